Background: an optimization exercise with open tools, aiming at small area, a short achievable clock period and few clock cycles. Do not read the settings as production practice. RTL that was checked went through simulation tests only; none was proved equivalent to the original. Runs are listed by start time; runs that overlapped did not see each other's results, and the first one shown may already differ from the original design. The series may have gaps, and a smaller design here may also do less where the tests do not look. Function not checked in run 1: the RTL went through the layout flow alone. Power figures rest on the tool's default switching activity, not on a simulated workload.

## flow/config.mk

```make
export PLATFORM = sky130hd
export DESIGN_NAME = ex_stage
export DESIGN_NICKNAME = ex_stage
export VERILOG_FILES = /design/flow/design.v
export SDC_FILE = /design/flow/constraint.sdc
export NUM_CORES = 4
export LEC_CHECK = 0
export CAP_MARGIN = 20
export CORE_MARGIN = 2
export CORE_UTILIZATION = 40
export PLACE_DENSITY = 0.6
export SETUP_SLACK_MARGIN = 0.2
export SLEW_MARGIN = 20
```

## flow/constraint.sdc

```tcl
create_clock -name core_clock -period 5.7 [get_ports {clk}]
set_input_delay 1.1400 -clock core_clock [delete_from_list [all_inputs] [get_ports {clk}]]
set_output_delay 1.1400 -clock core_clock [all_outputs]
set_load 0.01 [all_outputs]
```

## flow/design.v

```verilog
module ex_stage #(
    parameter int XLEN = 64,
    parameter int MD_W = 32
) (
    input  logic            clk,
    input  logic            reset,
    input  logic            Ex_valid_in,
    input  logic [1:0]      Ex_op_in,
    input  logic [2:0]      Ex_op2_in,
    input  logic [5:0]      Ex_op3_in,
    input  logic [4:0]      Ex_regD_in,
    input  logic [XLEN-1:0] Ex_rs1_in,
    input  logic [XLEN-1:0] Ex_rs2_in,
    input  logic [31:0]     Ex_valD_in,
    input  logic            mem_ready,
    output logic            ex_ready,
    output logic [XLEN-1:0] Ex_alures_out,
    output logic [4:0]      Ex_regD_out,
    output logic [1:0]      Ex_op_out,
    output logic [2:0]      Ex_op2_out,
    output logic [5:0]      Ex_op3_out,
    output logic [31:0]     Ex_valD_out,
    output logic            Ex_divzero_out
);
    localparam int CW = $clog2(MD_W);
    localparam int SW = $clog2(XLEN);
    localparam int PW = 2 * MD_W;
    typedef enum logic [1:0] {IDLE, BUSY, DONE} state_t;
    state_t state, state_nx;
    logic [CW-1:0] count;
    logic            accept, is_md, is_div, is_sgn;
    logic [MD_W-1:0] opa, opb, mag_a, mag_b;
    logic [XLEN-1:0] alu_res, md_res;
    logic [PW-1:0]   md_a, md_acc;
    logic [MD_W-1:0] md_b;
    logic            md_div, md_neg, md_dz;
    logic [1:0]      l_op;
    logic [2:0]      l_op2;
    logic [5:0]      l_op3;
    logic [4:0]      l_regD;
    logic [31:0]     l_valD;
    assign ex_ready = (state == IDLE) && mem_ready;
    assign accept   = Ex_valid_in && ex_ready;
    assign is_md    = (Ex_op_in == 2'b10) && (Ex_op3_in[5:4] == 2'b00) && Ex_op3_in[3] && Ex_op3_in[1];
    assign is_div   = Ex_op3_in[2];
    assign is_sgn   = Ex_op3_in[0];
    assign opa      = Ex_rs1_in[MD_W-1:0];
    assign opb      = Ex_rs2_in[MD_W-1:0];
    assign mag_a    = (is_sgn && opa[MD_W-1]) ? -opa : opa;
    assign mag_b    = (is_sgn && opb[MD_W-1]) ? -opb : opb;
    always_comb begin
        alu_res = '0;
        case (Ex_op_in)
            2'b01: alu_res = Ex_rs1_in + Ex_rs2_in;
            2'b00: if (Ex_op2_in == 3'b100) alu_res = Ex_rs2_in;
            2'b10: begin
                case (Ex_op3_in)
                    6'b000000: alu_res = Ex_rs1_in + Ex_rs2_in;
                    6'b000100: alu_res = Ex_rs1_in - Ex_rs2_in;
                    6'b000001: alu_res = Ex_rs1_in & Ex_rs2_in;
                    6'b000010: alu_res = Ex_rs1_in | Ex_rs2_in;
                    6'b000011: alu_res = Ex_rs1_in ^ Ex_rs2_in;
                    6'b100101: alu_res = Ex_rs1_in << Ex_rs2_in[SW-1:0];
                    6'b100110: alu_res = Ex_rs1_in >> Ex_rs2_in[SW-1:0];
                    6'b100111: alu_res = $signed(Ex_rs1_in) >>> Ex_rs2_in[SW-1:0];
                    default:   alu_res = '0;
                endcase
            end
            default: alu_res = '0;
        endcase
    end
    logic [MD_W:0] rem_sh, rem_sub;
    logic          rem_ge;
    assign rem_sh  = {md_acc[MD_W-1:0], md_b[MD_W-1]};
    assign rem_sub = rem_sh - {1'b0, md_a[MD_W-1:0]};
    assign rem_ge  = rem_sh >= {1'b0, md_a[MD_W-1:0]};
    logic [PW-1:0]   prod;
    logic [MD_W-1:0] quo;
    assign prod = md_neg ? -md_acc : md_acc;
    assign quo  = md_neg ? -md_b : md_b;
    always_comb begin
        md_res = XLEN'(prod);
        if (md_dz)       md_res = '1;
        else if (md_div) md_res = {{(XLEN-MD_W){md_neg && (md_b != '0)}}, quo};
    end
    always_ff @(posedge clk or negedge reset) begin
        if (!reset) state <= IDLE;
        else        state <= state_nx;
    end
    always_comb begin
        state_nx = state;
        case (state)
            IDLE: if (accept && is_md) state_nx = (is_div && (opb == '0)) ? DONE : BUSY;
            BUSY: if (count == CW'(MD_W - 1)) state_nx = DONE;
            DONE: if (mem_ready) state_nx = IDLE;
            default: state_nx = IDLE;
        endcase
    end
    always_ff @(posedge clk or negedge reset) begin
        if (!reset) begin
            count  <= '0;
            md_a   <= '0;
            md_b   <= '0;
            md_acc <= '0;
            md_div <= 1'b0;
            md_neg <= 1'b0;
            md_dz  <= 1'b0;
            l_op   <= '0;
            l_op2  <= '0;
            l_op3  <= '0;
            l_regD <= '0;
            l_valD <= '0;
        end else if (accept && is_md) begin
            count  <= '0;
            md_a   <= PW'(is_div ? mag_b : mag_a);
            md_b   <= is_div ? mag_a : mag_b;
            md_acc <= '0;
            md_div <= is_div;
            md_neg <= is_sgn && (opa[MD_W-1] ^ opb[MD_W-1]);
            md_dz  <= is_div && (opb == '0);
            l_op   <= Ex_op_in;
            l_op2  <= Ex_op2_in;
            l_op3  <= Ex_op3_in;
            l_regD <= Ex_regD_in;
            l_valD <= Ex_valD_in;
        end else if (state == BUSY) begin
            count <= count + 1'b1;
            if (md_div) begin
                md_acc <= PW'(rem_ge ? rem_sub[MD_W-1:0] : rem_sh[MD_W-1:0]);
                md_b   <= {md_b[MD_W-2:0], rem_ge};
            end else begin
                if (md_b[0]) md_acc <= md_acc + md_a;
                md_a <= md_a << 1;
                md_b <= md_b >> 1;
            end
        end
    end
    always_ff @(posedge clk or negedge reset) begin
        if (!reset) begin
            Ex_alures_out  <= '0;
            Ex_regD_out    <= '0;
            Ex_op_out      <= 2'b00;
            Ex_op2_out     <= 3'b100;
            Ex_op3_out     <= '0;
            Ex_valD_out    <= '0;
            Ex_divzero_out <= 1'b0;
        end else if (mem_ready) begin
            if (state == DONE) begin
                Ex_alures_out  <= md_res;
                Ex_regD_out    <= l_regD;
                Ex_op_out      <= l_op;
                Ex_op2_out     <= l_op2;
                Ex_op3_out     <= l_op3;
                Ex_valD_out    <= l_valD;
                Ex_divzero_out <= md_dz;
            end else if (accept && !is_md) begin
                Ex_alures_out  <= alu_res;
                Ex_regD_out    <= Ex_regD_in;
                Ex_op_out      <= Ex_op_in;
                Ex_op2_out     <= Ex_op2_in;
                Ex_op3_out     <= Ex_op3_in;
                Ex_valD_out    <= Ex_valD_in;
                Ex_divzero_out <= 1'b0;
            end else begin
                Ex_alures_out  <= '0;
                Ex_regD_out    <= '0;
                Ex_op_out      <= 2'b00;
                Ex_op2_out     <= 3'b100;
                Ex_op3_out     <= '0;
                Ex_valD_out    <= '0;
                Ex_divzero_out <= 1'b0;
            end
        end
    end
endmodule
```

## flow/run.sh

```bash
#!/bin/bash
# synth_recipe.tcl (not shown) runs the flow's synth.tcl, then flattens the netlist and writes it again
# the make line also repeats each setting of config.mk as NAME=value (left out here)
make -C /OpenROAD-flow-scripts/flow DESIGN_CONFIG=/design/flow/config.mk WORK_HOME=/design/flow/orfs CLKGATE_MAP_FILE= SYNTH_SCRIPT=/design/flow/synth_recipe.tcl finish
```

==> results of run 1 <==
==> power breakdown <==
part | switching (mW) | total (mW) | internal, mW
Clock | 1.02 | 2.27 | 1.25
Combinational | 6.37 | 10.6 | 4.22
Sequential | 0.968 | 3.92 | 2.95
==> cell usage in the layout, fill, tap and decap left out, drive strengths merged, types with 27 or more instances in the layout <==
cell type,netlist,final
a211oi,105,105
a22oi,89,89
o31ai,49,49
mux2i,265,265
o21bai,61,61
nor4,42,42
inv,281,285
dfrtp,329,329
nor2b,27,27
nand4,66,66
o21a,37,37
o221ai,40,40
mux4,48,48
nor2,704,704
o21ai,489,489
mux2,59,59
o22ai,37,37
a221oi,90,90
o211ai,91,91
xnor2,235,235
a21o,109,109
clkdlybuf4s50,0,282
a31oi,54,54
xor2,88,88
nor3,99,99
a21oi,594,594
o41ai,29,29
buf,67,464
clkbuf,393,39
nand2,653,653
and2,44,44
ha,310,310
or3,31,31
nand2b,42,42
nand3,111,111
==> final timing paths <==
path	start	end	slack, ns	cells past startpoint
worst max register to register	md_acc[0]	Ex_alures_out[50]	0.87	14
worst min-delay path	l_op3[1]	l_op3[1]	0.48	1
worst min register to register	l_op3[1]	l_op3[1]	0.48	1
min in group asynchronous	reset	md_a[11]	0.61	1
max in group asynchronous	reset	Ex_alures_out[52]	3.89	2
worst max-delay path	Ex_rs1_in[0]	Ex_alures_out[60]	0.34	17
==> cells by family (layout without fill, tap and decap cells) <==
family,after synthesis,in the layout,synth area share
adder cells (fa/ha/maj),314,314,0.08996
other,0,3,0
AO/OA/AOI/OAI,2085,2085,0.3044
multiplexers,372,372,0.09994
flip-flops,330,330,0.1877
XOR/XNOR,323,323,0.06428
AND/OR/NAND/NOR,1902,1902,0.1896
buffers and inverters,751,1093,0.06414
==> metrics by stage <==
step	power [mW]	hold slack [ns]	area, um^2	utilization	instances
floorplan	10.84	0.4347	44030	-	6077
global placement	14.11	0.4490	50560	0.4638	7777
detailed placement	14.18	0.4524	50560	0.4638	7777
CTS	16.54	0.4726	51640	0.4737	7833
global route	17.89	0.4816	51640	0.4737	7833
finish	16.78	0.4751	51640	0.4738	7836
==> layer usage <==
layer / track usage / up-vias / wire [um]
li1: - / 22730 / -
met1: 0.5505 / 24620 / 97060
met2: 0.6040 / 2969 / 100200
met3: 0.06815 / 539 / 23790
met4: 0.1922 / 8 / 13530
met5: 0 / - / 59
==> final cells by class <==
cell class,count,area share
clock inverter,17,0.004264
sequential,330,0.1600
clock buffer,39,0.01657
tap,1414,0.03426
antenna,3,0.0001454
timing repair buffer,746,0.1239
inverter,291,0.02120
multi-input combinational,4996,0.6396
==> worst max-delay path, stage by stage <==
cell	delay [ns]
clkdlybuf4s50_1	0.62
buf_4	0.22
ha_1	0.17
inv_1	0.06
fa_1	0.40
nand2b_1	0.22
a21o_1	0.22
a21o_1	0.20
o21ai_0	0.38
o221ai_1	0.39
a211o_1	0.41
and3_1	0.19
nor4_1	0.45
mux2i_1	0.13
and2_1	0.17
a2111oi_0	0.35
a21oi_1	0.14
==> impl_metrics.ini, run 1 <==
[clock_network]
postCtsSetupBuffers = 0
htree_levels = 1
clockRootBuffer = clkbuf_16
path_clk_slew_ns = 0.07
ctsHoldBuffers = 0
clk_latency_ns = 0.62
cts_sinks = 330
cts.repair.resized = 0
clock_path_buffers = 3
numCtsBuffers = 31
cts_tree = built

[sta]
tns_ns = 0
slew_headroom = 0.2600
rsz0062_at_grt = false
setup_viol = 0
skew_ns = 0.01276
period_share = 0.9409
period_needed_ns = 5.363
setup_ws_ns = 0.3367
fmax_mhz = 186.5
max_slew.worst_pin.slew_ns = 1.103
hold_viol = 0
drv_slew = 0

[finish]
syn_to_final_growth_pct = 17.35
multi_input_area_mm2 = 0.03303
nets = 6890
drive_above_1_share = 0.1072
regArea_mm2 = 0.008264
fillers = 11190
reg.largest.list = Ex_alures_out x64, md_a x64, md_acc x64

[synthesis]
synth_most_common_cell = nor2_1
yosysTopAreaCell = dfrtp_1
synthDistinctLibCells = 85
netlist_area_mm2 = 0.04401
synth_seq_cells = 330
synth_edf_count = 0
syn_inst = 6077
synth_nets = 6571
async_reset_ff_frac = 1.000
syn_area_per_cell_um2 = 7.242
ys.flop_type = dfrtp_1
synth.top_cell.area_share = 0.1871
netlist_top_cells_area = dfrtp_1 19%, ha_1 8.8%, a21oi_1 6.8%
yosysWarnings = 1
yosysSeqAreaShare = 0.1877
yosys-top-cells-count = 704 x nor2_1, 653 x nand2_1, 594 x a21oi_1

[placement]
gp_congestion = 1.097
dp_slack_ns = -0.05919
dp_hpwl_mm = 187.6
port_buffers = 293

[routing]
num_vias = 50870
ant_nets = 0
wl_per_cell_um = 29.94
drtIter0Drc = 6976
drc_errors = 0
vias_per_cell = 6.492
first_pass_iters = 8
wl_mm = 234.6

[critical_path]
critPathKind = in -> reg
startpoint_type = input pin
worstPathMaxFanout = 8
crit_arrival_ns = 5.85
cp-end-kind = register
worstPathRequired_ns = 6.19

[grt]
grt_pass1_vias = 47170
antenna_found_initial = 10
grt_first_pass_wirelength_mm = 334.0
grt_overflow_total = 0
grt_max_degree = 119
gr-usage-all-layers = 0.3999

[floorplan]
coreArea_mm2 = 0.1090
die_x_um = 335.7
top_level_ports = 294
dieArea_mm2 = 0.1127
initial_core_util = 0.4037
die_h_um = 335.7
num_rows = 121

[flow_run]
maxCapViolations = 0

[status]
outcome = timing/DRC/antenna clean

[power]
powerDensity_mw_per_mm2 = 324.9
max-vdd-ir-drop_uv = 301.2
leakage_nw = 22.49

[worst_hold_path]
worst_hold_path_type = reg -> reg
==> run 2: changes to the inputs <==
==> flow/design.v (replaced) <==
module ex_stage #(
    parameter int XLEN = 64,
    parameter int MD_W = 32
) (
    input  logic            clk,
    input  logic            reset,
    input  logic            Ex_valid_in,
    input  logic [1:0]      Ex_op_in,
    input  logic [2:0]      Ex_op2_in,
    input  logic [5:0]      Ex_op3_in,
    input  logic [4:0]      Ex_regD_in,
    input  logic [XLEN-1:0] Ex_rs1_in,
    input  logic [XLEN-1:0] Ex_rs2_in,
    input  logic [31:0]     Ex_valD_in,
    input  logic            mem_ready,
    output logic            ex_ready,
    output logic [XLEN-1:0] Ex_alures_out,
    output logic [4:0]      Ex_regD_out,
    output logic [1:0]      Ex_op_out,
    output logic [2:0]      Ex_op2_out,
    output logic [5:0]      Ex_op3_out,
    output logic [31:0]     Ex_valD_out,
    output logic            Ex_divzero_out
);
    localparam logic [2:0] S_ALU = 3'd0,   
                           S_FIN = 3'd1,   
                           S_MIT = 3'd2,   
                           S_DS1 = 3'd3,   
                           S_DS2 = 3'd4,   
                           S_DIT = 3'd5;   
    logic        ir_v, rdy_q;
    logic [2:0]  st, st_nx;
    logic [1:0]  ir_op;
    logic [2:0]  ir_op2;
    logic [5:0]  ir_op3;
    logic [4:0]  ir_rd;
    logic [31:0] ir_vd;
    logic [63:0] ir_a, ir_b;
    logic        s_add, s_sub, s_and, s_or, s_xor, s_sh, s_sll, s_sra, s_pb;
    logic [31:0] m_reg, q_reg;
    logic [5:0]  cnt;
    logic        sgn, dneg, dz, dqz, nxa;
    logic [63:0] sum, shy, shres, alu_res;
    logic        fill;
    function automatic logic [63:0] rev64(input logic [63:0] x);
        for (int i = 0; i < 64; i++) rev64[i] = x[63-i];
    endfunction
    ks_add #(64) u_alu_add (.a(ir_a), .b(ir_b), .cin(s_sub), .s(sum), .cout());
    assign fill = s_sra & ir_a[63];
    assign shy  = 64'($signed({fill, ir_a}) >>> ir_b[5:0]);
    assign shres = s_sll ? rev64(shy) : shy;
    assign alu_res = ({64{s_add | s_sub}} & sum)
                   | ({64{s_and}} & (ir_a & ir_b))
                   | ({64{s_or}}  & (ir_a | ir_b))
                   | ({64{s_xor}} & (ir_a ^ ir_b))
                   | ({64{s_sh}}  & shres)
                   | ({64{s_pb}}  & ir_b);
    logic go, ret, acc;
    assign go       = (st == S_ALU) || (st == S_FIN);
    assign ex_ready = mem_ready && rdy_q;
    assign acc      = Ex_valid_in && ex_ready;
    assign ret      = mem_ready && ir_v && go;
    function automatic logic [5:0] clz32(input logic [31:0] x);
        logic [7:0] z4;
        logic [1:0] l4 [8];
        logic [3:0] z8;
        logic [2:0] l8 [4];
        logic [1:0] z16;
        logic [3:0] l16 [2];
        logic [4:0] l32;
        for (int i = 0; i < 8; i++) begin
            logic [3:0] nb;
            nb = x[4*i +: 4];
            z4[i] = (nb == 4'd0);
            l4[i] = nb[3] ? 2'd0 : nb[2] ? 2'd1 : nb[1] ? 2'd2 : 2'd3;
        end
        for (int i = 0; i < 4; i++) begin
            z8[i] = z4[2*i+1] & z4[2*i];
            l8[i] = z4[2*i+1] ? {1'b1, l4[2*i]} : {1'b0, l4[2*i+1]};
        end
        for (int i = 0; i < 2; i++) begin
            z16[i] = z8[2*i+1] & z8[2*i];
            l16[i] = z8[2*i+1] ? {1'b1, l8[2*i]} : {1'b0, l8[2*i+1]};
        end
        l32 = z16[1] ? {1'b1, l16[0]} : {1'b0, l16[1]};
        clz32 = (z16[1] & z16[0]) ? 6'd32 : {1'b0, l32};
    endfunction
    logic d_md, d_div, d_sgn;
    logic d_add, d_sub, d_and, d_or, d_xor, d_sh, d_sll, d_sra, d_pb;
    assign d_md  = (Ex_op_in == 2'b10) && (Ex_op3_in[5:4] == 2'b00) && Ex_op3_in[3] && Ex_op3_in[1];
    assign d_div = Ex_op3_in[2];
    assign d_sgn = Ex_op3_in[0];
    assign d_add = (Ex_op_in == 2'b01) || (Ex_op_in == 2'b10 && Ex_op3_in == 6'b000000);
    assign d_sub = (Ex_op_in == 2'b10) && (Ex_op3_in == 6'b000100);
    assign d_and = (Ex_op_in == 2'b10) && (Ex_op3_in == 6'b000001);
    assign d_or  = (Ex_op_in == 2'b10) && (Ex_op3_in == 6'b000010);
    assign d_xor = (Ex_op_in == 2'b10) && (Ex_op3_in == 6'b000011);
    assign d_sll = (Ex_op_in == 2'b10) && (Ex_op3_in == 6'b100101);
    assign d_sra = (Ex_op_in == 2'b10) && (Ex_op3_in == 6'b100111);
    assign d_sh  = d_sll || d_sra || ((Ex_op_in == 2'b10) && (Ex_op3_in == 6'b100110));
    assign d_pb  = (Ex_op_in == 2'b00) && (Ex_op2_in == 3'b100);
    function automatic logic [2:0] nchunks(input logic [31:0] v, input logic s);
        if (s) begin
            if      (!(&v[31:23] || ~|v[31:23])) nchunks = 3'd4;
            else if (!(&v[23:15] || ~|v[23:15])) nchunks = 3'd3;
            else if (!(&v[15:7]  || ~|v[15:7]))  nchunks = 3'd2;
            else                                 nchunks = 3'd1;
        end else begin
            if      (|v[31:24]) nchunks = 3'd4;
            else if (|v[23:16]) nchunks = 3'd3;
            else if (|v[15:8])  nchunks = 3'd2;
            else                nchunks = 3'd1;
        end
    endfunction
    logic [2:0] na_in, nb_in;
    logic       swp;
    assign na_in = nchunks(Ex_rs1_in[31:0], d_sgn);
    assign nb_in = nchunks(Ex_rs2_in[31:0], d_sgn);
    assign swp   = na_in < nb_in;
    logic [5:0] lza_in, lzb_in, lza, lzb;
    assign lza_in = clz32((d_sgn & Ex_rs1_in[31]) ? ~Ex_rs1_in[31:0] : Ex_rs1_in[31:0]);
    assign lzb_in = clz32((d_sgn & Ex_rs2_in[31]) ? ~Ex_rs2_in[31:0] : Ex_rs2_in[31:0]);
    logic [31:0] m_in, q_in, q_al;
    logic [2:0]  n_in;
    logic        d_mul, utop;
    logic [63:0] a0_in;
    assign d_mul = d_md && !d_div;
    assign m_in  = swp ? Ex_rs2_in[31:0] : Ex_rs1_in[31:0];
    assign q_in  = swp ? Ex_rs1_in[31:0] : Ex_rs2_in[31:0];
    assign n_in  = swp ? na_in : nb_in;
    always_comb begin
        case (n_in)
            3'd4:    begin q_al = q_in;                a0_in = 64'hFFFF_FFFF_5555_5556; end
            3'd3:    begin q_al = {q_in[23:0], 8'd0};  a0_in = 64'hFFFF_FFFF_5555_5600; end
            3'd2:    begin q_al = {q_in[15:0], 16'd0}; a0_in = 64'hFFFF_FFFF_5556_0000; end
            default: begin q_al = {q_in[7:0], 24'd0};  a0_in = 64'hFFFF_FFFF_5600_0000; end
        endcase
    end
    assign utop = !d_sgn && q_al[31];
    logic [32:0] m33;
    logic [63:0] s_in, c_in, s_out, c_out;
    logic [63:0] rows [4];
    logic [8:0]  cb;
    logic [7:0]  inj;
    assign m33 = {sgn & m_reg[31], m_reg};
    assign cb  = q_reg[31:23];
    always_comb begin
        inj = 8'd0;
        for (int k = 0; k < 4; k++) begin
            logic one, two, neg;
            logic [33:0] mg;
            one = cb[2*k+1] ^ cb[2*k];
            two = (cb[2*k+2] & ~cb[2*k+1] & ~cb[2*k]) | (~cb[2*k+2] & cb[2*k+1] & cb[2*k]);
            neg = cb[2*k+2];
            mg  = ({34{one}} & {m33[32], m33}) | ({34{two}} & {m33, 1'b0});
            mg  = mg ^ {34{neg}};
            mg[33] = ~mg[33];
            rows[k] = 64'(mg) << (2 * k);
            inj[2*k] = neg;
        end
        s_in = {ir_a[55:0], 8'd0};
        c_in = {ir_b[55:0], inj};
    end
    function automatic logic [127:0] csa(input logic [63:0] x, input logic [63:0] y,
                                         input logic [63:0] z);
        logic [63:0] s, c;
        s = x ^ y ^ z;
        c = ((x & y) | (x & z) | (y & z)) << 1;
        csa = {s, c};
    endfunction
    always_comb begin
        logic [63:0] a1, b1, a2, b2, a3, b3, a4, b4;
        {a1, b1} = csa(rows[0], rows[1], rows[2]);
        {a2, b2} = csa(rows[3], s_in, c_in);
        {a3, b3} = csa(a1, b1, a2);
        {a4, b4} = csa(a3, b3, b2);
        s_out = a4;
        c_out = b4;
    end
    logic [31:0] dx, dy, magx, magy;
    logic        negx, negy;
    logic [6:0]  tdiv;
    logic [5:0]  skip, skip_c;
    logic        qzero, dzero, big;
    assign dx    = ir_a[31:0];
    assign dy    = ir_b[31:0];
    assign negx  = sgn & dx[31];
    assign negy  = sgn & dy[31];
    ks_add #(32) u_negx (.a(dx ^ {32{negx}}), .b(32'd0), .cin(negx), .s(magx), .cout());
    ks_add #(32) u_negy (.a(dy ^ {32{negy}}), .b(32'd0), .cin(negy), .s(magy), .cout());
    ks_add #(7) u_tdiv (.a({1'b0, lza}), .b({1'b0, ~lzb}), .cin(!nxa), .s(tdiv), .cout());
    ks_add #(6) u_skip (.a(tdiv[5:0]), .b(~6'd33), .cin(1'b1), .s(skip), .cout());
    assign dzero  = (dy == 32'd0);
    assign qzero  = tdiv[6] && (tdiv[5:0] != 6'd0);
    assign big    = !tdiv[6] && (tdiv[5:0] < 6'd33);
    assign skip_c = big ? 6'd0 : skip;
    logic [32:0] rsh, df;
    logic [31:0] dvs, nrem, ndq;
    logic        ge;
    assign dvs  = ir_b[63:32];
    assign rsh  = {ir_a[63:32], ir_a[31]};
    ks_add #(33) u_dsub (.a(rsh), .b(~{1'b0, dvs}), .cin(1'b1), .s(df), .cout(ge));
    assign nrem = ge ? df[31:0] : rsh[31:0];
    assign ndq  = {ir_a[30:0], ge};
    logic last;
    assign last = (st == S_DIT) ? (cnt == 6'd31) : (cnt == 6'd1);
    always_comb begin
        st_nx = st;
        case (st)
            S_MIT: if (last) st_nx = S_FIN;
            S_DS1: st_nx = S_DS2;
            S_DS2: st_nx = (dz || dqz) ? S_FIN : S_DIT;
            S_DIT: if (last) st_nx = S_FIN;
            default: ;
        endcase
    end
    always_ff @(posedge clk or negedge reset) begin
        if (!reset) begin
            ir_v  <= 1'b0;
            rdy_q <= 1'b1;
        end else begin
            if (acc)      ir_v <= 1'b1;
            else if (ret) ir_v <= 1'b0;
            if (acc)      rdy_q <= !d_md;
            else if (ret) rdy_q <= 1'b1;
            else          rdy_q <= !ir_v || (st_nx == S_ALU) || (st_nx == S_FIN);
        end
    end
    always_ff @(posedge clk) begin
        if (acc) begin
            ir_op  <= Ex_op_in;
            ir_op2 <= Ex_op2_in;
            ir_op3 <= Ex_op3_in;
            ir_rd  <= Ex_regD_in;
            ir_vd  <= Ex_valD_in;
            ir_a   <= d_mul ? a0_in : d_sll ? rev64(Ex_rs1_in) : Ex_rs1_in;
            lza    <= lza_in;
            lzb    <= lzb_in;
            nxa    <= d_sgn & Ex_rs1_in[31];
            ir_b   <= d_mul ? (utop ? {32'd0, m_in} : 64'd0) : d_sub ? ~Ex_rs2_in : Ex_rs2_in;
            st     <= d_md ? (d_div ? S_DS1 : S_MIT) : S_ALU;
            s_add  <= d_add;
            s_sub  <= d_sub;
            s_and  <= d_and;
            s_or   <= d_or;
            s_xor  <= d_xor;
            s_sh   <= d_sh;
            s_sll  <= d_sll;
            s_sra  <= d_sra;
            s_pb   <= d_pb;
            m_reg  <= m_in;
            q_reg  <= q_al;
            cnt    <= {3'd0, n_in};
            sgn    <= d_sgn;
            dz     <= 1'b0;
        end else begin
            st <= st_nx;
            case (st)
                S_MIT: begin
                    ir_a   <= s_out;
                    ir_b   <= c_out;
                    q_reg  <= {q_reg[23:0], 8'd0};
                    cnt    <= cnt - 6'd1;
                    if (last) begin
                        s_add <= 1'b1;
                        s_sub <= 1'b0; s_and <= 1'b0; s_or <= 1'b0; s_xor <= 1'b0;
                        s_sh  <= 1'b0; s_pb  <= 1'b0;
                    end
                end
                S_DS1: begin
                    dneg  <= negx ^ negy;
                    dz    <= dzero;
                    dqz   <= qzero;
                    cnt   <= skip_c;
                    ir_a  <= {rev64({32'd0, magx})};
                    ir_b  <= {magy, 26'd0, skip_c};
                    s_add <= 1'b0; s_sub <= 1'b0; s_and <= 1'b0; s_or <= 1'b0;
                    s_xor <= 1'b0; s_pb  <= 1'b0; s_sra <= 1'b0;
                    s_sh  <= 1'b1; s_sll <= 1'b1;
                end
                S_DS2: begin
                    s_sh  <= 1'b0;
                    s_sll <= 1'b0;
                    if (dz || dqz) begin
                        ir_a  <= {64{dz}};
                        ir_b  <= '0;
                        s_add <= 1'b1;
                    end else begin
                        ir_a  <= shres;
                    end
                end
                S_DIT: begin
                    cnt <= cnt + 6'd1;
                    if (last) begin
                        ir_a  <= '0;
                        ir_b  <= dneg ? ~{32'd0, ndq} : {32'd0, ndq};
                        s_add <= !dneg;
                        s_sub <= dneg;
                    end else begin
                        ir_a  <= {nrem, ndq};
                    end
                end
                default: ;
            endcase
        end
    end
    always_ff @(posedge clk or negedge reset) begin
        if (!reset) begin
            Ex_alures_out  <= '0;
            Ex_regD_out    <= '0;
            Ex_op_out      <= 2'b00;
            Ex_op2_out     <= 3'b100;
            Ex_op3_out     <= '0;
            Ex_valD_out    <= '0;
            Ex_divzero_out <= 1'b0;
        end else if (mem_ready) begin
            if (ir_v && go) begin
                Ex_alures_out  <= alu_res;
                Ex_regD_out    <= ir_rd;
                Ex_op_out      <= ir_op;
                Ex_op2_out     <= ir_op2;
                Ex_op3_out     <= ir_op3;
                Ex_valD_out    <= ir_vd;
                Ex_divzero_out <= dz;
            end else begin
                Ex_alures_out  <= '0;
                Ex_regD_out    <= '0;
                Ex_op_out      <= 2'b00;
                Ex_op2_out     <= 3'b100;
                Ex_op3_out     <= '0;
                Ex_valD_out    <= '0;
                Ex_divzero_out <= 1'b0;
            end
        end
    end
endmodule
module ks_add #(
    parameter int W = 64
) (
    input  logic [W-1:0] a,
    input  logic [W-1:0] b,
    input  logic         cin,
    output logic [W-1:0] s,
    output logic         cout
);
    logic [W-1:0] g, p, gg, pp, g2, p2;
    always_comb begin
        g  = a & b;
        p  = a ^ b;
        gg = g;
        pp = p;
        gg[0] = g[0] | (p[0] & cin);
        for (int d = 1; d < W; d = d * 2) begin
            g2 = gg;
            p2 = pp;
            for (int i = d; i < W; i++) begin
                g2[i] = gg[i] | (pp[i] & gg[i-d]);
                p2[i] = pp[i] & pp[i-d];
            end
            gg = g2;
            pp = p2;
        end
        s    = p ^ {gg[W-2:0], cin};
        cout = gg[W-1];
    end
endmodule
==> impl_metrics.ini, run 2 <==
[routing]
drtIter0Drc = 8611
wl_mm = 255.5
wl_per_cell_um = 34.32
vias_per_cell = 6.739
ant_nets = 0
drc_errors = 0
first_pass_iters = 9
num_vias = 50180

[finish]
final_cell_mix = 727 x nand2_1, 502 x nor2_1, 488 x a21oi_1
syn_to_final_growth_pct = 14.76
layout_commonest_cell = nand2_1
drive_above_1_share = 0.08994
reg.largest.list = Ex_alures_out x64, ir_a x64, ir_b x64
nets = 6434
final_area_mm2 = 0.05270

[worst_hold_path]
worst_hold_path_type = reg -> reg
hp-start = ir_vd[9]

[critical_path]
startpoint = ir_b[0]
path_common_cell = a21oi_1
critPathTopFamily = compound AO/OA/AOI/OAI gates
cp-endpoint = Ex_alures_out[32]
startpoint_type = register
slowest_stage = inv_1
worstPathRequired_ns = 6.27
cp-end-kind = register
critPathKind = reg -> reg
crit_arrival_ns = 5.71
path_depth = 12
worstPathMaxFanout = 69
rrSetupSlack_ns = 0.56
slowest_delay_ns = 0.76
crit_chain = buf_12, inv_1, mux4_2, o21a_1, a21oi_1, mux2_2, o21ai_0, mux2i_1, nand2_1, a21oi_1, a21oi_1, o21ai_0
reg2reg_depth = 12
r2r-start = ir_b[0]
path_buf_inv = 2
timing.rr.end = Ex_alures_out[32]

[sta]
drv_slew = 0
fmax_mhz = 194.6
rsz0062_at_grt = false
holdWs_ns = 0.4634
tns_ns = 0
period_share = 0.9018
max_slew.worst_pin.slew_ns = 1.257
skew_ns = 0.03980
setup_viol = 0
period_needed_ns = 5.140
hold_viol = 0
slew_headroom = 0.1382

[synthesis]
netlist_top_cells_area = edfxtp_1 17%, fa_1 6.7%, dfrtp_1 6.2%
synth_nets = 6382
syn_inst = 5834
netlist_area_mm2 = 0.04593
synth.top_cell.area_share = 0.1746
synth_most_common_cell = nand2_1
synth_seq_cells = 389
async_reset_ff_frac = 0.2956
synth_edf_count = 267
yosysSeqAreaShare = 0.2403
ys.flop_type = edfxtp_1
synthDistinctLibCells = 89
yosysWarnings = 13
syn_area_per_cell_um2 = 7.872
yosys-top-cells-count = 729 x nand2_1, 511 x nor2_1, 489 x a21oi_1
yosysTopAreaCell = edfxtp_1

[clock_network]
ctsHoldBuffers = 0
cts.repair.resized = 0
clk_latency_ns = 0.69
postCtsSetupBuffers = 0
path_clk_slew_ns = 0.06
clock_path_buffers = 3
htree_levels = 2
numCtsBuffers = 50
cts_tree = built
cts_sinks = 389
clockRootBuffer = clkbuf_16

[floorplan]
die_x_um = 342.8
coreArea_mm2 = 0.1140
die_h_um = 342.8
dieArea_mm2 = 0.1175
num_rows = 124
initial_core_util = 0.4027
top_level_ports = 294

[placement]
place_area_mm2 = 0.05101
dp_hpwl_mm = 199.0
port_buffers = 293
gp_congestion = 1.064

[flow_run]
maxCapViolations = 0

[grt]
gr-usage-all-layers = 0.4226
antenna_found_initial = 15
grt_pass1_vias = 45660
grt_overflow_total = 0
grt_max_degree = 136
grt_first_pass_wirelength_mm = 353.7

[status]
outcome = timing/DRC/antenna clean

[power]
leakage_nw = 21.07
max-vdd-ir-drop_uv = 274.6
powerDensity_mw_per_mm2 = 350.4
[run 2: power breakdown]
part	switching, mW	total (mW)	internal [mW]
Sequential	0.631	4.20	3.57
Clock	1.46	3.38	1.92
Combinational	7.02	10.9	3.87
[run 2: worst min-delay path by stage]
stage | to | cells past startpoint
final | Ex_valD_out[9] | 1
after global routing | Ex_valD_out[20] | 1
after CTS | Ex_valD_out[26] | 1
after detailed placement | Ex_op_out[0] | 1
after global placement | Ex_op2_out[1] | 1
after floorplan | Ex_op2_out[2] | 1
[run 2: area by class of cell]
cell class	instances	area, um^2
multi-input cells	4513	31480
diodes	7	17.52
clock inverters	29	347.8
clock buffers	63	1320
inverters	355	1343
flip-flops and latches	389	11040
repair buffers	577	5266
fillers	11370	61330
well taps	1512	1892
[run 2: logic make-up after synthesis]
group / share of synthesized area
buffers and inverters: 0.07672
adders and majority gates: 0.1320
AOI/OAI and AO/OA: 0.2740
and+or+nand+nor: 0.1607
DFF: 0.2403
xor gates and xnor gates: 0.04672
muxes: 0.06953
[run 2: worst register-to-register path, stage by stage (launching register included)]
cell and delay, ns:
edfxtp_1 0.53, buf_12 0.31, inv_1 0.81, mux4_2 0.69, o21a_1 0.28, a21oi_1 0.49, mux2_2 0.28, o21ai_0 0.20
mux2i_1 0.45, nand2_1 0.10, a21oi_1 0.75, a21oi_1 0.07, o21ai_0 0.11
[run 2: per-stage QoR]
stage | std cells | power [mW] | worst slack, ns | util
final | 7445 | 18.47 | 0.5600 | 0.4622
after global routing | 7439 | 18.89 | 0.4633 | 0.4620
after CTS | 7438 | 17.89 | 0.8347 | 0.4620
after detailed placement | 7346 | 14.49 | 0.1644 | 0.4474
after global placement | 7346 | 14.50 | 0.1476 | 0.4474
after floorplan | 5834 | 9.503 | 0.7615 | -
[run 2: routing by layer]
layer | track usage | up-vias | share of wire
li1 | - | 21300 | -
met1 | 0.5732 | 24370 | 0.39
met2 | 0.5966 | 3804 | 0.40
met3 | 0.1301 | 687 | 0.14
met4 | 0.2268 | 16 | 0.065
met5 | 0.01202 | - | 0.0012
Testbench counts for the RTL of run 2, summed over its fixed seeds: cycles 24,589.
==> run 3: changes to the inputs <==
--- a/flow/config.mk
+++ b/flow/config.mk
@@ -5,9 +5,10 @@
 export SDC_FILE = /design/flow/constraint.sdc
 export NUM_CORES = 4
 export LEC_CHECK = 0
+export ABC_CLOCK_PERIOD_IN_PS = 3500
 export CAP_MARGIN = 20
 export CORE_MARGIN = 2
 export CORE_UTILIZATION = 40
 export PLACE_DENSITY = 0.6
-export SETUP_SLACK_MARGIN = 0.2
+export SETUP_SLACK_MARGIN = 2.0
 export SLEW_MARGIN = 20
==> impl_metrics.ini, run 3 <==
[status]
outcome = timing/DRC/antenna clean

[sta]
max_slew.worst_pin.slew_ns = 1.141
rsz0062_at_grt = true
drv_slew = 0
setup_viol = 0
hold_viol = 0
tns_ns = 0
period_share = 0.7627
slew_headroom = 0.2394
holdWs_ns = 0.4465
skew_ns = 0.03180
fmax_mhz = 230.0
period_needed_ns = 4.347
setup_ws_ns = 1.353

[critical_path]
crit_arrival_ns = 4.72
rrSetupSlack_ns = 1.45
reg2reg_depth = 14
worstPathRequired_ns = 6.07
crit_chain = buf_8, or4_4, or3_4, o21ai_4, a311o_1, inv_2, ha_4, nand2_4, a31oi_4, nand2b_4, mux2_4, o2bb2ai_4, a221oi_4, buf_6, buf_8, nand2b_4, o221ai_2
startpoint_type = input pin
worstPathMaxFanout = 8
slowest_stage = or4_4
slowest_delay_ns = 0.53
r2r-start = q_reg[24]
timing.rr.end = ir_a[25]
cp-end-kind = register
critPathKind = in -> reg

[synthesis]
yosysWarnings = 13
synth_xor_area_frac = 0.04672
async_reset_ff_frac = 0.2956
synthDistinctLibCells = 89
yosysSeqAreaShare = 0.2403
synth_edf_count = 267
netlist_top_cells_area = edfxtp_1 17%, fa_1 6.7%, dfrtp_1 6.2%
ys.flop_type = edfxtp_1
netlist_area_mm2 = 0.04593
synth_compound_gate_area_share = 0.2740
yosysTopAreaCell = edfxtp_1
synthMuxAreaShare = 0.06953
synth_most_common_cell = nand2_1
synth_nets = 6382
synth_comb_area_leader = compound AO/OA/AOI/OAI gates
yosys-top-cells-count = 729 x nand2_1, 511 x nor2_1, 489 x a21oi_1
syn_inst = 5834
syn_area_per_cell_um2 = 7.872
synth_seq_cells = 389
yosys.area_share.simple = 0.1607
synth.top_cell.area_share = 0.1746
synthAdderAreaFrac = 0.1320

[flow_run]
maxCapViolations = 0

[grt]
grt_max_degree = 153
grt_pass1_vias = 49250
met1_usage = 0.5971
grt_overflow_total = 0
grt_first_pass_wirelength_mm = 381.7
gr-usage-all-layers = 0.4579
use_met2 = 0.6321
met3_usage = 0.1838
busiest_layer = met2
antenna_found_initial = 19

[finish]
reg.largest.list = Ex_alures_out x64, ir_a x64, ir_b x64
syn_to_final_growth_pct = 36.86
final_cell_mix = 708 x nand2_1, 557 x buf_4, 463 x nor2_1
final_area_mm2 = 0.06285
drive_above_1_share = 0.2658
layout_commonest_cell = nand2_1
nets = 6942

[power]
power_mw = 21.00
max-vdd-ir-drop_uv = 262.3
powerDensity_mw_per_mm2 = 334.2
leakage_nw = 25.28

[floorplan]
coreArea_mm2 = 0.1140
initial_core_util = 0.4027
dieArea_mm2 = 0.1175
die_x_um = 342.8
num_rows = 124
die_h_um = 342.8
top_level_ports = 294

[clock_network]
clk_latency_ns = 0.68
ctsHoldBuffers = 0
cts_sinks = 389
clock_path_buffers = 3
clockRootBuffer = clkbuf_16
htree_levels = 2
numCtsBuffers = 51
cts_tree = built
path_clk_slew_ns = 0.06

[routing]
vias_per_cell = 6.922
wl_per_cell_um = 35.69
first_pass_iters = 9
wl_mm = 284.3
num_vias = 55130
drc_errors = 0
ant_nets = 0
drtIter0Drc = 9462

[worst_hold_path]
hp-start = ir_vd[23]
worstHoldPathCells = 1
worst_hold_path_type = reg -> reg
holdPathEnd = Ex_valD_out[23]

[placement]
port_buffers = 293
gp_congestion = 1.085
place_area_mm2 = 0.05116
dp_hpwl_mm = 199.4
dp_slack_ns = 0.1407
==> run 3: cell counts after synthesis <==
Identical to the previous run, type by type.
==> run 3: critical path: cells and delay by family <==
| kind | cells | cell delay (ns) |
|---|---|---|
| and+or+nand+nor | 5 | 1.34 |
| AOI/OAI and AO/OA | 6 | 1.13 |
| buffers and inverters | 4 | 0.49 |
| muxes | 1 | 0.33 |
| adders and majority gates | 1 | 0.28 |
==> run 3: cell type report <==
cell class                 instances  area [um^2]
clock inverter                    26        271.5
tap                             1512         1892
clock buffer                      70         1430
multi-input combinational       4518        35580
sequential                       389        11040
antenna                           16        40.04
inverter                         355         1376
timing repair buffer            1079        11230
fill                           10390        51180
==> run 3: stage by stage <==
| step | std cells | util |
|---|---|---|
| floorplan | 5834 | - |
| global placement | 7334 | 0.4485 |
| detailed placement | 7335 | 0.4487 |
| CTS | 7797 | 0.5199 |
| global route | 7949 | 0.5508 |
| finish | 7965 | 0.5512 |
==> run 3: layer usage <==
layer  routed length [um]  vias to the layer above
met3                45540                     1281
met1               104700                    26620
met4                22770                       26
met5                  379                        -
li1                     -                    22400
met2               111000                     4801
==> run 3: power breakdown <==
| group | internal (mW) | switching [mW] | leakage, nW | total [mW] |
|---|---|---|---|---|
| combinational | 5.30 | 8.25 | 20.4 | 13.5 |
| clock | 1.92 | 1.52 | 0.830 | 3.44 |
| sequential | 3.56 | 0.457 | 4.06 | 4.02 |
==> run 3: what timing repair did <==
item | in CTS | in global routing
cloned | 38 | 11
gates resized for setup | 662 | 543
endpoints found under the setup margin | 251 | 228
setup buffers | 328 | 141
pin swaps | 184 | 251
==> run 3: kinds of logic after synthesis <==
group / after synthesis
xor gates and xnor gates: 245
muxes: 224
buffers and inverters: 932
adders and majority gates: 399
DFF: 389
and+or+nand+nor: 1700
AOI/OAI and AO/OA: 1945
==> run 3: how the worst max path moves through the flow <==
stage                        from       end  slack [ns]  cells after the start
floorplan           Ex_rs1_in[10]  ir_b[23]        0.98                     17
global placement    Ex_rs1_in[11]  ir_b[25]        0.15                     16
CTS                  Ex_rs1_in[8]   ir_b[0]        1.40                     16
finish               Ex_rs1_in[9]  ir_b[15]        1.35                     17
global route        Ex_rs1_in[19]  ir_b[15]        1.27                     17
detailed placement  Ex_rs1_in[11]  ir_b[19]        0.14                     16
==> run 4: changes to the inputs <==
--- a/flow/design.v
+++ b/flow/design.v
@@ -39,8 +39,9 @@
     logic        s_add, s_sub, s_and, s_or, s_xor, s_sh, s_sll, s_sra, s_pb;
     logic [31:0] m_reg, q_reg;
     logic [5:0]  cnt;
-    logic        sgn, dneg, dz, dqz, nxa;
+    logic        sgn, dneg, dz, dqz, nxa, mfirst;
     logic [63:0] sum, shy, shres, alu_res;
+    logic        res_en;
     logic        fill;
     function automatic logic [63:0] rev64(input logic [63:0] x);
         for (int i = 0; i < 64; i++) rev64[i] = x[63-i];
@@ -49,14 +50,22 @@
     assign fill = s_sra & ir_a[63];
     assign shy  = 64'($signed({fill, ir_a}) >>> ir_b[5:0]);
     assign shres = s_sll ? rev64(shy) : shy;
-    assign alu_res = ({64{s_add | s_sub}} & sum)
-                   | ({64{s_and}} & (ir_a & ir_b))
-                   | ({64{s_or}}  & (ir_a | ir_b))
-                   | ({64{s_xor}} & (ir_a ^ ir_b))
-                   | ({64{s_sh}}  & shres)
-                   | ({64{s_pb}}  & ir_b);
+    logic g_add, g_and, g_or, g_xor, g_sh, g_pb;
+    assign g_add = (s_add | s_sub) & res_en;
+    assign g_and = s_and & res_en;
+    assign g_or  = s_or  & res_en;
+    assign g_xor = s_xor & res_en;
+    assign g_sh  = s_sh  & res_en;
+    assign g_pb  = s_pb  & res_en;
+    assign alu_res = ({64{g_add}} & sum)
+                   | ({64{g_and}} & (ir_a & ir_b))
+                   | ({64{g_or}}  & (ir_a | ir_b))
+                   | ({64{g_xor}} & (ir_a ^ ir_b))
+                   | ({64{g_sh}}  & shres)
+                   | ({64{g_pb}}  & ir_b);
     logic go, ret, acc;
     assign go       = (st == S_ALU) || (st == S_FIN);
+    assign res_en   = ir_v && go;
     assign ex_ready = mem_ready && rdy_q;
     assign acc      = Ex_valid_in && ex_ready;
     assign ret      = mem_ready && ir_v && go;
@@ -100,43 +109,39 @@
     assign d_sh  = d_sll || d_sra || ((Ex_op_in == 2'b10) && (Ex_op3_in == 6'b100110));
     assign d_pb  = (Ex_op_in == 2'b00) && (Ex_op2_in == 3'b100);
     function automatic logic [2:0] nchunks(input logic [31:0] v, input logic s);
+        logic c4, c3, c2;
         if (s) begin
-            if      (!(&v[31:23] || ~|v[31:23])) nchunks = 3'd4;
-            else if (!(&v[23:15] || ~|v[23:15])) nchunks = 3'd3;
-            else if (!(&v[15:7]  || ~|v[15:7]))  nchunks = 3'd2;
-            else                                 nchunks = 3'd1;
+            c4 = !(&v[31:23] || ~|v[31:23]);
+            c3 = !(&v[23:15] || ~|v[23:15]);
+            c2 = !(&v[15:7]  || ~|v[15:7]);
         end else begin
-            if      (|v[31:24]) nchunks = 3'd4;
-            else if (|v[23:16]) nchunks = 3'd3;
-            else if (|v[15:8])  nchunks = 3'd2;
-            else                nchunks = 3'd1;
+            c4 = |v[31:24];
+            c3 = |v[23:16];
+            c2 = |v[15:8];
         end
+        nchunks = {c4, c4 | c3, c4 | c3 | c2};
     endfunction
-    logic [2:0] na_in, nb_in;
+    function automatic logic [31:0] qalign(input logic [31:0] v, input logic [2:0] t);
+        qalign = t[2] ? v : t[1] ? {v[23:0], 8'd0} : t[0] ? {v[15:0], 16'd0} : {v[7:0], 24'd0};
+    endfunction
+    logic [2:0] ta_in, tb_in;
     logic       swp;
-    assign na_in = nchunks(Ex_rs1_in[31:0], d_sgn);
-    assign nb_in = nchunks(Ex_rs2_in[31:0], d_sgn);
-    assign swp   = na_in < nb_in;
+    assign ta_in = nchunks(Ex_rs1_in[31:0], d_sgn);
+    assign tb_in = nchunks(Ex_rs2_in[31:0], d_sgn);
+    assign swp   = |(tb_in & ~ta_in);
     logic [5:0] lza_in, lzb_in, lza, lzb;
     assign lza_in = clz32((d_sgn & Ex_rs1_in[31]) ? ~Ex_rs1_in[31:0] : Ex_rs1_in[31:0]);
     assign lzb_in = clz32((d_sgn & Ex_rs2_in[31]) ? ~Ex_rs2_in[31:0] : Ex_rs2_in[31:0]);
-    logic [31:0] m_in, q_in, q_al;
-    logic [2:0]  n_in;
-    logic        d_mul, utop;
+    logic [31:0] m_in, q_al;
+    logic [2:0]  t_in;
+    logic        d_mul;
     logic [63:0] a0_in;
     assign d_mul = d_md && !d_div;
     assign m_in  = swp ? Ex_rs2_in[31:0] : Ex_rs1_in[31:0];
-    assign q_in  = swp ? Ex_rs1_in[31:0] : Ex_rs2_in[31:0];
-    assign n_in  = swp ? na_in : nb_in;
-    always_comb begin
-        case (n_in)
-            3'd4:    begin q_al = q_in;                a0_in = 64'hFFFF_FFFF_5555_5556; end
-            3'd3:    begin q_al = {q_in[23:0], 8'd0};  a0_in = 64'hFFFF_FFFF_5555_5600; end
-            3'd2:    begin q_al = {q_in[15:0], 16'd0}; a0_in = 64'hFFFF_FFFF_5556_0000; end
-            default: begin q_al = {q_in[7:0], 24'd0};  a0_in = 64'hFFFF_FFFF_5600_0000; end
-        endcase
-    end
-    assign utop = !d_sgn && q_al[31];
+    assign q_al  = swp ? qalign(Ex_rs1_in[31:0], ta_in) : qalign(Ex_rs2_in[31:0], tb_in);
+    assign t_in  = swp ? ta_in : tb_in;
+    assign a0_in = t_in[2] ? 64'hFFFF_FFFF_5555_5556 : t_in[1] ? 64'hFFFF_FFFF_5555_5600 :
+                   t_in[0] ? 64'hFFFF_FFFF_5556_0000 : 64'hFFFF_FFFF_5600_0000;
     logic [32:0] m33;
     logic [63:0] s_in, c_in, s_out, c_out;
     logic [63:0] rows [4];
@@ -159,7 +164,7 @@
             inj[2*k] = neg;
         end
         s_in = {ir_a[55:0], 8'd0};
-        c_in = {ir_b[55:0], inj};
+        c_in = {ir_b[55:0], inj} | ({64{mfirst & !sgn & q_reg[31]}} & {24'd0, m_reg, 8'd0});
     end
     function automatic logic [127:0] csa(input logic [63:0] x, input logic [63:0] y,
                                          input logic [63:0] z);
@@ -237,7 +242,7 @@
             lza    <= lza_in;
             lzb    <= lzb_in;
             nxa    <= d_sgn & Ex_rs1_in[31];
-            ir_b   <= d_mul ? (utop ? {32'd0, m_in} : 64'd0) : d_sub ? ~Ex_rs2_in : Ex_rs2_in;
+            ir_b   <= d_mul ? 64'd0 : d_sub ? ~Ex_rs2_in : Ex_rs2_in;
             st     <= d_md ? (d_div ? S_DS1 : S_MIT) : S_ALU;
             s_add  <= d_add;
             s_sub  <= d_sub;
@@ -250,7 +255,8 @@
             s_pb   <= d_pb;
             m_reg  <= m_in;
             q_reg  <= q_al;
-            cnt    <= {3'd0, n_in};
+            cnt    <= {3'd0, 3'd1 + {2'd0, t_in[2]} + {2'd0, t_in[1]} + {2'd0, t_in[0]}};
+            mfirst <= 1'b1;
             sgn    <= d_sgn;
             dz     <= 1'b0;
         end else begin
@@ -260,6 +266,7 @@
                     ir_a   <= s_out;
                     ir_b   <= c_out;
                     q_reg  <= {q_reg[23:0], 8'd0};
+                    mfirst <= 1'b0;
                     cnt    <= cnt - 6'd1;
                     if (last) begin
                         s_add <= 1'b1;
@@ -314,8 +321,8 @@
             Ex_valD_out    <= '0;
             Ex_divzero_out <= 1'b0;
         end else if (mem_ready) begin
-            if (ir_v && go) begin
-                Ex_alures_out  <= alu_res;
+            Ex_alures_out <= alu_res;
+            if (res_en) begin
                 Ex_regD_out    <= ir_rd;
                 Ex_op_out      <= ir_op;
                 Ex_op2_out     <= ir_op2;
@@ -323,7 +330,6 @@
                 Ex_valD_out    <= ir_vd;
                 Ex_divzero_out <= dz;
             end else begin
-                Ex_alures_out  <= '0;
                 Ex_regD_out    <= '0;
                 Ex_op_out      <= 2'b00;
                 Ex_op2_out     <= 3'b100;
==> impl_metrics.ini, run 4 <==
[floorplan]
die_h_um = 348.6
coreArea_mm2 = 0.1179
die_x_um = 348.6
top_level_ports = 294
dieArea_mm2 = 0.1215
initial_core_util = 0.4027
num_rows = 126

[sta]
drv_slew = 0
period_share = 0.6926
hold_viol = 0
skew_ns = 0.04127
tns_ns = 0
max_slew.worst_pin.slew_ns = 1.210
setup_viol = 0
rsz0062_at_grt = true
fmax_mhz = 253.3
holdWs_ns = 0.3745
slew_headroom = 0.1935
period_needed_ns = 3.948

[critical_path]
startpoint_type = register
worstPathMaxFanout = 11
critPathKind = reg -> reg
cp-end-kind = register
crit_arrival_ns = 4.35
worstPathRequired_ns = 6.10

[clock_network]
path_clk_slew_ns = 0.07
numCtsBuffers = 51
cts_sinks = 390
cts_tree = built
ctsHoldBuffers = 0
clockRootBuffer = clkbuf_16
clk_latency_ns = 0.69
clock_path_buffers = 3
htree_levels = 2

[finish]
drive_above_1_share = 0.2138
regArea_mm2 = 0.01106
layout_commonest_cell = nand2_1
reg.largest.list = Ex_alures_out x64, ir_a x64, ir_b x64
nets = 6740
final_cell_mix = 638 x nand2_1, 500 x nor2_1, 414 x a21oi_1
fin_util = 0.5056
multi_input_area_mm2 = 0.03504
fillers = 11320
syn_to_final_growth_pct = 25.54

[synthesis]
ys.flop_type = edfxtp_1
synth_edf_count = 267
synth.top_cell.area_share = 0.1688
yosysWarnings = 13
netlist_area_mm2 = 0.04749
netlist_top_cells_area = edfxtp_1 17%, fa_1 6.4%, dfrtp_1 6.0%
async_reset_ff_frac = 0.2949
synth_most_common_cell = nand2_1
syn_inst = 5943
synth_seq_cells = 390
yosys-top-cells-count = 650 x nand2_1, 522 x nor2_1, 483 x clkbuf_1
synth_nets = 6490
yosysTopAreaCell = edfxtp_1
synthDistinctLibCells = 122
syn_area_per_cell_um2 = 7.991
yosysSeqAreaShare = 0.2328

[status]
outcome = timing/DRC/antenna clean

[power]
power_mw = 21.76
max-vdd-ir-drop_uv = 267.0
powerDensity_mw_per_mm2 = 365.0
leakage_nw = 23.21

[grt]
grt_overflow_total = 0
antenna_found_initial = 33
grt_first_pass_wirelength_mm = 390.3
grt_pass1_vias = 48340
grt_max_degree = 103
gr-usage-all-layers = 0.4547

[routing]
highest_layer = met5
ant_nets = 0
vias_per_cell = 7.055
wl_met2_mm = 112.9
num_vias = 54970
wl_met3_mm = 45.56
first_pass_iters = 8
wl_per_cell_um = 37.58
m1WireLength_mm = 106.6
drtIter0Drc = 9103
drc_errors = 0
wl_mm = 292.8

[placement]
gp_congestion = 1.100
dp_hpwl_mm = 205.1
port_buffers = 293

[flow_run]
maxCapViolations = 0

[worst_hold_path]
worst_hold_path_type = in -> async
## run 4: report_power, final
group          internal (mW)  total [mW]  switching [mW]
logic                   5.33        14.0            8.72
clock network           2.05        3.62            1.57
registers               3.63        4.10           0.467
total                   11.0        21.8            10.8
## run 4: cell type report
cell class,count,share of cell area
multi-input cells,4583,0.5877
flip-flops and latches,390,0.1855
repair buffers,808,0.1399
well taps,1536,0.03223
inverters,358,0.02357
clock buffers,62,0.02296
clock inverters,33,0.007135
diodes,21,0.0008814
repair inverters,1,0.00008395
## run 4: repair_timing
item,4_1_cts,5_1_grt
pin swaps,104,168
resized for setup,366,383
cloned,13,15
setup buffers,175,91
setup endpoints to repair,229,180
## run 4: per-stage QoR
stage	instance area [um^2]	setup slack (ns)	instances
after floorplan	47540	1.840	5943
after global placement	51810	0.8937	7380
after detailed placement	51820	0.8411	7380
after CTS	56980	1.820	7663
after global routing	59580	1.694	7777
final	59620	1.752	7792
## run 4: cells by family after synthesis
kind of cell / count (synthesis) / synth area share
AO/OA/AOI/OAI: 1954 / 0.2635
XOR/XNOR: 243 / 0.04481
adder cells (fa/ha/maj): 399 / 0.1276
buffers and inverters: 972 / 0.08049
flip-flops: 390 / 0.2328
multiplexers: 315 / 0.09421
AND/OR/NAND/NOR: 1670 / 0.1565
## run 4: path summary, 6_finish.rpt
kind | slack, ns | cells after the start | endpoint | startpoint
min in group core_clock | 0.46 | 2 | Ex_valD_out[27] | ir_vd[27]
setup reg to reg | 1.75 | 13 | ir_a[36] | q_reg[26]
hold / removal | 0.37 | 1 | Ex_alures_out[12] | reset
setup / recovery | 1.75 | 13 | ir_a[36] | q_reg[26]
hold reg to reg | 0.46 | 2 | Ex_valD_out[27] | ir_vd[27]
max in group asynchronous | 4.25 | 2 | Ex_valD_out[2] | reset
## run 4: worst max-delay path, cell delays in order (launching register included)
cell and delay [ns]:
edfxtp_1 0.58, buf_12 0.23, nor2_4 0.25, buf_12 0.19, nor2_1 0.04, o21ai_0 0.25
ha_1 0.21, inv_1 0.07, fa_1 0.54, inv_1 0.06, fa_1 0.50, a221oi_2 0.38
o221a_1 0.30, a31oi_1 0.07
## run 4: per-layer routing
layer  global-route usage  up-vias
met5             0.004802        -
met4               0.3236       26
met3               0.1813     1096
met2               0.6091     4927
met1               0.5876    26720
li1                     -    22210
Testbench counts for the RTL of run 4, summed over its fixed seeds: cycles 24,589.
==> run 5: changes to the inputs <==
--- a/flow/design.v
+++ b/flow/design.v
@@ -130,8 +130,11 @@
     assign tb_in = nchunks(Ex_rs2_in[31:0], d_sgn);
     assign swp   = |(tb_in & ~ta_in);
     logic [5:0] lza_in, lzb_in, lza, lzb;
-    assign lza_in = clz32((d_sgn & Ex_rs1_in[31]) ? ~Ex_rs1_in[31:0] : Ex_rs1_in[31:0]);
-    assign lzb_in = clz32((d_sgn & Ex_rs2_in[31]) ? ~Ex_rs2_in[31:0] : Ex_rs2_in[31:0]);
+    logic       sx_in, sy_in;
+    assign sx_in  = d_sgn & Ex_rs1_in[31];
+    assign sy_in  = d_sgn & Ex_rs2_in[31];
+    assign lza_in = clz32(Ex_rs1_in[31:0] ^ {32{sx_in}});
+    assign lzb_in = clz32(Ex_rs2_in[31:0] ^ {32{sy_in}});
     logic [31:0] m_in, q_al;
     logic [2:0]  t_in;
     logic        d_mul;
@@ -175,27 +178,22 @@
     endfunction
     always_comb begin
         logic [63:0] a1, b1, a2, b2, a3, b3, a4, b4;
-        {a1, b1} = csa(rows[0], rows[1], rows[2]);
-        {a2, b2} = csa(rows[3], s_in, c_in);
-        {a3, b3} = csa(a1, b1, a2);
-        {a4, b4} = csa(a3, b3, b2);
+        {a1, b1} = csa(rows[0], rows[1], s_in);
+        {a2, b2} = csa(rows[2], rows[3], c_in);
+        {a3, b3} = csa(a1, b1, b2);
+        {a4, b4} = csa(a3, b3, a2);
         s_out = a4;
         c_out = b4;
     end
-    logic [31:0] dx, dy, magx, magy;
-    logic        negx, negy;
+    logic [31:0] magx, magy;
     logic [6:0]  tdiv;
     logic [5:0]  skip, skip_c;
     logic        qzero, dzero, big;
-    assign dx    = ir_a[31:0];
-    assign dy    = ir_b[31:0];
-    assign negx  = sgn & dx[31];
-    assign negy  = sgn & dy[31];
-    ks_add #(32) u_negx (.a(dx ^ {32{negx}}), .b(32'd0), .cin(negx), .s(magx), .cout());
-    ks_add #(32) u_negy (.a(dy ^ {32{negy}}), .b(32'd0), .cin(negy), .s(magy), .cout());
+    assign magx  = sum[31:0];
+    assign magy  = sum[63:32];
     ks_add #(7) u_tdiv (.a({1'b0, lza}), .b({1'b0, ~lzb}), .cin(!nxa), .s(tdiv), .cout());
     ks_add #(6) u_skip (.a(tdiv[5:0]), .b(~6'd33), .cin(1'b1), .s(skip), .cout());
-    assign dzero  = (dy == 32'd0);
+    assign dzero  = (ir_b[63:32] == 32'd0) && !ir_a[32];
     assign qzero  = tdiv[6] && (tdiv[5:0] != 6'd0);
     assign big    = !tdiv[6] && (tdiv[5:0] < 6'd33);
     assign skip_c = big ? 6'd0 : skip;
@@ -208,12 +206,12 @@
     assign nrem = ge ? df[31:0] : rsh[31:0];
     assign ndq  = {ir_a[30:0], ge};
     logic last;
-    assign last = (st == S_DIT) ? (cnt == 6'd31) : (cnt == 6'd1);
+    assign last = (st == S_DIT) ? (cnt == 6'd31) : (cnt == 6'd0);
     always_comb begin
         st_nx = st;
         case (st)
             S_MIT: if (last) st_nx = S_FIN;
-            S_DS1: st_nx = S_DS2;
+            S_DS1: st_nx = qzero ? S_FIN : S_DS2;   
             S_DS2: st_nx = (dz || dqz) ? S_FIN : S_DIT;
             S_DIT: if (last) st_nx = S_FIN;
             default: ;
@@ -231,6 +229,33 @@
             else          rdy_q <= !ir_v || (st_nx == S_ALU) || (st_nx == S_FIN);
         end
     end
+    logic [63:0] cap_a, cap_b, ir_a_nx, ir_b_nx;
+    logic        e_mit, e_ds1, e_ds2, e_dit;
+    assign cap_a = d_mul ? a0_in : d_md ? {31'd0, sy_in, Ex_rs1_in[31:0] ^ {32{sx_in}}} :
+                   d_sll ? rev64(Ex_rs1_in) : Ex_rs1_in;
+    assign cap_b = d_mul ? 64'd0 : d_md ? {Ex_rs2_in[31:0] ^ {32{sy_in}}, 32'd0} :
+                   d_sub ? ~Ex_rs2_in : Ex_rs2_in;
+    assign e_mit = !acc && (st == S_MIT);
+    assign e_ds1 = !acc && (st == S_DS1);
+    assign e_ds2 = !acc && (st == S_DS2) && !(dz || dqz);
+    assign e_dit = !acc && (st == S_DIT) && !last;
+    always_comb begin
+        logic [63:0] base_a, base_b;
+        if (acc)                                    base_a = cap_a;
+        else if (st == S_DS2 || st == S_DIT)        base_a = {64{st == S_DS2 && dz}};
+        else                                        base_a = ir_a;
+        if (acc)                                    base_b = cap_b;
+        else if (st == S_DS2 && (dz || dqz))        base_b = 64'd0;
+        else if (st == S_DIT && last)               base_b = dneg ? ~{32'd0, ndq} : {32'd0, ndq};
+        else                                        base_b = ir_b;
+        ir_a_nx = e_mit ? s_out : e_ds1 ? rev64({32'd0, magx}) : e_ds2 ? shres :
+                  e_dit ? {nrem, ndq} : base_a;
+        ir_b_nx = e_mit ? c_out : e_ds1 ? {magy, 26'd0, skip_c} : base_b;
+    end
+    always_ff @(posedge clk) begin
+        ir_a <= ir_a_nx;
+        ir_b <= ir_b_nx;
+    end
     always_ff @(posedge clk) begin
         if (acc) begin
             ir_op  <= Ex_op_in;
@@ -238,14 +263,13 @@
             ir_op3 <= Ex_op3_in;
             ir_rd  <= Ex_regD_in;
             ir_vd  <= Ex_valD_in;
-            ir_a   <= d_mul ? a0_in : d_sll ? rev64(Ex_rs1_in) : Ex_rs1_in;
             lza    <= lza_in;
             lzb    <= lzb_in;
-            nxa    <= d_sgn & Ex_rs1_in[31];
-            ir_b   <= d_mul ? 64'd0 : d_sub ? ~Ex_rs2_in : Ex_rs2_in;
+            nxa    <= sx_in;
+            dneg   <= sx_in ^ sy_in;
             st     <= d_md ? (d_div ? S_DS1 : S_MIT) : S_ALU;
             s_add  <= d_add;
-            s_sub  <= d_sub;
+            s_sub  <= d_sub | (d_md & sx_in);
             s_and  <= d_and;
             s_or   <= d_or;
             s_xor  <= d_xor;
@@ -255,7 +279,7 @@
             s_pb   <= d_pb;
             m_reg  <= m_in;
             q_reg  <= q_al;
-            cnt    <= {3'd0, 3'd1 + {2'd0, t_in[2]} + {2'd0, t_in[1]} + {2'd0, t_in[0]}};
+            cnt    <= {4'd0, t_in[1], t_in[2] ^ t_in[1] ^ t_in[0]};
             mfirst <= 1'b1;
             sgn    <= d_sgn;
             dz     <= 1'b0;
@@ -263,8 +287,6 @@
             st <= st_nx;
             case (st)
                 S_MIT: begin
-                    ir_a   <= s_out;
-                    ir_b   <= c_out;
                     q_reg  <= {q_reg[23:0], 8'd0};
                     mfirst <= 1'b0;
                     cnt    <= cnt - 6'd1;
@@ -275,36 +297,23 @@
                     end
                 end
                 S_DS1: begin
-                    dneg  <= negx ^ negy;
                     dz    <= dzero;
                     dqz   <= qzero;
                     cnt   <= skip_c;
-                    ir_a  <= {rev64({32'd0, magx})};
-                    ir_b  <= {magy, 26'd0, skip_c};
                     s_add <= 1'b0; s_sub <= 1'b0; s_and <= 1'b0; s_or <= 1'b0;
                     s_xor <= 1'b0; s_pb  <= 1'b0; s_sra <= 1'b0;
-                    s_sh  <= 1'b1; s_sll <= 1'b1;
+                    s_sh  <= !qzero; s_sll <= !qzero;
                 end
                 S_DS2: begin
                     s_sh  <= 1'b0;
                     s_sll <= 1'b0;
-                    if (dz || dqz) begin
-                        ir_a  <= {64{dz}};
-                        ir_b  <= '0;
-                        s_add <= 1'b1;
-                    end else begin
-                        ir_a  <= shres;
-                    end
+                    if (dz || dqz) s_add <= 1'b1;
                 end
                 S_DIT: begin
                     cnt <= cnt + 6'd1;
                     if (last) begin
-                        ir_a  <= '0;
-                        ir_b  <= dneg ? ~{32'd0, ndq} : {32'd0, ndq};
                         s_add <= !dneg;
                         s_sub <= dneg;
-                    end else begin
-                        ir_a  <= {nrem, ndq};
                     end
                 end
                 default: ;
==> flow/config.mk (replaced) <==
export PLATFORM = sky130hd
export DESIGN_NAME = ex_stage
export DESIGN_NICKNAME = ex_stage
export VERILOG_FILES = /design/flow/design.v
export SDC_FILE = /design/flow/constraint.sdc
export NUM_CORES = 4
export LEC_CHECK = 0
export CAP_MARGIN = 0
export CORE_MARGIN = 2
export CORE_UTILIZATION = 60
export PLACE_DENSITY = 0.75
export SETUP_SLACK_MARGIN = 2.0
export SLEW_MARGIN = 0
==> impl_metrics.ini, run 5 <==
[synthesis]
netlist_area_mm2 = 0.04558
synth.top_cell.area_share = 0.1746
synthDistinctLibCells = 96
syn_inst = 5856
yosys-top-cells-count = 623 x nor2_1, 598 x nand2_1, 505 x o21ai_0
yosysSeqAreaShare = 0.2422
synth_seq_cells = 390
synth_most_common_cell = nor2_1
yosysWarnings = 12
synth_edf_count = 265
async_reset_ff_frac = 0.2949
yosysTopAreaCell = edfxtp_1
syn_area_per_cell_um2 = 7.783
ys.flop_type = edfxtp_1
synth_nets = 6360
netlist_top_cells_area = edfxtp_1 17%, dfrtp_1 6.2%, fa_1 5.7%

[clock_network]
clockRootBuffer = clkbuf_16
htree_levels = 2
cts_sinks = 390
numCtsBuffers = 46
clock_path_buffers = 3

[placement]
dp_hpwl_mm = 173.0
placedCellCount = 6719
port_buffers = 293
gp_congestion = 1.161

[floorplan]
die_h_um = 279.6
initial_core_util = 0.6031
top_level_ports = 294
die_x_um = 279.6
num_rows = 101

[grt]
gr-usage-all-layers = 0.6894
grt_overflow_total = 24
grt_max_degree = 99

[status]
lastStage = global routing
firstError = [ERROR GRT-0232] Routing congestion too high. Check the congestion heatmap in the GUI.
outcome = aborted with a tool error
## run 5: changes by cell type after synthesis, moves of 46 or more
| cell | previous run | this run |
|---|---|---|
| o221ai_1 | 8 | 58 |
| nor2_1 | 522 | 623 |
| nand2_1 | 650 | 598 |
| xnor2_1 | 123 | 195 |
| o211ai_1 | 45 | 99 |
| o22ai_1 | 210 | 134 |
| a211oi_1 | 29 | 75 |
| xor2_1 | 120 | 40 |
## run 5: routing by layer
metal	track usage	overflow
met5	0.2308	0
met3	0.4912	1
met1	0.7321	2
met4	0.6339	7
met2	0.8627	14
## run 5: worst max-delay path by stage
| stage | cells after the start | end | startpoint | slack, ns |
|---|---|---|---|---|
| after floorplan | 14 | ir_a[29] | q_reg[25] | 2.03 |
| after global placement | 10 | ir_a[17] | Ex_op_in[0] | 0.63 |
| after CTS | 13 | ir_a[27] | q_reg[29] | 1.89 |
| after detailed placement | 9 | q_reg[26] | Ex_op3_in[0] | 0.59 |
## run 5: what timing repair did
item / in CTS
setup endpoints to repair: 241
gates cloned: 11
resized for setup: 286
pin swaps: 30
hold buffers: 0
setup buffers: 110
## run 5: stage by stage
stage	instance area (um^2)	util	worst slack (ns)	hold WS (ns)	total power, mW
after floorplan	45610	-	2.027	0.4156	6.453
after global placement	49020	0.6487	0.6337	0.4472	8.773
after detailed placement	49020	0.6487	0.5939	0.4646	8.866
after CTS	52880	0.6997	1.890	0.4779	12.46
## run 5: logic make-up after synthesis
logic type	synth area share
DFF	0.2422
buffers and inverters	0.08126
and+or+nand+nor	0.1558
adders and majority gates	0.1169
muxes	0.07277
AOI/OAI and AO/OA	0.2859
xor gates and xnor gates	0.04516
## run 5: power groups by stage
stage / sequential, mW / clock [mW] / combinational [mW]
after floorplan: 3.52 / 0 / 2.93
after global placement: 3.62 / 0 / 5.16
after detailed placement: 3.63 / 0 / 5.23
after CTS: 3.53 / 3.35 / 5.58
Testbench counts for the RTL of run 5, summed over its fixed seeds: cycles 24,332.
==> run 6: changes to the inputs <==
--- a/flow/config.mk
+++ b/flow/config.mk
@@ -7,7 +7,7 @@
 export LEC_CHECK = 0
 export CAP_MARGIN = 0
 export CORE_MARGIN = 2
-export CORE_UTILIZATION = 60
-export PLACE_DENSITY = 0.75
+export CORE_UTILIZATION = 50
+export PLACE_DENSITY = 0.7
 export SETUP_SLACK_MARGIN = 2.0
 export SLEW_MARGIN = 0
==> impl_metrics.ini, run 6 <==
[routing]
first_pass_iters = 20
vias_per_cell = 7.382
drtIter0Drc = 10330
wl_mm = 263.8
wl_met2_mm = 103.2
num_vias = 53650
drc_errors = 0
ant_nets = 0
m1WireLength_mm = 88.03
wl_per_cell_um = 36.30
wl_met3_mm = 42.44
highest_layer = met5

[placement]
dp_hpwl_mm = 181.8
gp_congestion = 1.132
port_buffers = 293
placedCellCount = 6934

[critical_path]
reg2reg_depth = 13
worstPathMaxFanout = 19
path_common_cell = fa_1
crit_arrival_ns = 4.25
critPathKind = reg -> reg
startpoint_type = register
critPathTopFamily = adder cells
timing.rr.end = ir_a[12]
r2r-start = q_reg[23]
crit_chain = buf_6, buf_12, nor2_4, buf_6, buf_16, a22oi_1, o21ai_1, fa_1, fa_1, inv_1, fa_1, a221oi_2, nand3_1
worstPathRequired_ns = 6.08
slowest_delay_ns = 0.52
slowest_stage = fa_1
rrSetupSlack_ns = 1.83
cp-end-kind = register
path_buf_inv = 5

[synthesis]
yosysSeqAreaShare = 0.2422
yosys-top-cells-count = 623 x nor2_1, 598 x nand2_1, 505 x o21ai_0
synth_nets = 6360
synth_comb_area_leader = compound AO/OA/AOI/OAI gates
synth_seq_cells = 390
synthMuxAreaShare = 0.07277
synthDistinctLibCells = 96
yosysTopAreaCell = edfxtp_1
ys.flop_type = edfxtp_1
synth_edf_count = 265
yosysWarnings = 12
syn_inst = 5856
yosys.area_share.simple = 0.1558
async_reset_ff_frac = 0.2949
syn_area_per_cell_um2 = 7.783
synthAdderAreaFrac = 0.1169
synth_compound_gate_area_share = 0.2859
synth_most_common_cell = nor2_1
netlist_top_cells_area = edfxtp_1 17%, dfrtp_1 6.2%, fa_1 5.7%
synth_xor_area_frac = 0.04516
synth.top_cell.area_share = 0.1746
netlist_area_mm2 = 0.04558

[finish]
fillers = 7701
reg.largest.list = Ex_alures_out x64, ir_a x64, ir_b x64
layout_commonest_cell = nor2_1
nets = 6547
layoutNonFillerInstCount = 7268
syn_to_final_growth_pct = 22.31
fin_util = 0.6184
drive_above_1_share = 0.1669
final_cell_mix = 610 x nor2_1, 587 x nand2_1, 476 x a21oi_1

[status]
outcome = complete, but fails checks
violations = max-capacitance violations, max-slew violations

[clock_network]
clk_latency_ns = 0.66
numCtsBuffers = 48
ctsHoldBuffers = 0
clockRootBuffer = clkbuf_16
cts_sinks = 390
htree_levels = 2
path_clk_slew_ns = 0.06
clock_path_buffers = 3
cts_tree = built

[floorplan]
die_h_um = 305.9
num_rows = 110
top_level_ports = 294
coreArea_mm2 = 0.09015
initial_core_util = 0.5056
dieArea_mm2 = 0.09359
die_x_um = 305.9

[grt]
antenna_found_initial = 17
grt_pass1_vias = 47820
grt_first_pass_wirelength_mm = 354.8
grt_overflow_total = 0
gr-usage-all-layers = 0.5251
grt_max_degree = 179

[sta]
tns_ns = 0
skew_ns = 0.05361
setup_viol = 0
period_share = 0.6785
drv_slew = 2
max_slew.worst_pin.slew_ns = 1.607
rsz0062_at_grt = true
period_needed_ns = 3.867
hold_viol = 0
slew_headroom = -0.08142
fmax_mhz = 258.6

[power]
leakage_nw = 21.84
max-vdd-ir-drop_uv = 203.5
powerDensity_mw_per_mm2 = 243.4
power_mw = 13.57

[worst_hold_path]
worstHoldPathCells = 2
worst_hold_path_type = reg -> reg
hp-start = mfirst
holdPathEnd = mfirst

[flow_run]
maxCapViolations = 1
-- run 6: metrics by stage --
stage,area [um^2],hold slack [ns],worst slack [ns]
6_report,55750,0.4507,1.833
5_1_grt,55730,0.4864,1.757
4_1_cts,53510,0.4489,1.915
3_5_place_dp,49400,0.4334,0.7736
3_3_place_gp,49400,0.4333,0.7350
2_1_floorplan,45610,0.4156,2.027
-- run 6: worst register-to-register path, cell delays in order, from the launching register on --
cell and delay (ns):
edfxtp_1 0.38, buf_6 0.16, buf_12 0.16, nor2_4 0.26, buf_6 0.15, buf_16 0.19, a22oi_1 0.11, o21ai_1 0.18
fa_1 0.47, fa_1 0.52, inv_1 0.07, fa_1 0.51, a221oi_2 0.36, nand3_1 0.12
-- run 6: cell families after synthesis --
group	after synthesis
adder cells (fa/ha/maj)	354
buffers and inverters	950
XOR/XNOR	235
AND/OR/NAND/NOR	1659
AO/OA/AOI/OAI	2027
multiplexers	241
flip-flops	390
-- run 6: worst max-delay path by stage --
stage | start | to | cells past startpoint | slack [ns]
after floorplan | q_reg[25] | ir_a[29] | 14 | 2.03
after global placement | Ex_op_in[0] | ir_b[32] | 11 | 0.74
after detailed placement | Ex_op_in[0] | ir_b[32] | 11 | 0.77
after CTS | q_reg[25] | ir_a[29] | 13 | 1.91
after global routing | q_reg[27] | ir_a[17] | 11 | 1.76
final | q_reg[23] | ir_a[12] | 13 | 1.83
-- run 6: cell type report --
cell class / instances / area (um^2) / area share
Timing Repair Buffer: 733 / 7527 / 0.1350
Multi-Input combinational cell: 4520 / 32690 / 0.5863
Tap cell: 1176 / 1471 / 0.02639
Sequential cell: 390 / 11040 / 0.1981
Antenna cell: 10 / 25.02 / 0.0004489
Clock buffer: 58 / 1259 / 0.02258
Clock inverter: 31 / 371.6 / 0.006666
Inverter: 350 / 1368 / 0.02453
-- run 6: routing by layer --
metal	global-route usage	vias to the layer above
li1	-	21680
met1	0.6358	25140
met2	0.7418	5222
met3	0.1994	1584
met4	0.4235	26
met5	0.006718	-
-- run 6: repair_timing --
action | 4_1_cts | 5_1_grt
pin swaps | 37 | 81
gates resized for setup | 307 | 308
cloned | 21 | 9
setup buffers | 102 | 103
endpoints found under the setup margin | 235 | 206
-- run 6: where the power goes --
part	leakage, nW	switching (mW)	internal [mW]
Clock	0.792	1.45	1.90
Combinational	17.0	4.32	2.38
Sequential	4.00	0.233	3.28
Total	21.8	6.00	7.57
==> run 7: changes to the inputs <==
==> flow/config.mk (replaced) <==
export PLATFORM = sky130hd
export DESIGN_NAME = ex_stage
export DESIGN_NICKNAME = ex_stage
export VERILOG_FILES = /design/flow/design.v
export SDC_FILE = /design/flow/constraint.sdc
export NUM_CORES = 4
export LEC_CHECK = 0
export CAP_MARGIN = 20
export CORE_MARGIN = 2
export CORE_UTILIZATION = 40
export PLACE_DENSITY = 0.6
export SETUP_SLACK_MARGIN = 2.0
export SLEW_MARGIN = 20
==> impl_metrics.ini, run 7 <==
[power]
powerDensity_mw_per_mm2 = 245.3
leakage_nw = 22.17
power_mw = 14.02
max-vdd-ir-drop_uv = 229.8

[synthesis]
netlist_top_cells_area = edfxtp_1 17%, dfrtp_1 6.2%, fa_1 5.7%
synth_nets = 6360
synthAdderAreaFrac = 0.1169
synthDistinctLibCells = 96
synth_xor_area_frac = 0.04516
synth_seq_cells = 390
yosysSeqAreaShare = 0.2422
yosys-top-cells-count = 623 x nor2_1, 598 x nand2_1, 505 x o21ai_0
yosysTopAreaCell = edfxtp_1
yosysWarnings = 12
synth_comb_area_leader = compound AO/OA/AOI/OAI gates
yosys.area_share.simple = 0.1558
synth_compound_gate_area_share = 0.2859
ys.flop_type = edfxtp_1
synth_most_common_cell = nor2_1
syn_area_per_cell_um2 = 7.783
async_reset_ff_frac = 0.2949
netlist_area_mm2 = 0.04558
synthMuxAreaShare = 0.07277
synth_edf_count = 265
syn_inst = 5856
synth.top_cell.area_share = 0.1746

[floorplan]
top_level_ports = 294
num_rows = 123
dieArea_mm2 = 0.1167
die_h_um = 341.6
die_x_um = 341.6
coreArea_mm2 = 0.1128
initial_core_util = 0.4040

[routing]
ant_nets = 0
num_vias = 52240
wl_mm = 271.9
wl_per_cell_um = 35.54
vias_per_cell = 6.830
drc_errors = 0
drtIter0Drc = 8295
first_pass_iters = 9

[flow_run]
maxCapViolations = 0

[critical_path]
worstPathRequired_ns = 6.13
cp-end-kind = register
critPathKind = reg -> reg
startpoint_type = register
rrSetupSlack_ns = 1.72
crit_arrival_ns = 4.41
worstPathMaxFanout = 5

[grt]
grt_pass1_vias = 46940
grt_first_pass_wirelength_mm = 367.3
grt_overflow_total = 0
gr-usage-all-layers = 0.4416
grt_max_degree = 116
antenna_found_initial = 17

[finish]
reg.largest.list = Ex_alures_out x64, ir_a x64, ir_b x64
layout_commonest_cell = nor2_1
final_area_mm2 = 0.05716
drive_above_1_share = 0.1869
final_cell_mix = 608 x nor2_1, 585 x nand2_1, 467 x a21oi_1
syn_to_final_growth_pct = 25.41
nets = 6602

[sta]
fmax_mhz = 251.3
slew_headroom = 0.1333
rsz0062_at_grt = true
max_slew.worst_pin.slew_ns = 1.297
skew_ns = 0.05385
period_needed_ns = 3.980
setup_viol = 0
period_share = 0.6982
drv_slew = 0
hold_viol = 0
tns_ns = 0

[clock_network]
cts_tree = built
clk_latency_ns = 0.72
clockRootBuffer = clkbuf_16
htree_levels = 2
numCtsBuffers = 54
clock_path_buffers = 3
path_clk_slew_ns = 0.06
cts_sinks = 390

[worst_hold_path]
worst_hold_path_type = in -> async

[placement]
gp_congestion = 1.062
place_area_mm2 = 0.04999
port_buffers = 293
dp_hpwl_mm = 195.1

[status]
outcome = timing/DRC/antenna clean
==> run 7: changes by cell type in the layout (fill, tap and decap cells not counted), moves of 9 or more <==
cell / change
o21ai_2: +15
a22oi_1: -13
a21oi_1: -9
mux2i_1: -10
inv_2: +11
a22oi_2: +13
o21ai_0: -12
inv_1: -9
buf_4: +49
clkdlybuf4s50_1: +9
==> run 7: what timing repair did <==
item	CTS	global route
setup endpoints to repair	237	167
hold buffers	0	0
setup buffers	140	101
resized for setup	364	315
gates cloned	13	11
pin swaps	57	108
==> run 7: worst paths after layout <==
check | start | end | depth (start not counted)
worst max-delay path | q_reg[24] | ir_a[29] | 13
worst min-delay path | reset | Ex_valD_out[10] | 1
worst max register to register | q_reg[24] | ir_a[29] | 13
worst min register to register | ir_op[0] | Ex_op_out[0] | 2
max in group asynchronous | reset | Ex_alures_out[10] | 2
min in group core_clock | ir_op[0] | Ex_op_out[0] | 2
==> run 7: per-layer routing <==
layer,track usage,vias to the layer above,share of wire
met5,0,-,0.00025
met4,0.3403,10,0.10
met3,0.1183,1097,0.13
met2,0.6341,4254,0.41
met1,0.5627,25030,0.36
li1,-,21850,-
==> run 7: final cells by class <==
cell class / count / area, um^2
Fill cell: 10790 / 55650
Inverter: 350 / 1354
Multi-Input combinational cell: 4522 / 33180
Timing Repair Buffer: 780 / 7804
Sequential cell: 390 / 11040
Clock buffer: 63 / 1395
Tap cell: 1500 / 1877
Antenna cell: 7 / 17.52
Clock inverter: 37 / 491.7
==> run 7: kinds of logic after synthesis <==
group | Yosys count
xor gates and xnor gates | 235
buffers and inverters | 950
AOI/OAI and AO/OA | 2027
and+or+nand+nor | 1659
muxes | 241
adders and majority gates | 354
DFF | 390
==> run 7: through the flow <==
step	setup slack [ns]	cells	hold WS [ns]	utilization
global placement	0.3940	7273	0.4474	0.4429
detailed placement	0.3608	7274	0.4614	0.4431
CTS	1.862	7527	0.4504	0.4860
floorplan	2.027	5856	0.4156	-
global route	1.661	7642	0.4627	0.5066
finish	1.720	7649	0.4424	0.5067
==> run 7: power by group <==
| group | total (mW) | internal [mW] | switching, mW |
|---|---|---|---|
| clock | 3.78 | 2.18 | 1.60 |
| combinational | 6.71 | 2.43 | 4.28 |
| sequential | 3.53 | 3.29 | 0.246 |
| total | 14.0 | 7.89 | 6.13 |
==> run 7: critical path, cell delays in order, from the launching register on <==
cell and delay (ns):
edfxtp_1 0.54, buf_6 0.19, xor2_4 0.20, buf_12 0.15
and2_4 0.22, a22oi_1 0.09, o21ai_1 0.22, fa_2 0.51
fa_1 0.37, inv_1 0.08, fa_2 0.49, a221oi_4 0.35
o21ai_1 0.12, a21o_1 0.16

separate check: timing with driven ports:
How much do the figures lean on ideal ports? The routed layouts below were timed once more, with nothing changed but the port constraints.
Step 1: set_driving_cell puts a clkbuf_16 on clk and a buf_2 on each other input, an assumption about the parent block.
Step 2 moves the port delays by t, midway between the first and last clock arrival at a register: inputs arrive t later, outputs are due t later. That takes back most of the time a late clock gives input paths.
Three values: ideal ports, drivers, drivers and shift; two values: the first two.
run | shift t [ns] | slack for setup (ns) | latest minus earliest clock arrival (ns)
run 1 | 0.681 | 0.337 / 0.375 / -0.305 | 0.013 / 0.013
run 2 | 0.756 | 0.560 / 0.560 / 0.065 | 0.041 / 0.040
run 3 | 0.751 | 1.353 / 1.395 / 0.644 | 0.036 / 0.036
run 4 | 0.749 | 1.752 / 1.752 / 1.321 | 0.045 / 0.044
run 6 | 0.715 | 1.833 / 1.833 / 1.233 | 0.054 / 0.054
run 7 | 0.769 | 1.720 / 1.720 / 1.105 | 0.053 / 0.054
Met with ideal ports but missed after step 2: setup timing in run 1. The setup slack of run 3, which loses most, moves by +0.042 ns with the drivers and by -0.709 ns with both steps.
